This design comes from an exercise in tuning for small area, a short achievable clock period and few clock cycles per item on the open sky130 flow, not from production work. Where RTL was checked, it was by simulation tests only, not by an equivalence proof against the original. The runs stand in the order in which they began. Some may have run side by side, so a run need not build on the results above it, and the first need not be the original design. Some runs may be left out. An edit can pass the tests and still lose a function that they never use. For run 2, only the layout was checked, not whether the RTL still works. Power is estimated from default activity; no workload was simulated.

File: flow/design.v
`timescale 1ns/1ps
`default_nettype none
package cube_pkg;
    localparam int color_w         = 3;
    localparam int sticker_count   = 54;
    localparam int face_count      = 6;
    localparam int cycles_per_face = 5;
    localparam int cycle_len       = 4;
    typedef logic [color_w-1:0] color_t;
    typedef logic [sticker_count*color_w-1:0] cube_state_t;
    typedef logic [5:0] sticker_idx_t;
    localparam logic [face_count*cycles_per_face*cycle_len*6-1:0] face_cycles = {
        6'd47, 6'd46, 6'd45, 6'd44, 6'd21, 6'd22, 6'd23, 6'd20, 6'd28, 6'd41,
        6'd38, 6'd33, 6'd5, 6'd16, 6'd15, 6'd10, 6'd4, 6'd19, 6'd14, 6'd9,
        6'd43, 6'd42, 6'd41, 6'd40, 6'd19, 6'd16, 6'd17, 6'd18, 6'd39, 6'd44,
        6'd31, 6'd24, 6'd15, 6'd21, 6'd7, 6'd3, 6'd12, 6'd22, 6'd4, 6'd0,
        6'd29, 6'd30, 6'd31, 6'd28, 6'd5, 6'd6, 6'd7, 6'd4, 6'd40, 6'd45,
        6'd34, 6'd25, 6'd17, 6'd21, 6'd9, 6'd1, 6'd16, 6'd20, 6'd8, 6'd0,
        6'd33, 6'd32, 6'd35, 6'd34, 6'd9, 6'd10, 6'd11, 6'd8, 6'd46, 6'd37,
        6'd26, 6'd29, 6'd6, 6'd20, 6'd14, 6'd2, 6'd5, 6'd23, 6'd13, 6'd1,
        6'd25, 6'd26, 6'd27, 6'd24, 6'd1, 6'd2, 6'd3, 6'd0, 6'd36, 6'd43,
        6'd30, 6'd35, 6'd12, 6'd17, 6'd6, 6'd11, 6'd13, 6'd18, 6'd7, 6'd8,
        6'd38, 6'd39, 6'd36, 6'd37, 6'd14, 6'd15, 6'd12, 6'd13, 6'd47, 6'd42,
        6'd27, 6'd32, 6'd23, 6'd19, 6'd3, 6'd11, 6'd22, 6'd18, 6'd2, 6'd10
    };
endpackage
`default_nettype wire
`timescale 1ns/1ps
`default_nettype none
package move_pkg;
    localparam int move_w     = 4;
    localparam int move_count = 50;
    typedef enum logic [move_w-1:0] {
        mv_nop = 4'd0,
        mv_r   = 4'd2,
        mv_ri,
        mv_u,
        mv_ui,
        mv_f,
        mv_fi,
        mv_l,
        mv_li,
        mv_b,
        mv_bi,
        mv_d,
        mv_di
    } move_t;
    typedef logic [move_count*move_w-1:0] move_list_t;
    typedef enum logic [1:0] {
        seq_idle,
        seq_moving,
        seq_done
    } seq_state_t;
endpackage
`default_nettype wire
`timescale 1ns/1ps
`default_nettype none
module move_sequencer (
    input  logic                 clock,
    input  logic                 rst,
    input  logic                 new_moves_ready,
    input  move_pkg::move_list_t moves_input,
    output logic                 load,
    output logic                 turn_en,
    output logic                 finish,
    output move_pkg::move_t      cur_move
);
    move_pkg::seq_state_t state;
    logic [5:0] move_idx;
    move_pkg::move_list_t moves_q;
    logic       last_move;
    assign load    = (state == move_pkg::seq_idle) && new_moves_ready;
    assign turn_en = (state == move_pkg::seq_moving);
    assign finish  = (state == move_pkg::seq_done);
    assign cur_move  = move_pkg::move_t'(moves_q[move_pkg::move_count*move_pkg::move_w-1 -: move_pkg::move_w]);
    assign last_move = (move_idx == 6'(move_pkg::move_count - 1));
    always_ff @(posedge clock) begin
        if (rst) begin
            state    <= move_pkg::seq_idle;
            move_idx <= '0;
        end else begin
            case (state)
                move_pkg::seq_idle: begin
                    move_idx <= '0;
                    if (new_moves_ready) begin
                        state <= move_pkg::seq_moving;
                    end
                end
                move_pkg::seq_moving: begin
                    move_idx <= move_idx + 6'd1;
                    if (last_move) begin
                        state <= move_pkg::seq_done;
                    end
                end
                move_pkg::seq_done: begin
                    state <= move_pkg::seq_idle;
                end
                default: begin
                    state <= move_pkg::seq_idle;
                end
            endcase
        end
    end
    always_ff @(posedge clock) begin
        if (load) begin
            moves_q <= moves_input;
        end else if (turn_en) begin
            moves_q <= moves_q << move_pkg::move_w;
        end
    end
endmodule
`default_nettype wire
`timescale 1ns/1ps
`default_nettype none
module cube_turner (
    input  logic                  clock,
    input  logic                  rst,
    input  logic                  load,
    input  logic                  turn_en,
    input  logic                  finish,
    input  move_pkg::move_t       cur_move,
    input  cube_pkg::cube_state_t cubestate_input,
    output cube_pkg::cube_state_t cubestate_updated,
    output logic                  state_updated
);
    cube_pkg::cube_state_t cube_q;
    cube_pkg::cube_state_t cube_turned;
    localparam int ring_n = cube_pkg::cycles_per_face*cube_pkg::cycle_len;
    localparam int cw     = cube_pkg::color_w;
    logic [3:0] code;
    logic [2:0] face;
    logic       valid;
    logic       inverse;
    assign code    = 4'(cur_move);
    assign valid   = (code >= 4'(move_pkg::mv_r)) && (code <= 4'(move_pkg::mv_di));
    assign face    = 3'((code - 4'd2) >> 1);
    assign inverse = code[0];
    always_comb begin
        cube_turned = cube_q;
        for (int f = 0; f < cube_pkg::face_count; f++) begin
            if (valid && face == 3'(f)) begin
                for (int c = 0; c < cube_pkg::cycles_per_face; c++) begin
                    for (int k = 0; k < cube_pkg::cycle_len; k++) begin
                        if (inverse) begin
                            cube_turned[cube_pkg::face_cycles[(f*ring_n + c*cube_pkg::cycle_len + k)*6 +: 6]*cw +: cw] =
                                cube_q[cube_pkg::face_cycles[(f*ring_n + c*cube_pkg::cycle_len + (k + 1) % cube_pkg::cycle_len)*6 +: 6]*cw +: cw];
                        end else begin
                            cube_turned[cube_pkg::face_cycles[(f*ring_n + c*cube_pkg::cycle_len + (k + 1) % cube_pkg::cycle_len)*6 +: 6]*cw +: cw] =
                                cube_q[cube_pkg::face_cycles[(f*ring_n + c*cube_pkg::cycle_len + k)*6 +: 6]*cw +: cw];
                        end
                    end
                end
            end
        end
    end
    always_ff @(posedge clock) begin
        if (load) begin
            cube_q <= cubestate_input;
        end else if (turn_en) begin
            cube_q <= cube_turned;
        end
    end
    always_ff @(posedge clock) begin
        if (rst) begin
            cubestate_updated <= '0;
            state_updated     <= 1'b0;
        end else begin
            state_updated <= finish;
            if (finish) begin
                cubestate_updated <= cube_q;
            end
        end
    end
endmodule
`default_nettype wire
`timescale 1ns/1ps
`default_nettype none
module cube_move_engine (
    input  logic                  clock,
    input  logic                  rst,
    input  move_pkg::move_list_t  moves_input,
    input  logic                  new_moves_ready,
    input  cube_pkg::cube_state_t cubestate_input,
    output cube_pkg::cube_state_t cubestate_updated,
    output logic                  state_updated
);
    logic  load;
    logic  turn_en;
    logic  finish;
    move_pkg::move_t cur_move;
    move_sequencer u_sequencer (
        .clock           (clock),
        .rst             (rst),
        .new_moves_ready (new_moves_ready),
        .moves_input     (moves_input),
        .load            (load),
        .turn_en         (turn_en),
        .finish          (finish),
        .cur_move        (cur_move)
    );
    cube_turner u_turner (
        .clock             (clock),
        .rst               (rst),
        .load              (load),
        .turn_en           (turn_en),
        .finish            (finish),
        .cur_move          (cur_move),
        .cubestate_input   (cubestate_input),
        .cubestate_updated (cubestate_updated),
        .state_updated     (state_updated)
    );
endmodule
`default_nettype wire
File: flow/run.sh
#!/bin/bash
# synth_recipe.tcl (not shown) runs the flow's synth.tcl, then flattens the netlist and writes it again
# the make line also repeats each setting of config.mk as NAME=value (left out here)
make -C /OpenROAD-flow-scripts/flow DESIGN_CONFIG=/design/flow/config.mk WORK_HOME=/design/flow/orfs CLKGATE_MAP_FILE= SYNTH_SCRIPT=/design/flow/synth_recipe.tcl finish
File: flow/config.mk
export PLATFORM = sky130hd
export DESIGN_NAME = cube_move_engine
export DESIGN_NICKNAME = cube_move_engine
export VERILOG_FILES = /design/flow/design.v
export SDC_FILE = /design/flow/constraint.sdc
export NUM_CORES = 4
export LEC_CHECK = 0
export CAP_MARGIN = 20
export CORE_MARGIN = 2
export CORE_UTILIZATION = 40
export SLEW_MARGIN = 20
File: flow/constraint.sdc
create_clock -name core_clock -period 5.0 [get_ports {clock}]
set_input_delay 1.0000 -clock core_clock [delete_from_list [all_inputs] [get_ports {clock}]]
set_output_delay 1.0000 -clock core_clock [all_outputs]
set_load 0.01 [all_outputs]
==> flow_summary.ini, run 1 <==
[detailed_routing]
vias = 23600
drtIter0Drc = 2500
wl_per_cell_um = 23.6
drc = 0
wirelength_mm = 98.9
vias_per_cell = 5.65
drtAntennaViolNets = 0
first_pass_iters = 8

[sta]
grt_setup_unrepaired = no
fin_skew_ps = 23.2
drv_slew = 0
hold_viol_final = 0
worst_pin_slew_ps = 1100
fmax_mhz = 274
hold-worst-slack_ps = 453
final.min_clock_period_ps = 3650
slew_headroom_pct = 26.7
fin_crit_sh_pct = 73.1
layout_setup_ws_ps = 1350
setup_violations = 0
fin_setup_tns_ps = 0

[yosys]
ys_ff_latch = 533
synth.distinct_cells = 64
syn_nets = 3243
synth_flop_cell = edfxtp_1
syn_area_um2 = 26500
ys_warn_count = 2
synth.yosys.seq_area_share_pct = 54.0
avgSynthCellArea_um2 = 9.21
synth-edff-count = 362
syn_inst = 2875
async_flop_share_pct = 0

[cells_and_area]
final_common_cell = nand2_1
final_cell_mix = 1130 x nand2_1, 526 x clkdlybuf4s50_1, 362 x edfxtp_1
final_cells = 4185
final_layout_size_suffix_gt1_share_pct = 6.83
fin_nets = 3628
syn_to_final_growth_pct = 29.1
nFillCells = 6024
fin_util_pct = 52.1
final_area_um2 = 34200

[clock_tree]
post_cts_buffers = 0
cts.sinks = 533
cts_tree = built
clk_pin_slew_ps = 60
cts_root_buffer = clkbuf_16
cts_hold_buf = 0
clockBufferDepth = 3
clk_latency_ps = 630
htreeDepth = 2
cts-buffers-inserted = 59
post_cts_resized = 0

[critical_path]
reg2reg_slack_ps = 1350
r2r_end = u_turner.cube_q[17]$_DFFE_PP_
worst-path-max-fanout = 38
crit_path_end = u_turner.cube_q[17]$_DFFE_PP_
worstPathRequired_ps = 5360
endpoint_kind = flip-flop
arrival_ps = 4020
crit_path_start = u_sequencer.moves_q[198]$_DFFE_PP_
reg2reg_from = u_sequencer.moves_q[198]$_DFFE_PP_
start_kind = flip-flop
ff2ff_path_depth = 8
critical_path_class = flip-flop to flip-flop

[min_path]
holdPathStages = 2
hp-class = flip-flop to flip-flop

[placed_design]
place_hpwl_mm = 68.2
preCtsSetupSlack_ps = 986
globalplace.congestion = 0.957
place_area_um2 = 32100
portBuffers = 527
dp_cells = 4062

[global_routing]
grtUsageTotal_pct = 28.0
first_global_vias = 22700
grt_max_degree = 255
antenna_found_initial = 18
grt_pass1_wl_mm = 144
grt_overflow_total = 0

[floorplan]
row_count = 94
die_h_um = 261
die_x_um = 261
coreArea_um2 = 65600
initial_core_util_pct = 40.3
io_pins = 528
die_area_um2 = 68300

[power_and_ir_drop]
irDropWorstVdd_mv = 0.279
power_density_nw_per_um2 = 377
p_leak_nw = 13.0
power.total_mw = 12.9

[run]
maxCapViolCount = 0

[outcome]
status = timing/DRC/antenna clean
==> worst max-delay path, stage by stage, from the launching register on <==
cell and delay (ps):
edfxtp_1 630, nor2_1 220, ha_1 440, o31a_1 490, nand2_2 610, buf_4 480
nand2_1 100, nand4_1 100, a32o_1 320
==> layout make-up <==
| type | instances | area, um2 | area share, % |
|---|---|---|---|
| diodes | 10 | 25.0 | 0.0732 |
| clock buffers | 93 | 1860 | 5.43 |
| clock inverters | 19 | 151 | 0.443 |
| inverters | 8 | 41.3 | 0.121 |
| multi-input cells | 2097 | 11100 | 32.4 |
| flip-flops and latches | 533 | 14300 | 41.8 |
| well taps | 864 | 1080 | 3.16 |
| repair buffers | 561 | 5650 | 16.5 |
==> flip-flops by register name (all words and copies together), names as in the netlist <==
register and flops:
u_sequencer.moves_q 200, u_turner.cube_q 162, u_turner.state_updated 1, u_sequencer.move_idx 6, u_turner.cubestate_updated 162, u_sequencer.state 2
==> kinds of logic (layout without fill, tap and decap cells) <==
kind of cell	after synthesis	after routing	synth area share [%]
AOI/OAI and AO/OA	455	455	10.9
buffers and inverters	245	681	4.40
xor gates and xnor gates	5	5	0.165
and+or+nand+nor	1497	1497	22.3
muxes	137	137	8.14
adders and majority gates	3	3	0.142
other	0	10	0
DFF	533	533	54.0
==> worst min-delay path by stage <==
stage / start / to / slack, ps
final: u_turner.cubestate_updated[148]$_SDFFE_PP0P_ / u_turner.cubestate_updated[148]$_SDFFE_PP0P_ / 450
after detailed placement: u_turner.cubestate_updated[148]$_SDFFE_PP0P_ / u_turner.cubestate_updated[148]$_SDFFE_PP0P_ / 450
after global placement: u_turner.cubestate_updated[156]$_SDFFE_PP0P_ / u_turner.cubestate_updated[156]$_SDFFE_PP0P_ / 440
after CTS: u_turner.cubestate_updated[31]$_SDFFE_PP0P_ / u_turner.cubestate_updated[31]$_SDFFE_PP0P_ / 450
after global routing: u_turner.cubestate_updated[143]$_SDFFE_PP0P_ / u_turner.cubestate_updated[143]$_SDFFE_PP0P_ / 470
after floorplan: u_sequencer.move_idx[5]$_SDFFE_PP0P_ / u_sequencer.state[1]$_SDFFE_PP0P_ / 470
==> Yosys cell counts, drive strengths merged (16+ instances only) <==
library cell	n	area, um2
a211oi	27	203
mux2i	59	591
a21oi	227	1140
clkbuf	96	362
a221o	20	200
o22ai	16	100
nand3	16	80.1
nand2	1132	4250
a211o	31	272
buf	141	773
a31oi	33	206
o21ai	29	145
dfxtp	171	3420
nor2	248	936
mux4	60	1350
and2	25	159
edfxtp	362	10900
mux2	18	214
nor3	25	125
and3	16	100
==> layer usage <==
metal	GRT usage (%)	up-vias	wire, um
li1	-	10700	-
met1	36.7	11400	38600
met2	44.1	1302	45600
met3	7.52	225	10600
met4	11.3	22	3880
met5	0	-	147
==> report_power, final <==
part | total, mW | internal (mW) | switching (mW)
combinational | 2.32 | 1.07 | 1.25
clock | 4.46 | 2.61 | 1.85
sequential | 6.09 | 5.35 | 0.745
total | 12.9 | 9.03 | 3.84
Testbench counts, summed over its fixed seeds: cycles 16,640, items 320.
==> run 2, diff against run 1 <==
==> flow/design.v (replaced) <==
`timescale 1ns/1ps
`default_nettype none
package cube_pkg;
    localparam int color_w       = 3;
    localparam int sticker_count = 54;
    typedef logic [sticker_count*color_w-1:0] cube_state_t;
endpackage
`default_nettype wire
`timescale 1ns/1ps
`default_nettype none
package move_pkg;
    localparam int move_w     = 4;
    localparam int move_count = 50;
    typedef logic [move_count*move_w-1:0] move_list_t;
endpackage
`default_nettype wire
`timescale 1ns/1ps
`default_nettype none
module move_decoder (
    input  logic [3:0]  code,
    output logic [11:0] sel
);
    always_comb begin
        for (int i = 0; i < 12; i++) sel[i] = (code == 4'(i + 2));
    end
endmodule
module move_active (
    input  logic [3:0] code,
    output logic       act
);
    assign act = (code[3:1] != 3'b000) && (code[3:1] != 3'b111);
endmodule
`default_nettype wire
`timescale 1ns/1ps
`default_nettype none
module cube_turner (
    input  logic [11:0]  sel,
    input  logic [143:0] cube_i,
    output logic [143:0] cube_o
);
    wire keep0 = ~(sel[2] | sel[3] | sel[6] | sel[7] | sel[8] | sel[9]);
    wire keep1 = ~(sel[2] | sel[3] | sel[4] | sel[5] | sel[6] | sel[7]);
    wire keep2 = ~(sel[0] | sel[1] | sel[2] | sel[3] | sel[4] | sel[5]);
    wire keep3 = ~(sel[0] | sel[1] | sel[2] | sel[3] | sel[8] | sel[9]);
    wire keep4 = ~(sel[6] | sel[7] | sel[8] | sel[9] | sel[10] | sel[11]);
    wire keep5 = ~(sel[4] | sel[5] | sel[6] | sel[7] | sel[10] | sel[11]);
    wire keep6 = ~(sel[0] | sel[1] | sel[4] | sel[5] | sel[10] | sel[11]);
    wire keep7 = ~(sel[0] | sel[1] | sel[8] | sel[9] | sel[10] | sel[11]);
    wire keep8 = ~(sel[2] | sel[3] | sel[8] | sel[9]);
    wire keep9 = ~(sel[2] | sel[3] | sel[6] | sel[7]);
    wire keep10 = ~(sel[2] | sel[3] | sel[4] | sel[5]);
    wire keep11 = ~(sel[0] | sel[1] | sel[2] | sel[3]);
    wire keep12 = ~(sel[6] | sel[7] | sel[10] | sel[11]);
    wire keep13 = ~(sel[4] | sel[5] | sel[6] | sel[7]);
    wire keep14 = ~(sel[6] | sel[7] | sel[8] | sel[9]);
    wire keep15 = ~(sel[0] | sel[1] | sel[4] | sel[5]);
    wire keep16 = ~(sel[4] | sel[5] | sel[10] | sel[11]);
    wire keep17 = ~(sel[0] | sel[1] | sel[10] | sel[11]);
    wire keep18 = ~(sel[0] | sel[1] | sel[8] | sel[9]);
    wire keep19 = ~(sel[8] | sel[9] | sel[10] | sel[11]);
    assign cube_o[0 +: 3] = ({3{keep0}} & cube_i[0 +: 3])
                         | ({3{sel[2]}} & cube_i[3 +: 3])
                         | ({3{sel[3]}} & cube_i[9 +: 3])
                         | ({3{sel[6]}} & cube_i[48 +: 3])
                         | ({3{sel[7]}} & cube_i[24 +: 3])
                         | ({3{sel[8]}} & cube_i[36 +: 3])
                         | ({3{sel[9]}} & cube_i[12 +: 3]);
    assign cube_o[3 +: 3] = ({3{keep1}} & cube_i[3 +: 3])
                         | ({3{sel[2]}} & cube_i[6 +: 3])
                         | ({3{sel[3]}} & cube_i[0 +: 3])
                         | ({3{sel[4]}} & cube_i[15 +: 3])
                         | ({3{sel[5]}} & cube_i[39 +: 3])
                         | ({3{sel[6]}} & cube_i[51 +: 3])
                         | ({3{sel[7]}} & cube_i[27 +: 3]);
    assign cube_o[6 +: 3] = ({3{keep2}} & cube_i[6 +: 3])
                         | ({3{sel[0]}} & cube_i[30 +: 3])
                         | ({3{sel[1]}} & cube_i[54 +: 3])
                         | ({3{sel[2]}} & cube_i[9 +: 3])
                         | ({3{sel[3]}} & cube_i[3 +: 3])
                         | ({3{sel[4]}} & cube_i[18 +: 3])
                         | ({3{sel[5]}} & cube_i[42 +: 3]);
    assign cube_o[9 +: 3] = ({3{keep3}} & cube_i[9 +: 3])
                         | ({3{sel[0]}} & cube_i[33 +: 3])
                         | ({3{sel[1]}} & cube_i[57 +: 3])
                         | ({3{sel[2]}} & cube_i[0 +: 3])
                         | ({3{sel[3]}} & cube_i[6 +: 3])
                         | ({3{sel[8]}} & cube_i[45 +: 3])
                         | ({3{sel[9]}} & cube_i[21 +: 3]);
    assign cube_o[12 +: 3] = ({3{keep4}} & cube_i[12 +: 3])
                         | ({3{sel[6]}} & cube_i[15 +: 3])
                         | ({3{sel[7]}} & cube_i[21 +: 3])
                         | ({3{sel[8]}} & cube_i[0 +: 3])
                         | ({3{sel[9]}} & cube_i[66 +: 3])
                         | ({3{sel[10]}} & cube_i[57 +: 3])
                         | ({3{sel[11]}} & cube_i[27 +: 3]);
    assign cube_o[15 +: 3] = ({3{keep5}} & cube_i[15 +: 3])
                         | ({3{sel[4]}} & cube_i[69 +: 3])
                         | ({3{sel[5]}} & cube_i[3 +: 3])
                         | ({3{sel[6]}} & cube_i[18 +: 3])
                         | ({3{sel[7]}} & cube_i[12 +: 3])
                         | ({3{sel[10]}} & cube_i[48 +: 3])
                         | ({3{sel[11]}} & cube_i[30 +: 3]);
    assign cube_o[18 +: 3] = ({3{keep1}} & cube_i[18 +: 3])
                         | ({3{sel[2]}} & cube_i[33 +: 3])
                         | ({3{sel[3]}} & cube_i[51 +: 3])
                         | ({3{sel[4]}} & cube_i[60 +: 3])
                         | ({3{sel[5]}} & cube_i[6 +: 3])
                         | ({3{sel[6]}} & cube_i[21 +: 3])
                         | ({3{sel[7]}} & cube_i[15 +: 3]);
    assign cube_o[21 +: 3] = ({3{keep0}} & cube_i[21 +: 3])
                         | ({3{sel[2]}} & cube_i[24 +: 3])
                         | ({3{sel[3]}} & cube_i[54 +: 3])
                         | ({3{sel[6]}} & cube_i[12 +: 3])
                         | ({3{sel[7]}} & cube_i[18 +: 3])
                         | ({3{sel[8]}} & cube_i[9 +: 3])
                         | ({3{sel[9]}} & cube_i[63 +: 3]);
    assign cube_o[24 +: 3] = ({3{keep1}} & cube_i[24 +: 3])
                         | ({3{sel[2]}} & cube_i[39 +: 3])
                         | ({3{sel[3]}} & cube_i[21 +: 3])
                         | ({3{sel[4]}} & cube_i[27 +: 3])
                         | ({3{sel[5]}} & cube_i[33 +: 3])
                         | ({3{sel[6]}} & cube_i[0 +: 3])
                         | ({3{sel[7]}} & cube_i[60 +: 3]);
    assign cube_o[27 +: 3] = ({3{keep5}} & cube_i[27 +: 3])
                         | ({3{sel[4]}} & cube_i[30 +: 3])
                         | ({3{sel[5]}} & cube_i[24 +: 3])
                         | ({3{sel[6]}} & cube_i[3 +: 3])
                         | ({3{sel[7]}} & cube_i[63 +: 3])
                         | ({3{sel[10]}} & cube_i[12 +: 3])
                         | ({3{sel[11]}} & cube_i[42 +: 3]);
    assign cube_o[30 +: 3] = ({3{keep6}} & cube_i[30 +: 3])
                         | ({3{sel[0]}} & cube_i[66 +: 3])
                         | ({3{sel[1]}} & cube_i[6 +: 3])
                         | ({3{sel[4]}} & cube_i[33 +: 3])
                         | ({3{sel[5]}} & cube_i[27 +: 3])
                         | ({3{sel[10]}} & cube_i[15 +: 3])
                         | ({3{sel[11]}} & cube_i[45 +: 3]);
    assign cube_o[33 +: 3] = ({3{keep2}} & cube_i[33 +: 3])
                         | ({3{sel[0]}} & cube_i[69 +: 3])
                         | ({3{sel[1]}} & cube_i[9 +: 3])
                         | ({3{sel[2]}} & cube_i[36 +: 3])
                         | ({3{sel[3]}} & cube_i[18 +: 3])
                         | ({3{sel[4]}} & cube_i[24 +: 3])
                         | ({3{sel[5]}} & cube_i[30 +: 3]);
    assign cube_o[36 +: 3] = ({3{keep3}} & cube_i[36 +: 3])
                         | ({3{sel[0]}} & cube_i[39 +: 3])
                         | ({3{sel[1]}} & cube_i[45 +: 3])
                         | ({3{sel[2]}} & cube_i[51 +: 3])
                         | ({3{sel[3]}} & cube_i[33 +: 3])
                         | ({3{sel[8]}} & cube_i[66 +: 3])
                         | ({3{sel[9]}} & cube_i[0 +: 3]);
    assign cube_o[39 +: 3] = ({3{keep2}} & cube_i[39 +: 3])
                         | ({3{sel[0]}} & cube_i[42 +: 3])
                         | ({3{sel[1]}} & cube_i[36 +: 3])
                         | ({3{sel[2]}} & cube_i[54 +: 3])
                         | ({3{sel[3]}} & cube_i[24 +: 3])
                         | ({3{sel[4]}} & cube_i[3 +: 3])
                         | ({3{sel[5]}} & cube_i[69 +: 3]);
    assign cube_o[42 +: 3] = ({3{keep6}} & cube_i[42 +: 3])
                         | ({3{sel[0]}} & cube_i[45 +: 3])
                         | ({3{sel[1]}} & cube_i[39 +: 3])
                         | ({3{sel[4]}} & cube_i[6 +: 3])
                         | ({3{sel[5]}} & cube_i[60 +: 3])
                         | ({3{sel[10]}} & cube_i[27 +: 3])
                         | ({3{sel[11]}} & cube_i[57 +: 3]);
    assign cube_o[45 +: 3] = ({3{keep7}} & cube_i[45 +: 3])
                         | ({3{sel[0]}} & cube_i[36 +: 3])
                         | ({3{sel[1]}} & cube_i[42 +: 3])
                         | ({3{sel[8]}} & cube_i[63 +: 3])
                         | ({3{sel[9]}} & cube_i[9 +: 3])
                         | ({3{sel[10]}} & cube_i[30 +: 3])
                         | ({3{sel[11]}} & cube_i[48 +: 3]);
    assign cube_o[48 +: 3] = ({3{keep4}} & cube_i[48 +: 3])
                         | ({3{sel[6]}} & cube_i[60 +: 3])
                         | ({3{sel[7]}} & cube_i[0 +: 3])
                         | ({3{sel[8]}} & cube_i[51 +: 3])
                         | ({3{sel[9]}} & cube_i[57 +: 3])
                         | ({3{sel[10]}} & cube_i[45 +: 3])
                         | ({3{sel[11]}} & cube_i[15 +: 3]);
    assign cube_o[51 +: 3] = ({3{keep0}} & cube_i[51 +: 3])
                         | ({3{sel[2]}} & cube_i[18 +: 3])
                         | ({3{sel[3]}} & cube_i[36 +: 3])
                         | ({3{sel[6]}} & cube_i[63 +: 3])
                         | ({3{sel[7]}} & cube_i[3 +: 3])
                         | ({3{sel[8]}} & cube_i[54 +: 3])
                         | ({3{sel[9]}} & cube_i[48 +: 3]);
    assign cube_o[54 +: 3] = ({3{keep3}} & cube_i[54 +: 3])
                         | ({3{sel[0]}} & cube_i[6 +: 3])
                         | ({3{sel[1]}} & cube_i[66 +: 3])
                         | ({3{sel[2]}} & cube_i[21 +: 3])
                         | ({3{sel[3]}} & cube_i[39 +: 3])
                         | ({3{sel[8]}} & cube_i[57 +: 3])
                         | ({3{sel[9]}} & cube_i[51 +: 3]);
    assign cube_o[57 +: 3] = ({3{keep7}} & cube_i[57 +: 3])
                         | ({3{sel[0]}} & cube_i[9 +: 3])
                         | ({3{sel[1]}} & cube_i[69 +: 3])
                         | ({3{sel[8]}} & cube_i[48 +: 3])
                         | ({3{sel[9]}} & cube_i[54 +: 3])
                         | ({3{sel[10]}} & cube_i[42 +: 3])
                         | ({3{sel[11]}} & cube_i[12 +: 3]);
    assign cube_o[60 +: 3] = ({3{keep5}} & cube_i[60 +: 3])
                         | ({3{sel[4]}} & cube_i[42 +: 3])
                         | ({3{sel[5]}} & cube_i[18 +: 3])
                         | ({3{sel[6]}} & cube_i[24 +: 3])
                         | ({3{sel[7]}} & cube_i[48 +: 3])
                         | ({3{sel[10]}} & cube_i[63 +: 3])
                         | ({3{sel[11]}} & cube_i[69 +: 3]);
    assign cube_o[63 +: 3] = ({3{keep4}} & cube_i[63 +: 3])
                         | ({3{sel[6]}} & cube_i[27 +: 3])
                         | ({3{sel[7]}} & cube_i[51 +: 3])
                         | ({3{sel[8]}} & cube_i[21 +: 3])
                         | ({3{sel[9]}} & cube_i[45 +: 3])
                         | ({3{sel[10]}} & cube_i[66 +: 3])
                         | ({3{sel[11]}} & cube_i[60 +: 3]);
    assign cube_o[66 +: 3] = ({3{keep7}} & cube_i[66 +: 3])
                         | ({3{sel[0]}} & cube_i[54 +: 3])
                         | ({3{sel[1]}} & cube_i[30 +: 3])
                         | ({3{sel[8]}} & cube_i[12 +: 3])
                         | ({3{sel[9]}} & cube_i[36 +: 3])
                         | ({3{sel[10]}} & cube_i[69 +: 3])
                         | ({3{sel[11]}} & cube_i[63 +: 3]);
    assign cube_o[69 +: 3] = ({3{keep6}} & cube_i[69 +: 3])
                         | ({3{sel[0]}} & cube_i[57 +: 3])
                         | ({3{sel[1]}} & cube_i[33 +: 3])
                         | ({3{sel[4]}} & cube_i[39 +: 3])
                         | ({3{sel[5]}} & cube_i[15 +: 3])
                         | ({3{sel[10]}} & cube_i[60 +: 3])
                         | ({3{sel[11]}} & cube_i[66 +: 3]);
    assign cube_o[72 +: 3] = ({3{keep8}} & cube_i[72 +: 3])
                         | ({3{sel[2]}} & cube_i[75 +: 3])
                         | ({3{sel[3]}} & cube_i[81 +: 3])
                         | ({3{sel[8]}} & cube_i[117 +: 3])
                         | ({3{sel[9]}} & cube_i[93 +: 3]);
    assign cube_o[75 +: 3] = ({3{keep9}} & cube_i[75 +: 3])
                         | ({3{sel[2]}} & cube_i[78 +: 3])
                         | ({3{sel[3]}} & cube_i[72 +: 3])
                         | ({3{sel[6]}} & cube_i[120 +: 3])
                         | ({3{sel[7]}} & cube_i[102 +: 3]);
    assign cube_o[78 +: 3] = ({3{keep10}} & cube_i[78 +: 3])
                         | ({3{sel[2]}} & cube_i[81 +: 3])
                         | ({3{sel[3]}} & cube_i[75 +: 3])
                         | ({3{sel[4]}} & cube_i[87 +: 3])
                         | ({3{sel[5]}} & cube_i[111 +: 3]);
    assign cube_o[81 +: 3] = ({3{keep11}} & cube_i[81 +: 3])
                         | ({3{sel[0]}} & cube_i[96 +: 3])
                         | ({3{sel[1]}} & cube_i[126 +: 3])
                         | ({3{sel[2]}} & cube_i[72 +: 3])
                         | ({3{sel[3]}} & cube_i[78 +: 3]);
    assign cube_o[84 +: 3] = ({3{keep12}} & cube_i[84 +: 3])
                         | ({3{sel[6]}} & cube_i[87 +: 3])
                         | ({3{sel[7]}} & cube_i[93 +: 3])
                         | ({3{sel[10]}} & cube_i[123 +: 3])
                         | ({3{sel[11]}} & cube_i[99 +: 3]);
    assign cube_o[87 +: 3] = ({3{keep13}} & cube_i[87 +: 3])
                         | ({3{sel[4]}} & cube_i[138 +: 3])
                         | ({3{sel[5]}} & cube_i[78 +: 3])
                         | ({3{sel[6]}} & cube_i[90 +: 3])
                         | ({3{sel[7]}} & cube_i[84 +: 3]);
    assign cube_o[90 +: 3] = ({3{keep9}} & cube_i[90 +: 3])
                         | ({3{sel[2]}} & cube_i[105 +: 3])
                         | ({3{sel[3]}} & cube_i[129 +: 3])
                         | ({3{sel[6]}} & cube_i[93 +: 3])
                         | ({3{sel[7]}} & cube_i[87 +: 3]);
    assign cube_o[93 +: 3] = ({3{keep14}} & cube_i[93 +: 3])
                         | ({3{sel[6]}} & cube_i[84 +: 3])
                         | ({3{sel[7]}} & cube_i[90 +: 3])
                         | ({3{sel[8]}} & cube_i[72 +: 3])
                         | ({3{sel[9]}} & cube_i[132 +: 3]);
    assign cube_o[96 +: 3] = ({3{keep15}} & cube_i[96 +: 3])
                         | ({3{sel[0]}} & cube_i[141 +: 3])
                         | ({3{sel[1]}} & cube_i[81 +: 3])
                         | ({3{sel[4]}} & cube_i[105 +: 3])
                         | ({3{sel[5]}} & cube_i[99 +: 3]);
    assign cube_o[99 +: 3] = ({3{keep16}} & cube_i[99 +: 3])
                         | ({3{sel[4]}} & cube_i[96 +: 3])
                         | ({3{sel[5]}} & cube_i[102 +: 3])
                         | ({3{sel[10]}} & cube_i[84 +: 3])
                         | ({3{sel[11]}} & cube_i[114 +: 3]);
    assign cube_o[102 +: 3] = ({3{keep13}} & cube_i[102 +: 3])
                         | ({3{sel[4]}} & cube_i[99 +: 3])
                         | ({3{sel[5]}} & cube_i[105 +: 3])
                         | ({3{sel[6]}} & cube_i[75 +: 3])
                         | ({3{sel[7]}} & cube_i[135 +: 3]);
    assign cube_o[105 +: 3] = ({3{keep10}} & cube_i[105 +: 3])
                         | ({3{sel[2]}} & cube_i[108 +: 3])
                         | ({3{sel[3]}} & cube_i[90 +: 3])
                         | ({3{sel[4]}} & cube_i[102 +: 3])
                         | ({3{sel[5]}} & cube_i[96 +: 3]);
    assign cube_o[108 +: 3] = ({3{keep11}} & cube_i[108 +: 3])
                         | ({3{sel[0]}} & cube_i[111 +: 3])
                         | ({3{sel[1]}} & cube_i[117 +: 3])
                         | ({3{sel[2]}} & cube_i[129 +: 3])
                         | ({3{sel[3]}} & cube_i[105 +: 3]);
    assign cube_o[111 +: 3] = ({3{keep15}} & cube_i[111 +: 3])
                         | ({3{sel[0]}} & cube_i[114 +: 3])
                         | ({3{sel[1]}} & cube_i[108 +: 3])
                         | ({3{sel[4]}} & cube_i[78 +: 3])
                         | ({3{sel[5]}} & cube_i[138 +: 3]);
    assign cube_o[114 +: 3] = ({3{keep17}} & cube_i[114 +: 3])
                         | ({3{sel[0]}} & cube_i[117 +: 3])
                         | ({3{sel[1]}} & cube_i[111 +: 3])
                         | ({3{sel[10]}} & cube_i[99 +: 3])
                         | ({3{sel[11]}} & cube_i[123 +: 3]);
    assign cube_o[117 +: 3] = ({3{keep18}} & cube_i[117 +: 3])
                         | ({3{sel[0]}} & cube_i[108 +: 3])
                         | ({3{sel[1]}} & cube_i[114 +: 3])
                         | ({3{sel[8]}} & cube_i[132 +: 3])
                         | ({3{sel[9]}} & cube_i[72 +: 3]);
    assign cube_o[120 +: 3] = ({3{keep14}} & cube_i[120 +: 3])
                         | ({3{sel[6]}} & cube_i[135 +: 3])
                         | ({3{sel[7]}} & cube_i[75 +: 3])
                         | ({3{sel[8]}} & cube_i[129 +: 3])
                         | ({3{sel[9]}} & cube_i[123 +: 3]);
    assign cube_o[123 +: 3] = ({3{keep19}} & cube_i[123 +: 3])
                         | ({3{sel[8]}} & cube_i[120 +: 3])
                         | ({3{sel[9]}} & cube_i[126 +: 3])
                         | ({3{sel[10]}} & cube_i[114 +: 3])
                         | ({3{sel[11]}} & cube_i[84 +: 3]);
    assign cube_o[126 +: 3] = ({3{keep18}} & cube_i[126 +: 3])
                         | ({3{sel[0]}} & cube_i[81 +: 3])
                         | ({3{sel[1]}} & cube_i[141 +: 3])
                         | ({3{sel[8]}} & cube_i[123 +: 3])
                         | ({3{sel[9]}} & cube_i[129 +: 3]);
    assign cube_o[129 +: 3] = ({3{keep8}} & cube_i[129 +: 3])
                         | ({3{sel[2]}} & cube_i[90 +: 3])
                         | ({3{sel[3]}} & cube_i[108 +: 3])
                         | ({3{sel[8]}} & cube_i[126 +: 3])
                         | ({3{sel[9]}} & cube_i[120 +: 3]);
    assign cube_o[132 +: 3] = ({3{keep19}} & cube_i[132 +: 3])
                         | ({3{sel[8]}} & cube_i[93 +: 3])
                         | ({3{sel[9]}} & cube_i[117 +: 3])
                         | ({3{sel[10]}} & cube_i[141 +: 3])
                         | ({3{sel[11]}} & cube_i[135 +: 3]);
    assign cube_o[135 +: 3] = ({3{keep12}} & cube_i[135 +: 3])
                         | ({3{sel[6]}} & cube_i[102 +: 3])
                         | ({3{sel[7]}} & cube_i[120 +: 3])
                         | ({3{sel[10]}} & cube_i[132 +: 3])
                         | ({3{sel[11]}} & cube_i[138 +: 3]);
    assign cube_o[138 +: 3] = ({3{keep16}} & cube_i[138 +: 3])
                         | ({3{sel[4]}} & cube_i[111 +: 3])
                         | ({3{sel[5]}} & cube_i[87 +: 3])
                         | ({3{sel[10]}} & cube_i[135 +: 3])
                         | ({3{sel[11]}} & cube_i[141 +: 3]);
    assign cube_o[141 +: 3] = ({3{keep17}} & cube_i[141 +: 3])
                         | ({3{sel[0]}} & cube_i[126 +: 3])
                         | ({3{sel[1]}} & cube_i[96 +: 3])
                         | ({3{sel[10]}} & cube_i[138 +: 3])
                         | ({3{sel[11]}} & cube_i[132 +: 3]);
endmodule
`default_nettype wire
`timescale 1ns/1ps
`default_nettype none
module cube_move_engine (
    input  logic                  clock,
    input  logic                  rst,
    input  move_pkg::move_list_t  moves_input,
    input  logic                  new_moves_ready,
    input  cube_pkg::cube_state_t cubestate_input,
    output cube_pkg::cube_state_t cubestate_updated,
    output logic                  state_updated
);
    localparam int K = 4;   
    localparam int A = 0;   
    logic         busy_q;      
    logic         done_q;      
    logic [143:0] cube_q;      
    logic [17:0]  center_q;    
    logic [199:0] moves_q;     
    logic [11:0]  sel1_q;      
    wire          idle = ~busy_q;
    wire          load = idle & new_moves_ready;
    wire  [199:0] moves_in = moves_input << (4*A);
    logic [143:0] ch [0:K];
    logic [11:0]  sel [1:K];
    logic [3:0]   code [1:K];
    assign sel[1] = sel1_q;
    assign code[2] = moves_q[199-4*1 -: 4];
    move_decoder u_dec2 (.code(code[2]), .sel(sel[2]));
    assign code[3] = moves_q[199-4*2 -: 4];
    move_decoder u_dec3 (.code(code[3]), .sel(sel[3]));
    assign code[4] = moves_q[199-4*3 -: 4];
    move_decoder u_dec4 (.code(code[4]), .sel(sel[4]));
    assign ch[0] = cube_q;
    cube_turner u_turn1 (.sel(sel[1]), .cube_i(ch[0]), .cube_o(ch[1]));
    cube_turner u_turn2 (.sel(sel[2]), .cube_i(ch[1]), .cube_o(ch[2]));
    cube_turner u_turn3 (.sel(sel[3]), .cube_i(ch[2]), .cube_o(ch[3]));
    cube_turner u_turn4 (.sel(sel[4]), .cube_i(ch[3]), .cube_o(ch[4]));
    wire  [143:0] cube_d = idle ? cubestate_input[143:0] : ch[K];
    wire  [199:0] moves_d = idle ? moves_in : (moves_q << (4*K));
    logic [49:0]  act_d;
    for (genvar g = 0; g < 50; g++) begin : g_act
        move_active u_act (.code(moves_d[4*g +: 4]), .act(act_d[g]));
    end
    wire          finish = ~|act_d;
    logic [11:0]  sel1_d;
    move_decoder u_dec_next (.code(moves_d[199 -: 4]), .sel(sel1_d));
    always_ff @(posedge clock) begin
        if (rst) begin
            busy_q <= 1'b0;
            done_q <= 1'b0;
        end else begin
            busy_q <= (load | busy_q) & ~finish;
            done_q <= (load | busy_q) & finish;
        end
    end
    always_ff @(posedge clock) begin
        cube_q  <= cube_d;
        moves_q <= moves_d;
        sel1_q  <= sel1_d;
        if (idle) center_q <= cubestate_input[161:144];
    end
    assign cubestate_updated = {center_q, cube_q};
    assign state_updated     = done_q;
endmodule
`default_nettype wire
==> run 2 against run 1 <==
Now fails the layout checks on setup timing. Hold slack worse by 3.7 ps. Worst setup slack worse by 1400 ps. Largest cell class is now multi-input gates. Clock skew is 20 ps higher. Combinational power grew to 4.6 times the previous value. Critical path type unchanged.
==> flow_summary.ini, run 2 <==
[outcome]
status = failed layout checks
violatedChecks = setup timing

[critical_path]
critical_path_class = flip-flop to flip-flop
ff2ff_path_depth = 13
cp_common_cell = buf_4
crit_buf_inv = 4
worst-path-max-fanout = 20
r2r_end = cube_q[111]$_DFF_P_
worst-path-stages = 13
worstPathRequired_ps = 5510
crit_path_start = sel1_q[10]$_DFF_P_
arrival_ps = 5590
endpoint_kind = flip-flop
start_kind = flip-flop
reg2reg_slack_ps = -80
critPathTopFamily = compound AO/OA/AOI/OAI gates
cp_slowest_cell = a2111oi_0
crit_chain = buf_4, nor4_1, buf_4, a211oi_2, o22ai_1, a211oi_1, buf_4, o22ai_1, a211oi_2, o22ai_1, a2111oi_0, buf_4, nor2_1
reg2reg_from = sel1_q[10]$_DFF_P_
crit_path_end = cube_q[111]$_DFF_P_
max_stage_delay_ps = 1030

[cells_and_area]
multi_input_area_um2 = 24300
largest_reg_flops = 184
final_cells = 6232
nFillCells = 8095
final_cell_mix = 564 x o21ai_0, 527 x clkdlybuf4s50_1, 454 x nor2_1
final_area_um2 = 43800
final_layout_size_suffix_gt1_share_pct = 16.7
fin_nets = 5463
syn_to_final_growth_pct = 30.0
final_common_cell = o21ai_0
seqCellArea_um2 = 7650

[placed_design]
place_area_um2 = 42300
portBuffers = 527
dp_cells = 6132
globalplace.congestion = 1.15
place_hpwl_mm = 185
preCtsSetupSlack_ps = 393

[min_path]
hp-class = flip-flop to flip-flop

[yosys]
synth_top_area_share_pct = 21.0
syn_inst = 4466
ys_warn_count = 8
async_flop_share_pct = 0
avgSynthCellArea_um2 = 7.55
synth_area_leader_cell = dfxtp_1
ys_ff_latch = 372
synth-edff-count = 18
synth.yosys.seq_area_share_pct = 22.6
syn_area_um2 = 33700
synth_flop_cell = dfxtp_1
synth.distinct_cells = 86
syn_nets = 4831
yosysMostFrequentCell = o21ai_0
synth_area_leaders = dfxtp_1 21%, o21ai_0 8.4%, o22ai_1 8.2%
synthTopCellsByCount = 564 x o21ai_0, 463 x nor2_1, 440 x o22ai_1, 354 x dfxtp_1, 270 x clkbuf_1

[floorplan]
die_h_um = 294
die_x_um = 294
die_area_um2 = 86700
io_pins = 528
row_count = 106
initial_core_util_pct = 40.4
coreArea_um2 = 83600

[sta]
slew_headroom_pct = 13.8
hold_viol_final = 0
layout_setup_ws_ps = -77.6
grt_setup_unrepaired = no
setup_violations = 1
drv_slew = 0
fin_skew_ps = 43.6
fmax_mhz = 197
worst_pin_slew_ps = 1280
final.min_clock_period_ps = 5080
hold-worst-slack_ps = 450
fin_crit_sh_pct = 102

[global_routing]
grt_overflow_total = 0
grt_pass1_wl_mm = 338
grt_max_degree = 122
first_global_vias = 45200
grtUsageTotal_pct = 53.5
antenna_found_initial = 21

[run]
maxCapViolCount = 0

[detailed_routing]
drtAntennaViolNets = 0
drc = 0
first_pass_iters = 13
vias_per_cell = 7.95
wl_per_cell_um = 39.6
drtIter0Drc = 11100
vias = 49500
wirelength_mm = 247

[clock_tree]
clockBufferDepth = 3
cts_hold_buf = 0
cts-buffers-inserted = 44
cts_root_buffer = clkbuf_16
cts_tree = built
clk_latency_ps = 640
cts.sinks = 372
clk_pin_slew_ps = 60
htreeDepth = 2

[power_and_ir_drop]
p_leak_nw = 15.7
irDropWorstVdd_mv = 0.348
power.total_mw = 18.7
power_density_nw_per_um2 = 426
-- run 2: cell types whose count changed in the layout (fill, tap and decap cells not counted), moves of 219 or more --
| cell | previous run | this run |
|---|---|---|
| o22ai_1 | 16 | 440 |
| edfxtp_1 | 362 | 18 |
| a22oi_1 | 4 | 223 |
| buf_4 | 26 | 449 |
| o21ai_0 | 27 | 564 |
| nand2_1 | 1130 | 142 |
-- run 2: final cells by class --
class / instances / area share, %
Multi-Input combinational cell: 3644 / 55.4
Timing Repair Buffer: 986 / 20.2
Sequential cell: 372 / 17.4
Tap cell: 1080 / 3.08
Clock buffer: 63 / 2.88
Clock inverter: 19 / 0.511
Inverter: 50 / 0.428
Antenna cell: 18 / 0.103
-- run 2: cell families (layout without fill, tap and decap cells) --
logic type | Yosys count | in the layout | synth area share (%)
AOI/OAI and AO/OA | 2324 | 2324 | 48.2
xor gates and xnor gates | 2 | 2 | 0.0519
buffers and inverters | 450 | 1118 | 5.99
DFF | 372 | 372 | 22.6
muxes | 227 | 227 | 7.44
other | 0 | 18 | 0
and+or+nand+nor | 1091 | 1091 | 15.7
-- run 2: report_power, final --
group / internal, mW / total, mW / switching (mW)
registers: 3.39 / 4.50 / 1.11
clock network: 1.94 / 3.45 / 1.51
logic: 3.60 / 10.7 / 7.12
-- run 2: stage by stage --
stage | setup TNS, ps | util, %
after floorplan | 0 | -
after global placement | 0 | 50.6
after detailed placement | 0 | 50.6
after CTS | 0 | 52.4
after global routing | 0 | 52.4
final | -77.6 | 52.5
-- run 2: what timing repair did --
action	CTS	global route
endpoints found under the setup margin	0	1
setup buffers	0	0
resized for setup	0	1
-- run 2: worst register-to-register path: stages, from the launching register on --
cell and delay [ps]:
dfxtp_2 520, buf_4 340, nor4_1 160, buf_4 200
a211oi_2 410, o22ai_1 240, a211oi_1 600, buf_4 280
o22ai_1 100, a211oi_2 650, o22ai_1 150, a2111oi_0 1030
buf_4 250, nor2_1 40
-- run 2: how the worst min path moves through the flow --
stage	cells past startpoint	end	from	slack, ps
floorplan	1	code[2][0]$_DFF_P_	moves_q[176]$_DFF_P_	430
global placement	1	moves_q[24]$_DFF_P_	moves_q[8]$_SDFF_PP0_	440
detailed placement	1	moves_q[140]$_DFF_P_	moves_q[124]$_DFF_P_	440
CTS	1	moves_q[124]$_DFF_P_	moves_q[108]$_DFF_P_	450
finish	1	moves_q[124]$_DFF_P_	moves_q[108]$_DFF_P_	450
global route	1	moves_q[168]$_DFF_P_	moves_q[152]$_DFF_P_	460
-- run 2: routing by layer --
| layer | global-route usage (%) | up-vias | part of all wire, % | wire (um) |
|---|---|---|---|---|
| met3 | 34.4 | 1428 | 20 | 49000 |
| li1 | - | 19400 | - | - |
| met2 | 68.7 | 5481 | 36 | 88300 |
| met1 | 67.5 | 23200 | 37 | 90700 |
| met4 | 25.8 | 38 | 7.1 | 17400 |
| met5 | 4.14 | - | 0.44 | 1080 |
==> run 3, diff against run 2 <==
--- a/flow/design.v
+++ b/flow/design.v
@@ -359,8 +359,8 @@
     output cube_pkg::cube_state_t cubestate_updated,
     output logic                  state_updated
 );
-    localparam int K = 4;   
-    localparam int A = 0;   
+    localparam int K = 2;   
+    localparam int A = 1;   
     logic         busy_q;      
     logic         done_q;      
     logic [143:0] cube_q;      
@@ -374,24 +374,21 @@
     logic [11:0]  sel [1:K];
     logic [3:0]   code [1:K];
     assign sel[1] = sel1_q;
-    assign code[2] = moves_q[199-4*1 -: 4];
+    assign code[2] = idle ? moves_input[199-4*0 -: 4] : moves_q[199-4*1 -: 4];
     move_decoder u_dec2 (.code(code[2]), .sel(sel[2]));
-    assign code[3] = moves_q[199-4*2 -: 4];
-    move_decoder u_dec3 (.code(code[3]), .sel(sel[3]));
-    assign code[4] = moves_q[199-4*3 -: 4];
-    move_decoder u_dec4 (.code(code[4]), .sel(sel[4]));
     assign ch[0] = cube_q;
     cube_turner u_turn1 (.sel(sel[1]), .cube_i(ch[0]), .cube_o(ch[1]));
-    cube_turner u_turn2 (.sel(sel[2]), .cube_i(ch[1]), .cube_o(ch[2]));
-    cube_turner u_turn3 (.sel(sel[3]), .cube_i(ch[2]), .cube_o(ch[3]));
-    cube_turner u_turn4 (.sel(sel[4]), .cube_i(ch[3]), .cube_o(ch[4]));
-    wire  [143:0] cube_d = idle ? cubestate_input[143:0] : ch[K];
+    cube_turner u_turn2 (.sel(sel[2]), .cube_i((idle ? cubestate_input[143:0] : ch[1])), .cube_o(ch[2]));
+    wire  [143:0] cube_d = ch[K];
     wire  [199:0] moves_d = idle ? moves_in : (moves_q << (4*K));
-    logic [49:0]  act_d;
+    logic [49:0]  act_q, act_i;
     for (genvar g = 0; g < 50; g++) begin : g_act
-        move_active u_act (.code(moves_d[4*g +: 4]), .act(act_d[g]));
+        move_active u_act_q (.code(moves_q[4*g +: 4]), .act(act_q[g]));
+        move_active u_act_i (.code(moves_input[4*g +: 4]), .act(act_i[g]));
     end
-    wire          finish = ~|act_d;
+    wire          fin_q = ~|act_q[49-K:0];
+    wire          fin_i = ~|act_i[49-A:0];
+    wire          finish = idle ? fin_i : fin_q;
     logic [11:0]  sel1_d;
     move_decoder u_dec_next (.code(moves_d[199 -: 4]), .sel(sel1_d));
     always_ff @(posedge clock) begin
==> flow/flow/run.sh (new file) <==
#!/bin/bash
# The standard layout, with the ports buffered by the smallest buffer (buf_1) instead of
# the clkdlybuf4s50_1 that buffer_ports picks by default; the resizer still upsizes any
# port buffer that timing needs. Everything else is standard.sh unchanged.
set -euo pipefail
echo 'export BUFFER_PORTS_ARGS = -buffer_cell sky130_fd_sc_hd__buf_1' >> config.mk
bash standard.sh > standard_flow.log 2>&1
==> flow/standard.sh (new file) <==
#!/bin/bash
# synth_recipe.tcl (not shown) runs the flow's synth.tcl, then flattens the netlist and writes it again
# the make line also repeats each setting of config.mk as NAME=value (left out here)
make -C /OpenROAD-flow-scripts/flow DESIGN_CONFIG=/design/flow/config.mk WORK_HOME=/design/flow/orfs CLKGATE_MAP_FILE= SYNTH_SCRIPT=/design/flow/synth_recipe.tcl "${@:-finish}"
--- a/flow/config.mk
+++ b/flow/config.mk
@@ -7,5 +7,7 @@
 export LEC_CHECK = 0
 export CAP_MARGIN = 20
 export CORE_MARGIN = 2
-export CORE_UTILIZATION = 40
+export CORE_UTILIZATION = 30
+export SETUP_SLACK_MARGIN = 2.5
 export SLEW_MARGIN = 20
+export BUFFER_PORTS_ARGS = -buffer_cell sky130_fd_sc_hd__buf_1
removed: flow/run.sh
==> run 3 against run 2 <==
Now clean on timing, DRC and antenna. Sequential share of layout area is 9.5 points higher. Highest routed layer unchanged. Synthesized cell count is 40% lower. First-iteration DRC count fell by 47%. Critical endpoint is now cube_q[118]$_DFF_P_. Maximum frequency grew 98%. Final cell count decreased by 34%. Synthesized area is 33% lower. Global-route usage shrank 22 points.
==> flow_summary.ini, run 3 <==
[placed_design]
dp_cells = 3991
globalplace.congestion = 1.02
place_hpwl_mm = 87.9
portBuffers = 527

[critical_path]
ff2ff_path_depth = 7
r2r_end = cube_q[118]$_DFF_P_
crit_chain = buf_4, nor4_4, buf_6, nand2_1, a31oi_4, o21ai_0, nand3_1
worstPathRequired_ps = 5540
reg2reg_slack_ps = 2430
critical_path_class = flip-flop to flip-flop
endpoint_kind = flip-flop
reg2reg_from = sel1_q[1]$_DFF_P_
crit_buf_inv = 2
critPathTopFamily = simple AND/OR/NAND/NOR gates
cp_slowest_cell = nor4_4
worst-path-max-fanout = 24
start_kind = flip-flop
max_stage_delay_ps = 490
arrival_ps = 3110

[sta]
final.min_clock_period_ps = 2570
fin_crit_sh_pct = 51.3
fin_setup_tns_ps = 0
slew_headroom_pct = 35.6
hold_viol_final = 0
setup_violations = 0
worst_pin_slew_ps = 962
grt_setup_unrepaired = yes
drv_slew = 0
fmax_mhz = 390
fin_skew_ps = 44.5

[cells_and_area]
final_layout_size_suffix_gt1_share_pct = 17.2
syn_to_final_growth_pct = 25.0
final_common_cell = buf_1
largest_reg_flops = 192
final_cells = 4113
fin_util_pct = 38.0
final_cell_mix = 521 x buf_1, 311 x a22oi_1, 309 x dfxtp_1
fin_nets = 3473

[detailed_routing]
wl_per_cell_um = 31.8
drc = 0
vias = 28300
wirelength_mm = 131
vias_per_cell = 6.87
first_pass_iters = 12
drtIter0Drc = 5907
drtAntennaViolNets = 0

[floorplan]
die_h_um = 279
coreArea_um2 = 74600
die_x_um = 279
die_area_um2 = 77700
initial_core_util_pct = 30.4
row_count = 100
io_pins = 528

[min_path]
holdPathStages = 1
worstHoldStart = g_act[41].u_act_q.code[0]$_DFF_P_
worstHoldEndpoint = g_act[43].u_act_q.code[0]$_DFF_P_
hp-class = flip-flop to flip-flop

[clock_tree]
cts.sinks = 368
cts-buffers-inserted = 44
htreeDepth = 2
clk_latency_ps = 620
cts_root_buffer = clkbuf_16
cts_tree = built
clk_pin_slew_ps = 60
clockBufferDepth = 3

[yosys]
async_flop_share_pct = 0
synth_top_area_share_pct = 30.9
synth_flop_cell = dfxtp_1
ys_warn_count = 8
synthTopCellsByCount = 350 x dfxtp_1, 311 x a22oi_1, 304 x nor2_1, 282 x nand2_1, 185 x mux2_2
synth_comb_area_leader = compound AO/OA/AOI/OAI gates
syn_area_um2 = 22600
synth-edff-count = 18
synth_fa_ha_area_share_pct = 0
synth.distinct_cells = 73
synth_area_leader_cell = dfxtp_1
synth_mux_area_share_pct = 9.69
syn_nets = 3033
yosysMostFrequentCell = dfxtp_1
synthSimpleGateAreaFrac_pct = 18.2
avgSynthCellArea_um2 = 8.49
syn_inst = 2668
synth-xor-area-share_pct = 0
ys_ff_latch = 368
synth.yosys.seq_area_share_pct = 33.3
synth_compound_area_share_pct = 33.5
synth_area_leaders = dfxtp_1 31%, a22oi_1 10%, mux2_2 9.2%

[power_and_ir_drop]
p_leak_nw = 9.61
power_density_nw_per_um2 = 403
power.total_mw = 11.4
irDropWorstVdd_mv = 0.278

[global_routing]
grtUsageTotal_pct = 31.4
grt_max_degree = 151
grt_pass1_wl_mm = 184
grt_overflow_total = 0
antenna_found_initial = 12
first_global_vias = 26600

[outcome]
status = timing/DRC/antenna clean

[run]
maxCapViolCount = 0
-- run 3: kinds of logic after synthesis --
group	after synthesis
muxes	194
AOI/OAI and AO/OA	976
and+or+nand+nor	890
DFF	368
buffers and inverters	240
-- run 3: what timing repair did --
action	4_1_cts	5_1_grt
setup buffers	18	17
gates resized for setup	117	101
hold buffers	0	0
cloned	1	4
pin swaps	7	10
endpoints found under the setup margin	305	231
-- run 3: where the power goes --
part	internal, mW	switching (mW)
Sequential	3.44	1.20
Clock	2.04	1.44
Combinational	1.16	2.12
-- run 3: final cells by class --
class | count | area, um2
Tap cell | 969 | 1210
Multi-Input combinational cell | 2061 | 14800
Timing Repair Buffer | 620 | 3030
Fill cell | 7749 | 46300
Antenna cell | 3 | 7.51
Sequential cell | 368 | 7620
Clock buffer | 65 | 1310
Clock inverter | 14 | 246
Inverter | 13 | 51.3
-- run 3: worst reg2reg max path, delay by kind of cell (launching register included) --
family          cells  cell delay, ps
simple gates        3             780
compound gates      2             750
buf+inv             2             560
flops               1             450
-- run 3: worst max path at each step --
stage	slack, ps	cells after the start	endpoint	from
4_1_cts	2420	7	cube_q[49]$_DFF_P_	busy_q$_SDFF_PP0_
3_3_place_gp	1510	7	cube_q[29]$_DFF_P_	moves_input[197]
6_report	2430	7	cube_q[118]$_DFF_P_	sel1_q[1]$_DFF_P_
5_1_grt	2410	7	cube_q[3]$_DFF_P_	moves_input[199]
3_5_place_dp	1500	7	cube_q[43]$_DFF_P_	moves_input[197]
2_1_floorplan	2540	7	cube_q[60]$_DFF_P_	moves_input[197]
-- run 3: metrics by stage --
step | hold slack (ps) | setup WS [ps] | cell area (um2)
after floorplan | 433 | 2540 | 22600
after global placement | 437 | 1510 | 25200
after detailed placement | 439 | 1500 | 25200
after CTS | 443 | 2420 | 27600
after global routing | 454 | 2410 | 28300
final | 442 | 2430 | 28300
-- run 3: routing by layer --
metal | up-vias | GRT usage, % | share of wire [%]
li1 | 11600 | - | -
met1 | 13100 | 38.4 | 35
met2 | 2830 | 46.2 | 41
met3 | 735 | 12.8 | 16
met4 | 12 | 18.4 | 7.6
met5 | - | 0 | 0.057
Testbench counts for the RTL of run 3, summed over its fixed seeds: cycles 5,878, items 320.
==> run 4, diff against run 3 <==
--- a/flow/design.v
+++ b/flow/design.v
@@ -359,28 +359,38 @@
     output cube_pkg::cube_state_t cubestate_updated,
     output logic                  state_updated
 );
-    localparam int K = 2;   
-    localparam int A = 1;   
-    logic         busy_q;      
+    localparam int K   = 2;   
+    localparam int A   = 1;   
+    localparam int NCM = 3;   
+    logic [NCM+1:0] busy_q;
     logic         done_q;      
     logic [143:0] cube_q;      
     logic [17:0]  center_q;    
     logic [199:0] moves_q;     
-    logic [11:0]  sel1_q;      
-    wire          idle = ~busy_q;
-    wire          load = idle & new_moves_ready;
+    logic [11:0]  sel1_q, sel1n_q;
+    wire          idle = ~busy_q[0];
     wire  [199:0] moves_in = moves_input << (4*A);
     logic [143:0] ch [0:K];
     logic [11:0]  sel [1:K];
     logic [3:0]   code [1:K];
-    assign sel[1] = sel1_q;
     assign code[2] = idle ? moves_input[199-4*0 -: 4] : moves_q[199-4*1 -: 4];
     move_decoder u_dec2 (.code(code[2]), .sel(sel[2]));
     assign ch[0] = cube_q;
-    cube_turner u_turn1 (.sel(sel[1]), .cube_i(ch[0]), .cube_o(ch[1]));
-    cube_turner u_turn2 (.sel(sel[2]), .cube_i((idle ? cubestate_input[143:0] : ch[1])), .cube_o(ch[2]));
+    logic [143:0] cin;
+    for (genvar g = 0; g < NCM; g++) begin : g_cin
+        localparam int lo = g*144/NCM;
+        localparam int hi = (g+1)*144/NCM - 1;
+        assign cin[hi:lo] = busy_q[1+g] ? ch[1][hi:lo] : cubestate_input[hi:lo];
+    end
+    logic [143:0] ch1a, ch1b;
+    wire  [11:0]  sel1a = sel1_q;
+    wire  [11:0]  sel1b = ~sel1n_q;
+    cube_turner u_turn1a (.sel(sel1a), .cube_i(ch[0]), .cube_o(ch1a));
+    cube_turner u_turn1b (.sel(sel1b), .cube_i(ch[0]), .cube_o(ch1b));
+    assign ch[1] = {ch1b[143:72], ch1a[71:0]};
+    cube_turner u_turn2 (.sel(sel[2]), .cube_i(cin), .cube_o(ch[2]));
     wire  [143:0] cube_d = ch[K];
-    wire  [199:0] moves_d = idle ? moves_in : (moves_q << (4*K));
+    wire  [199:0] moves_d = busy_q[NCM+1] ? (moves_q << (4*K)) : moves_in;
     logic [49:0]  act_q, act_i;
     for (genvar g = 0; g < 50; g++) begin : g_act
         move_active u_act_q (.code(moves_q[4*g +: 4]), .act(act_q[g]));
@@ -388,22 +398,23 @@
     end
     wire          fin_q = ~|act_q[49-K:0];
     wire          fin_i = ~|act_i[49-A:0];
-    wire          finish = idle ? fin_i : fin_q;
     logic [11:0]  sel1_d;
     move_decoder u_dec_next (.code(moves_d[199 -: 4]), .sel(sel1_d));
     always_ff @(posedge clock) begin
         if (rst) begin
-            busy_q <= 1'b0;
+            busy_q <= '0;
             done_q <= 1'b0;
         end else begin
-            busy_q <= (load | busy_q) & ~finish;
-            done_q <= (load | busy_q) & finish;
+            for (int c = 0; c < NCM + 2; c++)
+                busy_q[c] <= busy_q[c] ? ~fin_q : (new_moves_ready & ~fin_i);
+            done_q <= busy_q[0] ? fin_q : (new_moves_ready & fin_i);
         end
     end
     always_ff @(posedge clock) begin
         cube_q  <= cube_d;
         moves_q <= moves_d;
         sel1_q  <= sel1_d;
+        sel1n_q <= ~sel1_d;
         if (idle) center_q <= cubestate_input[161:144];
     end
     assign cubestate_updated = {center_q, cube_q};
==> run 4 against run 3 <==
Critical endpoint is now cube_q[117]$_DFF_P_. Register-to-register slack worse by 70 ps. Final area down 2.3%. First-iteration DRC count down 8.9%. Critical path depth unchanged. Clock skew down 16 ps. Largest cell class unchanged. Highest routed layer unchanged. Hold slack better by 10 ps. Non-clock buffer count down 18. Largest power group unchanged. Via count down 2.4%. Sequential cell count up 16. Critical path type unchanged.
==> flow_summary.ini, run 4 <==
[placed_design]
portBuffers = 527
place_hpwl_mm = 87.1
place_area_um2 = 25200
globalplace.congestion = 1.05

[min_path]
hp-class = flip-flop to flip-flop

[yosys]
synth_compound_area_share_pct = 29.5
synth_top_area_share_pct = 32.4
syn_nets = 3083
yosysMostFrequentCell = dfxtp_1
synth.yosys.seq_area_share_pct = 34.8
synth_area_leaders = dfxtp_1 32%, a22oi_1 11%, mux2_2 9.3%
synth_flop_cell = dfxtp_1
synth_mux_area_share_pct = 9.48
ys_ff_latch = 384
ys_warn_count = 7
synthTopCellsByCount = 366 x dfxtp_1, 339 x a22oi_1, 281 x nor2_1, 195 x nand2_1, 188 x o22ai_1
synth-edff-count = 18
synthSimpleGateAreaFrac_pct = 20.0
synth_fa_ha_area_share_pct = 0
syn_inst = 2718
synth_comb_area_leader = compound AO/OA/AOI/OAI gates
synth-xor-area-share_pct = 0
avgSynthCellArea_um2 = 8.33
async_flop_share_pct = 0
synth_area_leader_cell = dfxtp_1
synth.distinct_cells = 50
syn_area_um2 = 22600

[detailed_routing]
wirelength_mm = 123
vias = 27600
first_pass_iters = 15
vias_per_cell = 6.65
drtAntennaViolNets = 0
drc = 0
drtIter0Drc = 5380
wl_per_cell_um = 29.7

[cells_and_area]
largest_reg_flops = 192
fin_nets = 3508
nFillCells = 7880
final_layout_size_suffix_gt1_share_pct = 15.0
final_area_um2 = 27600
final_common_cell = buf_1
final_cell_mix = 527 x buf_1, 350 x dfxtp_1, 339 x a22oi_1
syn_to_final_growth_pct = 22.1

[floorplan]
initial_core_util_pct = 30.3
die_h_um = 279
coreArea_um2 = 74600
die_area_um2 = 77700
die_x_um = 279
row_count = 100
io_pins = 528

[outcome]
status = timing/DRC/antenna clean

[sta]
slew_headroom_pct = 25.9
drv_slew = 0
setup_violations = 0
hold_viol_final = 0
grt_setup_unrepaired = yes
fin_setup_tns_ps = 0
final.min_clock_period_ps = 2630
fmax_mhz = 380
fin_crit_sh_pct = 52.7
hold-worst-slack_ps = 452
worst_pin_slew_ps = 1100
fin_skew_ps = 28.6

[critical_path]
worst-path-max-fanout = 25
max_stage_delay_ps = 770
critical_path_class = flip-flop to flip-flop
endpoint_kind = flip-flop
crit_buf_inv = 1
crit_chain = buf_4, nand2_1, nor2_2, a2111oi_1, nor2_1, a22oi_1, nand3_1
reg2reg_slack_ps = 2370
arrival_ps = 3090
start_kind = flip-flop
worstPathRequired_ps = 5450
critPathTopFamily = compound AO/OA/AOI/OAI gates
cp_slowest_cell = a2111oi_1

[clock_tree]
cts-buffers-inserted = 46
clk_latency_ps = 610
cts_root_buffer = clkbuf_16
cts_tree = built
clockBufferDepth = 3
clk_pin_slew_ps = 60
cts.sinks = 384
htreeDepth = 2

[power_and_ir_drop]
power.total_mw = 12.5
p_leak_nw = 9.76
power_density_nw_per_um2 = 453
irDropWorstVdd_mv = 0.258

[run]
maxCapViolCount = 0

[global_routing]
first_global_vias = 26300
grt_max_degree = 145
grt_overflow_total = 0
grt_pass1_wl_mm = 177
grtUsageTotal_pct = 29.8
antenna_found_initial = 6
-- run 4: cell types whose count changed in the layout (fill, tap and decap cells not counted), moves of 35 or more --
cell and change:
o22ai_1 +140, nand3_1 +103, nand2_1 -85, inv_1 +83, a221oi_1 -75, a222oi_1 +69, nor2_1 -54, a22o_1 -44
a2111oi_0 +43, nor3_1 +42, dfxtp_1 +41, and3_1 +40, nor2_2 +35
-- run 4: logic make-up after synthesis --
logic type,after synthesis
flip-flops,384
AND/OR/NAND/NOR,948
buffers and inverters,325
AO/OA/AOI/OAI,872
multiplexers,189
-- run 4: routing by layer --
| layer | track usage [%] | wire [um] | share of wire (%) | vias to the layer above |
|---|---|---|---|---|
| met3 | 9.43 | 16500 | 13 | 644 |
| li1 | - | - | - | 11600 |
| met1 | 34.7 | 42400 | 34 | 12800 |
| met4 | 15.7 | 8490 | 6.9 | 8 |
| met5 | 0 | 49 | 0.040 | - |
| met2 | 48.8 | 55700 | 45 | 2552 |
-- run 4: where the power goes --
group / internal [mW] / switching, mW / total (mW)
logic: 1.32 / 2.69 / 4.01
registers: 3.71 / 1.23 / 4.94
clock network: 2.09 / 1.48 / 3.57
total: 7.12 / 5.40 / 12.5
-- run 4: area by class of cell --
cell class	count	area, um2	area share (%)
Clock inverter	24	319	1.15
Antenna cell	2	5.00	0.0181
Sequential cell	384	7900	28.6
Tap cell	969	1210	4.39
Inverter	97	370	1.34
Multi-Input combinational cell	2012	13900	50.3
Clock buffer	62	1280	4.65
Timing Repair Buffer	602	2650	9.58
-- run 4: metrics by stage --
stage | instances | setup WS, ps | utilization, %
6_report | 4152 | 2370 | 37.1
5_1_grt | 4150 | 2350 | 37.1
4_1_cts | 4137 | 2440 | 36.4
3_5_place_dp | 4042 | 1490 | 33.8
3_3_place_gp | 4042 | 1440 | 33.8
2_1_floorplan | 2718 | 2620 | -
-- run 4: repair_timing --
action / CTS / global route
resized for setup: 79 / 87
gates cloned: 3 / 0
setup buffers: 6 / 13
hold buffers: 0 / 0
endpoints found under the setup margin: 150 / 150
pin swaps: 5 / 7
-- run 4: worst reg2reg max path, delay by kind of cell, from the launching register on --
kind	cells	cell delay, ps
AO/OA/AOI/OAI	2	1060
buffers and inverters	1	230
flip-flops	1	300
AND/OR/NAND/NOR	4	900
-- run 4: worst paths after layout --
| kind | start | to | depth (start not counted) |
|---|---|---|---|
| max | sel1n_q[2]$_DFF_P_ | cube_q[117]$_DFF_P_ | 7 |
| min | g_act[30].u_act_q.code[0]$_DFF_P_ | g_act[32].u_act_q.code[0]$_DFF_P_ | 1 |
| max reg2reg | sel1n_q[2]$_DFF_P_ | cube_q[117]$_DFF_P_ | 7 |
| min reg2reg | g_act[30].u_act_q.code[0]$_DFF_P_ | g_act[32].u_act_q.code[0]$_DFF_P_ | 1 |
Testbench counts for the RTL of run 4, summed over its fixed seeds: cycles 5,878, items 320.
==> run 5, diff against run 4 <==
--- a/flow/config.mk
+++ b/flow/config.mk
@@ -7,7 +7,7 @@
 export LEC_CHECK = 0
 export CAP_MARGIN = 20
 export CORE_MARGIN = 2
-export CORE_UTILIZATION = 30
+export CORE_UTILIZATION = 40
 export SETUP_SLACK_MARGIN = 2.5
 export SLEW_MARGIN = 20
 export BUFFER_PORTS_ARGS = -buffer_cell sky130_fd_sc_hd__buf_1
==> run 5 against run 4 <==
Register-to-register slack improved by 20 ps. Critical endpoint is now cube_q[15]$_DFF_P_. Worst setup slack better by 24 ps. Via count increased by 0.72%. Critical path type unchanged. Critical path depth unchanged. Synthesized cell count did not move. Die area decreased by 25%. First-iteration DRC count is 2.2% higher. Still clean. Sequential cell count unchanged. Total power decreased by 3.2%.
==> flow_summary.ini, run 5 <==
[placed_design]
preCtsSetupSlack_ps = 1490
globalplace.congestion = 0.986
place_hpwl_mm = 85.0
portBuffers = 527

[critical_path]
critical_path_class = flip-flop to flip-flop
start_kind = flip-flop
reg2reg_slack_ps = 2390
worstPathRequired_ps = 5530
arrival_ps = 3140
r2r_end = cube_q[15]$_DFF_P_
reg2reg_from = sel1_q[4]$_DFF_P_
ff2ff_path_depth = 7
worst-path-max-fanout = 37
crit_path_end = cube_q[15]$_DFF_P_
crit_path_start = sel1_q[4]$_DFF_P_
endpoint_kind = flip-flop

[sta]
hold_viol_final = 0
slew_headroom_pct = 17.5
final.min_clock_period_ps = 2610
fin_crit_sh_pct = 52.2
grt_setup_unrepaired = yes
setup_violations = 0
fin_setup_tns_ps = 0
fmax_mhz = 383
worst_pin_slew_ps = 1230
drv_slew = 0
fin_skew_ps = 32.1
layout_setup_ws_ps = 2390

[yosys]
ys_warn_count = 7
synthSimpleGateAreaFrac_pct = 20.0
synth_fa_ha_area_share_pct = 0
async_flop_share_pct = 0
synth_top_area_share_pct = 32.4
avgSynthCellArea_um2 = 8.33
syn_inst = 2718
synthTopCellsByCount = 366 x dfxtp_1, 339 x a22oi_1, 281 x nor2_1, 195 x nand2_1, 188 x o22ai_1
synth.yosys.seq_area_share_pct = 34.8
yosysMostFrequentCell = dfxtp_1
ys_ff_latch = 384
synth_flop_cell = dfxtp_1
synth_area_leaders = dfxtp_1 32%, a22oi_1 11%, mux2_2 9.3%
synth.distinct_cells = 50
synth-edff-count = 18
synth_comb_area_leader = compound AO/OA/AOI/OAI gates
syn_nets = 3083
synth_mux_area_share_pct = 9.48
synth-xor-area-share_pct = 0
synth_compound_area_share_pct = 29.5
synth_area_leader_cell = dfxtp_1
syn_area_um2 = 22600

[power_and_ir_drop]
irDropWorstVdd_mv = 0.290
power_frac_comb_pct = 32.9
p_int_mw = 6.84
power_density_nw_per_um2 = 448
p_clk_share_pct = 26.5
power.switching_mw = 5.27
p_leak_nw = 9.68
power_frac_seq_pct = 40.6
switching_share_pct = 43.5

[clock_tree]
cts.sinks = 384
cts_root_buffer = clkbuf_16
clk_pin_slew_ps = 70
cts_tree = built
clk_latency_ps = 600
htreeDepth = 2
clockBufferDepth = 3
cts-buffers-inserted = 43

[global_routing]
grtUsageTotal_pct = 39.3
antenna_found_initial = 16
first_global_vias = 26800
grt_pass1_wl_mm = 177
grt_max_degree = 131
grt_overflow_total = 0

[run]
maxCapViolCount = 0

[cells_and_area]
final_cell_mix = 527 x buf_1, 354 x dfxtp_1, 339 x a22oi_1
fin_nets = 3516
multi_input_area_um2 = 13700
final_common_cell = buf_1
final_layout_size_suffix_gt1_share_pct = 14.6
largest_reg_flops = 192
syn_to_final_growth_pct = 19.5
seqCellArea_um2 = 7900
nFillCells = 5627

[floorplan]
initial_core_util_pct = 40.3
row_count = 87
io_pins = 528
die_area_um2 = 58500
die_h_um = 242
coreArea_um2 = 56200
die_x_um = 242

[min_path]
hp-class = flip-flop to flip-flop

[detailed_routing]
wirelength_mm = 122
drtIter0Drc = 5499
first_pass_iters = 12
drc = 0
vias_per_cell = 7.04
drtAntennaViolNets = 0
vias = 27800
wl_per_cell_um = 30.9

[outcome]
status = timing/DRC/antenna clean
==> run 5: layer usage <==
layer	global-route usage [%]	vias up	routed length, um
li1	-	11700	-
met1	47.7	13200	43900
met2	62.4	2414	54800
met3	12.2	540	16000
met4	20.3	16	7230
met5	0.163	-	120
==> run 5: layout make-up <==
class,count,share of cell area [%]
diodes,7,0.0647
inverters,97,1.37
repair buffers,611,9.99
multi-input cells,2013,50.7
repair inverters,1,0.0277
flip-flops and latches,384,29.2
well taps,756,3.50
clock buffers,60,4.51
clock inverters,18,0.661
==> run 5: worst min-delay path by stage <==
| stage | from | end | slack (ps) | cells past startpoint |
|---|---|---|---|---|
| 2_1_floorplan | g_act[1].u_act_q.code[0]$_SDFF_PP0_ | g_act[3].u_act_q.code[0]$_DFF_P_ | 430 | 1 |
| 3_3_place_gp | g_act[2].u_act_q.code[0]$_SDFF_PP0_ | g_act[4].u_act_q.code[0]$_DFF_P_ | 440 | 1 |
| 3_5_place_dp | g_act[30].u_act_q.code[0]$_DFF_P_ | g_act[32].u_act_q.code[0]$_DFF_P_ | 440 | 1 |
| 4_1_cts | g_act[7].u_act_q.code[0]$_DFF_P_ | g_act[9].u_act_q.code[0]$_DFF_P_ | 440 | 1 |
| 5_1_grt | g_act[6].u_act_q.code[0]$_DFF_P_ | g_act[8].u_act_q.code[0]$_DFF_P_ | 450 | 1 |
| 6_report | g_act[3].u_act_q.code[0]$_DFF_P_ | g_act[5].u_act_q.code[0]$_DFF_P_ | 440 | 1 |
==> run 5: through the flow <==
step	total power [mW]	area (um2)	instances	util, %	hold WS [ps]
4_1_cts	11.8	26700	3931	47.6	443
5_1_grt	12.4	27000	3945	48.2	453
2_1_floorplan	6.60	22600	2718	-	433
3_3_place_gp	8.53	25000	3828	44.4	435
6_report	12.1	27100	3947	48.2	440
3_5_place_dp	8.54	25000	3829	44.5	441
==> run 5: timing repair <==
| action | 4_1_cts | 5_1_grt |
|---|---|---|
| gates cloned | 5 | 0 |
| endpoints found under the setup margin | 145 | 154 |
| hold buffers | 0 | 0 |
| setup buffers | 19 | 9 |
| pin swaps | 8 | 6 |
| gates resized for setup | 56 | 73 |
==> run 5: kinds of logic after synthesis <==
logic type / count (synthesis)
muxes: 189
AOI/OAI and AO/OA: 872
buffers and inverters: 325
and+or+nand+nor: 948
DFF: 384
==> run 5: power groups by stage <==
stage	Sequential, mW	Clock (mW)	Combinational (mW)
6_report	4.92	3.21	3.99
3_3_place_gp	4.88	0	3.65
3_5_place_dp	4.89	0	3.65
5_1_grt	4.91	3.35	4.18
2_1_floorplan	4.45	0	2.15
4_1_cts	4.81	3.23	3.75
==> run 5: worst max-delay path: stages (launching register included) <==
cell      delay, ps
dfxtp_1         350
buf_4           310
nor4_1          360
and2_2          470
a21oi_1         130
nor2_1          520
a222oi_1        250
nand3_1         150
==> run 6, diff against run 5 <==
--- a/flow/config.mk
+++ b/flow/config.mk
@@ -7,7 +7,9 @@
 export LEC_CHECK = 0
 export CAP_MARGIN = 20
 export CORE_MARGIN = 2
-export CORE_UTILIZATION = 40
+export CORE_UTILIZATION = 30
+export CTS_CLUSTER_DIAMETER = 80
+export CTS_CLUSTER_SIZE = 20
 export SETUP_SLACK_MARGIN = 2.5
 export SLEW_MARGIN = 20
 export BUFFER_PORTS_ARGS = -buffer_cell sky130_fd_sc_hd__buf_1
==> run 6 against run 5 <==
Sequential share of layout area is essentially flat. Via count decreased by 1.0%. Synthesized area stayed put. Core utilization down 12 points. Critical endpoint is now cube_q[98]$_DFF_P_. Largest power group unchanged. Highest routed layer unchanged.
==> flow_summary.ini, run 6 <==
[global_routing]
grt_overflow_total = 0
grtUsageTotal_pct = 29.6
grt_max_degree = 145
antenna_found_initial = 7
first_global_vias = 25900
grt_pass1_wl_mm = 176

[critical_path]
max_stage_delay_ps = 640
cp_slowest_cell = a2111oi_0
arrival_ps = 3040
critPathTopFamily = compound AO/OA/AOI/OAI gates
crit_chain = clkinvlp_4, buf_4, a2111oi_0, nor2_1, a22oi_1, nand3_1
endpoint_kind = flip-flop
start_kind = flip-flop
r2r_end = cube_q[98]$_DFF_P_
crit_buf_inv = 2
reg2reg_from = busy_q[3]$_SDFF_PP0_
worst-path-max-fanout = 36
reg2reg_slack_ps = 2430
critical_path_class = flip-flop to flip-flop
worstPathRequired_ps = 5470
ff2ff_path_depth = 6

[detailed_routing]
first_pass_iters = 20
drc = 0
wirelength_mm = 123
vias = 27500
drtIter0Drc = 5684
drtAntennaViolNets = 0
wl_per_cell_um = 29.8
vias_per_cell = 6.68

[yosys]
synthTopCellsByCount = 366 x dfxtp_1, 339 x a22oi_1, 281 x nor2_1, 195 x nand2_1, 188 x o22ai_1
synth_area_leaders = dfxtp_1 32%, a22oi_1 11%, mux2_2 9.3%
async_flop_share_pct = 0
ys_ff_latch = 384
avgSynthCellArea_um2 = 8.33
yosysMostFrequentCell = dfxtp_1
synth-edff-count = 18
syn_nets = 3083
syn_area_um2 = 22600
ys_warn_count = 7
synth_top_area_share_pct = 32.4
synth_area_leader_cell = dfxtp_1
synth.yosys.seq_area_share_pct = 34.8
synth_flop_cell = dfxtp_1
syn_inst = 2718
synth.distinct_cells = 50

[cells_and_area]
largest_reg_flops = 192
nFillCells = 7928
fin_nets = 3491
final_cell_mix = 527 x buf_1, 348 x dfxtp_1, 339 x a22oi_1
final_layout_size_suffix_gt1_share_pct = 14.3
syn_to_final_growth_pct = 19.6
final_common_cell = buf_1

[floorplan]
coreArea_um2 = 74600
die_x_um = 279
die_area_um2 = 77700
row_count = 100
initial_core_util_pct = 30.3
die_h_um = 279
io_pins = 528

[clock_tree]
clockBufferDepth = 3
cts-buffers-inserted = 30
htreeDepth = 1
cts_tree = built
clk_latency_ps = 630
cts_root_buffer = clkbuf_16
cts.sinks = 384
clk_pin_slew_ps = 80
cts_hold_buf = 0

[run]
maxCapViolCount = 0

[sta]
drv_slew = 0
final.min_clock_period_ps = 2570
grt_setup_unrepaired = yes
fin_setup_tns_ps = 0
setup_violations = 0
fmax_mhz = 388
slew_headroom_pct = 19.2
fin_skew_ps = 37.4
fin_crit_sh_pct = 51.5
worst_pin_slew_ps = 1200
hold_viol_final = 0

[outcome]
status = timing/DRC/antenna clean

[power_and_ir_drop]
p_leak_nw = 9.46
irDropWorstVdd_mv = 0.337
power_density_nw_per_um2 = 426
power.total_mw = 11.5
power_frac_seq_pct = 42.8
p_int_mw = 6.26
p_clk_share_pct = 22.4
power.switching_mw = 5.27
power_frac_comb_pct = 34.8
switching_share_pct = 45.7

[min_path]
worstHoldEndpoint = g_act[31].u_act_q.code[0]$_DFF_P_
hp-class = flip-flop to flip-flop
worstHoldStart = g_act[29].u_act_q.code[0]$_DFF_P_
holdPathStages = 1

[placed_design]
globalplace.congestion = 1.05
place_hpwl_mm = 87.1
portBuffers = 527
[run 6: changes by cell type in the layout (fill, tap and decap cells not counted), sizes merged]
| cell | delta |
|---|---|
| diode | -4 |
| bufinv | -1 |
| clkbuf | -25 |
| buf | -13 |
| clkinv | -6 |
| clkinvlp | +2 |
| nor2 | -1 |
| inv | +5 |
[run 6: worst reg2reg max path: stages (launching register included)]
cell	delay, ps
dfxtp_2	360
clkinvlp_4	310
buf_4	400
a2111oi_0	660
nor2_1	310
a22oi_1	260
nand3_1	140
[run 6: power groups by stage]
stage / logic [mW] / registers [mW] / clock network (mW)
after global placement: 3.65 / 4.90 / 0
after floorplan: 2.15 / 4.45 / 0
after CTS: 3.71 / 4.82 / 2.61
after detailed placement: 3.63 / 4.88 / 0
final: 4.01 / 4.94 / 2.58
after global routing: 4.21 / 4.94 / 2.70
[run 6: worst max path at each step]
stage,end,startpoint,slack [ps],cells past startpoint
floorplan,busy_q[0]$_SDFF_PP0_,moves_input[175],2620,5
global placement,busy_q[0]$_SDFF_PP0_,moves_input[19],1440,7
detailed placement,busy_q[0]$_SDFF_PP0_,moves_input[19],1490,7
CTS,cube_q[85]$_DFF_P_,sel1n_q[6]$_DFF_P_,2500,6
global route,cube_q[77]$_DFF_P_,moves_input[199],2490,6
finish,cube_q[98]$_DFF_P_,busy_q[3]$_SDFF_PP0_,2430,6
[run 6: timing repair]
action | 4_1_cts | 5_1_grt
cloned | 3 | 0
setup buffers | 6 | 12
pin swaps | 5 | 5
resized for setup | 83 | 90
endpoints found under the setup margin | 152 | 152
[run 6: logic make-up after synthesis]
group,after synthesis,synth area share (%)
AO/OA/AOI/OAI,872,29.5
buffers and inverters,325,6.34
flip-flops,384,34.8
multiplexers,189,9.48
AND/OR/NAND/NOR,948,20.0
[run 6: cell type report]
cell class / instances / area [um2] / area share, %
Sequential cell: 384 / 7900 / 29.2
Clock buffer: 32 / 779 / 2.88
Clock inverter: 19 / 225 / 0.832
Antenna cell: 3 / 7.51 / 0.0277
Inverter: 97 / 370 / 1.37
Multi-Input combinational cell: 2012 / 13900 / 51.4
Timing Repair Buffer: 601 / 2660 / 9.82
Tap cell: 969 / 1210 / 4.48
[run 6: through the flow]
step | hold slack, ps | worst slack (ps) | cells | area (um2) | util (%)
floorplan | 433 | 2620 | 2718 | 22600 | -
global placement | 437 | 1440 | 4042 | 25200 | 33.8
detailed placement | 442 | 1490 | 4042 | 25200 | 33.8
CTS | 462 | 2500 | 4102 | 26500 | 35.6
global route | 470 | 2490 | 4114 | 27100 | 36.3
finish | 460 | 2430 | 4117 | 27100 | 36.3
[run 6: layer usage]
layer | routed length (um) | global-route usage [%] | vias up
met3 | 16400 | 8.50 | 587
met1 | 42500 | 35.2 | 12800
met4 | 8060 | 14.2 | 6
met2 | 55700 | 49.0 | 2533
met5 | 35 | 0 | -
li1 | - | - | 11600
==> run 7, diff against run 6 <==
--- a/flow/config.mk
+++ b/flow/config.mk
@@ -7,7 +7,7 @@
 export LEC_CHECK = 0
 export CAP_MARGIN = 20
 export CORE_MARGIN = 2
-export CORE_UTILIZATION = 30
+export CORE_UTILIZATION = 40
 export CTS_CLUSTER_DIAMETER = 80
 export CTS_CLUSTER_SIZE = 20
 export SETUP_SLACK_MARGIN = 2.5
==> run 7 against run 6 <==
Sequential cell count is the same. Via count grew 1.1%. Register-to-register slack gained 50 ps. Die area shrank 25%. Clock power shrank about 10%. Combinational power is essentially flat. Count of clock-buffer cells in the layout grew 2. Total power shrank 2.6%. Routed wire length shrank 0.57%. First-iteration DRC count shrank 7.3%. Core utilization grew 11 points.
==> flow_summary.ini, run 7 <==
[outcome]
status = timing/DRC/antenna clean

[floorplan]
die_area_um2 = 58500
coreArea_um2 = 56200
die_h_um = 242
io_pins = 528
die_x_um = 242
initial_core_util_pct = 40.3
row_count = 87

[clock_tree]
cts_root_buffer = clkbuf_16
cts.sinks = 384
clockBufferDepth = 3
cts_tree = built
cts-buffers-inserted = 27
clk_pin_slew_ps = 80
clk_latency_ps = 600
htreeDepth = 1

[power_and_ir_drop]
power_density_nw_per_um2 = 423
switching_share_pct = 45.8
p_leak_nw = 9.39
power.total_mw = 11.2
irDropWorstVdd_mv = 0.257
power_frac_comb_pct = 35.7
power.switching_mw = 5.14
power_frac_seq_pct = 43.7
p_int_mw = 6.09
p_clk_share_pct = 20.6

[sta]
slew_headroom_pct = 20.4
hold_viol_final = 0
worst_pin_slew_ps = 1190
drv_slew = 0
fin_setup_tns_ps = 0
fin_skew_ps = 13.7
grt_setup_unrepaired = yes
setup_violations = 0
final.min_clock_period_ps = 2530
fmax_mhz = 396
fin_crit_sh_pct = 50.5

[cells_and_area]
syn_to_final_growth_pct = 17.3
final_cell_mix = 527 x buf_1, 351 x dfxtp_1, 339 x a22oi_1
final_layout_size_suffix_gt1_share_pct = 14.4
largest_reg_flops = 192
final_common_cell = buf_1
fin_nets = 3499

[min_path]
worstHoldStart = g_act[30].u_act_q.code[0]$_DFF_P_
holdPathStages = 1
worstHoldEndpoint = g_act[32].u_act_q.code[0]$_DFF_P_
hp-class = flip-flop to flip-flop

[critical_path]
reg2reg_from = sel1_q[4]$_DFF_P_
r2r_end = cube_q[39]$_DFF_P_
critical_path_class = flip-flop to flip-flop
worst-path-max-fanout = 37
start_kind = flip-flop
arrival_ps = 2990
endpoint_kind = flip-flop
reg2reg_slack_ps = 2470
ff2ff_path_depth = 7
worstPathRequired_ps = 5460

[detailed_routing]
drtIter0Drc = 5268
drc = 0
first_pass_iters = 15
vias_per_cell = 7.11
wirelength_mm = 122
wl_per_cell_um = 31.2
drtAntennaViolNets = 0
vias = 27800

[yosys]
synth_flop_cell = dfxtp_1
syn_nets = 3083
synthTopCellsByCount = 366 x dfxtp_1, 339 x a22oi_1, 281 x nor2_1, 195 x nand2_1, 188 x o22ai_1
synth-edff-count = 18
synth.distinct_cells = 50
synth_top_area_share_pct = 32.4
ys_ff_latch = 384
syn_inst = 2718
ys_warn_count = 7
yosysMostFrequentCell = dfxtp_1
synth_area_leader_cell = dfxtp_1
synth.yosys.seq_area_share_pct = 34.8
async_flop_share_pct = 0
avgSynthCellArea_um2 = 8.33
syn_area_um2 = 22600
synth_area_leaders = dfxtp_1 32%, a22oi_1 11%, mux2_2 9.3%

[global_routing]
first_global_vias = 26500
grt_pass1_wl_mm = 175
grt_max_degree = 131
grtUsageTotal_pct = 38.9
antenna_found_initial = 13
grt_overflow_total = 0

[placed_design]
place_hpwl_mm = 85.0
portBuffers = 527
globalplace.congestion = 0.986

[run]
maxCapViolCount = 0
## run 7: metal layers
| layer | up-vias | wire length [um] | part of all wire [%] | global-route usage (%) |
|---|---|---|---|---|
| met4 | 10 | 7140 | 5.8 | 19.0 |
| met1 | 13200 | 44200 | 36 | 48.1 |
| met2 | 2429 | 54800 | 45 | 62.2 |
| met5 | - | 69 | 0.057 | 0.163 |
| met3 | 564 | 15900 | 13 | 10.8 |
| li1 | 11600 | - | - | - |
## run 7: layout make-up
type                       count  area [um2]
clock inverter                11         116
antenna                        8        20.0
tap                          756         946
multi-input combinational   2013       13700
timing repair buffer         610        2710
clock buffer                  34         732
inverter                      97         370
timing repair inverter         1        7.51
sequential                   384        7900
fill                        5661       29600
## run 7: kinds of logic after synthesis
group	Yosys count	synth area share [%]
buf+inv	325	6.34
flops	384	34.8
simple gates	948	20.0
mux	189	9.48
compound gates	872	29.5
## run 7: critical path, stage by stage (launching register included)
cell      delay [ps]
dfxtp_1          410
buf_4            500
nor4_1           130
and2_2           380
a21oi_1          230
nor2_2           130
a222oi_1         430
nand3_1          130
## run 7: what timing repair did
| action | in CTS | in global routing |
|---|---|---|
| setup buffers | 19 | 8 |
| pin swaps | 8 | 5 |
| gates resized for setup | 59 | 79 |
| hold buffers | 0 | 0 |
| endpoints found under the hold margin | 0 | 0 |
| cloned | 5 | 0 |
| setup endpoints to repair | 148 | 154 |
## run 7: worst max-delay path by stage
stage,to,startpoint,cells past startpoint
6_report,cube_q[39]$_DFF_P_,sel1_q[4]$_DFF_P_,7
4_1_cts,cube_q[2]$_DFF_P_,sel1_q[3]$_DFF_P_,6
5_1_grt,cube_q[104]$_DFF_P_,busy_q[3]$_SDFF_PP0_,8
3_5_place_dp,cube_q[10]$_DFF_P_,moves_input[199],7
2_1_floorplan,busy_q[0]$_SDFF_PP0_,moves_input[175],5
3_3_place_gp,cube_q[40]$_DFF_P_,moves_input[199],7
## run 7: per-stage QoR
step	area [um2]	cells	hold WS (ps)	util, %	worst slack [ps]
finish	26500	3914	457	47.3	2470
global route	26500	3911	473	47.2	2330
CTS	26200	3898	460	46.6	2500
detailed placement	25000	3829	441	44.5	1490
global placement	25000	3828	435	44.4	1600
floorplan	22600	2718	433	-	2620
## run 7: power groups by stage
| stage | clock, mW | sequential, mW | combinational (mW) |
|---|---|---|---|
| global route | 2.43 | 4.91 | 4.20 |
| floorplan | 0 | 4.45 | 2.15 |
| global placement | 0 | 4.88 | 3.65 |
| detailed placement | 0 | 4.89 | 3.65 |
| finish | 2.31 | 4.91 | 4.01 |
| CTS | 2.32 | 4.82 | 3.73 |
==> run 8, diff against run 7 <==
--- a/flow/config.mk
+++ b/flow/config.mk
@@ -7,7 +7,7 @@
 export LEC_CHECK = 0
 export CAP_MARGIN = 20
 export CORE_MARGIN = 2
-export CORE_UTILIZATION = 40
+export CORE_UTILIZATION = 50
 export CTS_CLUSTER_DIAMETER = 80
 export CTS_CLUSTER_SIZE = 20
 export SETUP_SLACK_MARGIN = 2.5
==> run 8 against run 7 <==
Routed wire length is 0.34% lower. Critical path type unchanged. Global-route usage grew 10 points. Register-to-register slack lost 140 ps. Final area about the same. Still clean on timing, DRC and antenna. Non-clock buffer count is 10 higher. Highest routed layer unchanged. First-iteration DRC count is 53% higher. Sequential cell count is the same. Combinational power rose by 5.0%. Synthesized cell count unchanged. Critical path depth did not move. Die area is 20% lower. Worst setup slack got worse by 140 ps.
==> flow_summary.ini, run 8 <==
[critical_path]
crit_path_end = cube_q[5]$_DFF_P_
reg2reg_slack_ps = 2340
crit_chain = buf_4, nor2_4, and2_2, a21oi_1, nor2_1, a222oi_1, nand3_1
cp_slowest_cell = nor2_1
worst-path-stages = 7
ff2ff_path_depth = 7
critical_path_class = flip-flop to flip-flop
endpoint_kind = flip-flop
arrival_ps = 3190
crit_path_start = sel1_q[6]$_DFF_P_
r2r_end = cube_q[5]$_DFF_P_
max_stage_delay_ps = 560
start_kind = flip-flop
reg2reg_from = sel1_q[6]$_DFF_P_
worst-path-max-fanout = 37
critPathTopFamily = simple AND/OR/NAND/NOR gates
worstPathRequired_ps = 5520
crit_buf_inv = 1

[clock_tree]
cts_hold_buf = 0
htreeDepth = 1
cts_root_buffer = clkbuf_16
clk_latency_ps = 590
clk_pin_slew_ps = 80
cts.sinks = 384
cts-buffers-inserted = 25
clockBufferDepth = 3
cts_tree = built

[detailed_routing]
wl_per_cell_um = 32.4
vias_per_cell = 7.69
wirelength_mm = 122
drtAntennaViolNets = 0
vias = 28900
drc = 0
first_pass_iters = 15
drtIter0Drc = 8034

[yosys]
syn_nets = 3083
synth-edff-count = 18
synth.yosys.seq_area_share_pct = 34.8
synth.distinct_cells = 50
synth_flop_cell = dfxtp_1
syn_area_um2 = 22600
ys_ff_latch = 384
synthTopCellsByCount = 366 x dfxtp_1, 339 x a22oi_1, 281 x nor2_1, 195 x nand2_1, 188 x o22ai_1
synth_area_leaders = dfxtp_1 32%, a22oi_1 11%, mux2_2 9.3%
ys_warn_count = 7
synth_top_area_share_pct = 32.4
syn_inst = 2718
avgSynthCellArea_um2 = 8.33
yosysMostFrequentCell = dfxtp_1
async_flop_share_pct = 0
synth_area_leader_cell = dfxtp_1

[floorplan]
die_area_um2 = 47000
row_count = 77
io_pins = 528
initial_core_util_pct = 51.0
die_h_um = 217
die_x_um = 217
coreArea_um2 = 44400

[min_path]
hp-class = flip-flop to flip-flop

[cells_and_area]
largest_reg_flops = 192
final_common_cell = buf_1
final_cell_mix = 520 x buf_1, 339 x a22oi_1, 339 x dfxtp_1
final_layout_size_suffix_gt1_share_pct = 14.8
syn_to_final_growth_pct = 17.3
fin_util_pct = 59.8
fin_nets = 3508

[global_routing]
grt_pass1_wl_mm = 175
first_global_vias = 26700
grt_max_degree = 100
grt_overflow_total = 0
grtUsageTotal_pct = 49.0
antenna_found_initial = 16

[sta]
fin_skew_ps = 32.2
final.min_clock_period_ps = 2660
fmax_mhz = 376
fin_setup_tns_ps = 0
fin_crit_sh_pct = 53.3
slew_headroom_pct = 30.1
drv_slew = 0
grt_setup_unrepaired = yes
setup_violations = 0
hold_viol_final = 0
worst_pin_slew_ps = 1040

[outcome]
status = timing/DRC/antenna clean

[placed_design]
globalplace.congestion = 1.07
place_hpwl_mm = 82.4
portBuffers = 527

[run]
maxCapViolCount = 0

[power_and_ir_drop]
power_density_nw_per_um2 = 425
irDropWorstVdd_mv = 0.312
p_leak_nw = 9.49
run 8: cell types whose count changed in the layout (fill, tap and decap cells not counted), moves of 6 or more:
cell / change
buf_1: -7
nor2_2: -26
nor2_4: +8
a21oi_2: +6
dfxtp_2: +10
a21oi_1: -7
nor2_1: +17
dfxtp_1: -12
a31oi_2: -7
run 8: worst min-delay path by stage:
stage	startpoint	cells after the start	to
floorplan	g_act[1].u_act_q.code[0]$_SDFF_PP0_	1	g_act[3].u_act_q.code[0]$_DFF_P_
CTS	g_act[37].u_act_q.code[0]$_DFF_P_	1	g_act[39].u_act_q.code[0]$_DFF_P_
global placement	g_act[39].u_act_q.code[0]$_DFF_P_	1	g_act[41].u_act_q.code[0]$_DFF_P_
finish	g_act[37].u_act_q.code[0]$_DFF_P_	1	g_act[39].u_act_q.code[0]$_DFF_P_
detailed placement	g_act[28].u_act_q.code[0]$_DFF_P_	1	g_act[30].u_act_q.code[0]$_DFF_P_
global route	g_act[22].u_act_q.code[0]$_DFF_P_	1	g_act[24].u_act_q.code[0]$_DFF_P_
run 8: power by group:
group / internal, mW / total [mW] / switching, mW
clock network: 0.949 / 2.10 / 1.15
logic: 1.35 / 4.21 / 2.86
registers: 3.71 / 4.98 / 1.27
run 8: kinds of logic (layout without fill, tap and decap cells):
group / after synthesis / count (layout) / synth area share, %
AO/OA/AOI/OAI: 872 / 872 / 29.5
buffers and inverters: 325 / 755 / 6.34
flip-flops: 384 / 384 / 34.8
multiplexers: 189 / 189 / 9.48
other: 0 / 12 / 0
AND/OR/NAND/NOR: 948 / 954 / 20.0
run 8: per-layer routing:
layer  global-route usage (%)  part of all wire (%)  routed length [um]  vias to the layer above
met4                     27.7                   8.8               10700                       10
li1                         -                     -                   -                    11600
met5                        0                 0.072                  87                        -
met1                     61.1                    35               42000                    13300
met2                     69.5                    39               47900                     3094
met3                     22.4                    17               21000                      889
run 8: timing repair:
item,4_1_cts,5_1_grt
endpoints found under the setup margin,148,167
endpoints found under the hold margin,0,0
pin swaps,9,25
gates resized for setup,60,132
setup buffers,11,32
gates cloned,6,3
run 8: metrics by stage:
| step | hold WS, ps | total power [mW] | worst slack (ps) | cell area [um2] | cells |
|---|---|---|---|---|---|
| 6_report | 460 | 11.3 | 2340 | 26600 | 3758 |
| 5_1_grt | 479 | 11.5 | 2360 | 26500 | 3751 |
| 4_1_cts | 462 | 10.6 | 2490 | 25800 | 3711 |
| 3_5_place_dp | 439 | 8.52 | 1500 | 24700 | 3656 |
| 3_3_place_gp | 438 | 8.52 | 1570 | 24700 | 3655 |
| 2_1_floorplan | 433 | 6.60 | 2620 | 22600 | 2718 |
run 8: area by class of cell:
cell class / instances / area, um2
Inverter: 97 / 367
Tap cell: 592 / 741
Timing Repair Buffer: 620 / 2910
Antenna cell: 12 / 30.0
Sequential cell: 384 / 7920
Multi-Input combinational cell: 2015 / 13900
Fill cell: 4123 / 17900
Clock buffer: 30 / 654
Clock inverter: 8 / 78.8
run 8: worst reg2reg max path: stages (launching register included):
cell and delay [ps]:
dfxtp_1 330, buf_4 290, nor2_4 410, and2_2 480
a21oi_1 160, nor2_1 560, a222oi_1 250, nand3_1 130
==> run 9, diff against run 8 <==
--- a/flow/config.mk
+++ b/flow/config.mk
@@ -7,9 +7,9 @@
 export LEC_CHECK = 0
 export CAP_MARGIN = 20
 export CORE_MARGIN = 2
-export CORE_UTILIZATION = 50
+export CORE_UTILIZATION = 40
 export CTS_CLUSTER_DIAMETER = 80
 export CTS_CLUSTER_SIZE = 20
-export SETUP_SLACK_MARGIN = 2.5
+export SETUP_SLACK_MARGIN = 2.7
 export SLEW_MARGIN = 20
 export BUFFER_PORTS_ARGS = -buffer_cell sky130_fd_sc_hd__buf_1
==> run 9 against run 8 <==
Final cell count increased by 4.5%. Hold slack got worse by 3.7 ps. Worst setup slack improved by 290 ps. First-iteration DRC count decreased by 28%. Combinational power about the same. Core utilization decreased by 11 points. Critical path depth unchanged. Largest cell class unchanged. Register-to-register slack improved by 290 ps. Sequential cell count unchanged.
==> flow_summary.ini, run 9 <==
[outcome]
status = timing/DRC/antenna clean

[detailed_routing]
first_pass_iters = 13
drc = 0
drtAntennaViolNets = 0
wirelength_mm = 122
vias = 27800
wl_per_cell_um = 31.0
vias_per_cell = 7.09
drtIter0Drc = 5790

[power_and_ir_drop]
power_frac_seq_pct = 42.8
power.switching_mw = 5.20
power.total_mw = 11.5
power_frac_comb_pct = 36.5
power_density_nw_per_um2 = 422
p_int_mw = 6.33
switching_share_pct = 45.1
p_leak_nw = 9.65
irDropWorstVdd_mv = 0.263
p_clk_share_pct = 20.7

[critical_path]
endpoint_kind = flip-flop
max_stage_delay_ps = 490
crit_chain = buf_4, nand2_2, nor2_4, a2111oi_0, nor2_1, a22oi_1, nand3_1
critical_path_class = flip-flop to flip-flop
cp_slowest_cell = nor2_1
ff2ff_path_depth = 7
arrival_ps = 2920
reg2reg_from = sel1n_q[5]$_DFF_P_
r2r_end = cube_q[106]$_DFF_P_
crit_path_start = sel1n_q[5]$_DFF_P_
worstPathRequired_ps = 5550
reg2reg_slack_ps = 2630
worst-path-max-fanout = 25
start_kind = flip-flop

[sta]
hold_viol_final = 0
layout_setup_ws_ps = 2630
fin_crit_sh_pct = 47.5
drv_slew = 0
final.min_clock_period_ps = 2370
grt_setup_unrepaired = yes
fmax_mhz = 421
worst_pin_slew_ps = 949
slew_headroom_pct = 36.3
fin_skew_ps = 28.7
setup_violations = 0
fin_setup_tns_ps = 0

[cells_and_area]
final_common_cell = buf_1
largest_reg_flops = 192
final_layout_size_suffix_gt1_share_pct = 18.2
fin_nets = 3515
fin_util_pct = 48.6
final_cell_mix = 518 x buf_1, 339 x a22oi_1, 289 x dfxtp_1
syn_to_final_growth_pct = 20.7

[global_routing]
grt_pass1_wl_mm = 175
grtUsageMet3_pct = 11.2
grtUsageTotal_pct = 38.8
grt_max_degree = 61
grtUsageMet2_pct = 61.4
antenna_found_initial = 17
top_usage_layer = met2
use_met1_pct = 48.1
grt_overflow_total = 0
first_global_vias = 26100

[min_path]
worstHoldStart = g_act[41].u_act_q.code[0]$_DFF_P_
worstHoldEndpoint = g_act[43].u_act_q.code[0]$_DFF_P_
hp-class = flip-flop to flip-flop
holdPathStages = 1

[yosys]
ys_ff_latch = 384
ys_warn_count = 7
synthTopCellsByCount = 366 x dfxtp_1, 339 x a22oi_1, 281 x nor2_1, 195 x nand2_1, 188 x o22ai_1
synth-edff-count = 18
syn_inst = 2718
synth.distinct_cells = 50
synth_area_leaders = dfxtp_1 32%, a22oi_1 11%, mux2_2 9.3%
synth.yosys.seq_area_share_pct = 34.8
synth_area_leader_cell = dfxtp_1
synth_flop_cell = dfxtp_1
yosysMostFrequentCell = dfxtp_1
syn_area_um2 = 22600
syn_nets = 3083
synth_top_area_share_pct = 32.4
async_flop_share_pct = 0
avgSynthCellArea_um2 = 8.33

[floorplan]
coreArea_um2 = 56200
die_h_um = 242
row_count = 87
die_area_um2 = 58500
io_pins = 528
die_x_um = 242
initial_core_util_pct = 40.3

[placed_design]
preCtsSetupSlack_ps = 1550
portBuffers = 527
globalplace.congestion = 1.01
place_hpwl_mm = 83.8

[clock_tree]
cts_root_buffer = clkbuf_16
htreeDepth = 1
clk_pin_slew_ps = 80
cts_tree = built
cts.sinks = 384
clk_latency_ps = 620
cts-buffers-inserted = 27
clockBufferDepth = 3

[run]
maxCapViolCount = 0
==> run 9: critical path, delay by kind of cell (launching register included) <==
family / cells / cell delay (ps)
simple gates: 4 / 1230
buf+inv: 1 / 370
compound gates: 2 / 360
flops: 1 / 320
==> run 9: worst max path at each step <==
stage / end / slack, ps / cells past startpoint
after floorplan: busy_q[0]$_SDFF_PP0_ / 2700 / 5
after global placement: cube_q[56]$_DFF_P_ / 1600 / 7
after detailed placement: cube_q[56]$_DFF_P_ / 1550 / 7
after CTS: cube_q[114]$_DFF_P_ / 2670 / 7
after global routing: cube_q[108]$_DFF_P_ / 2610 / 7
final: cube_q[106]$_DFF_P_ / 2630 / 7
==> run 9: logic make-up after synthesis <==
group / synth area share [%]
multiplexers: 9.48
buffers and inverters: 6.34
AO/OA/AOI/OAI: 29.5
flip-flops: 34.8
AND/OR/NAND/NOR: 20.0
==> run 9: final cells by class <==
| cell class | instances | area [um2] |
|---|---|---|
| Fill cell | 5697 | 28900 |
| Multi-Input combinational cell | 2013 | 14000 |
| Sequential cell | 384 | 8040 |
| Timing Repair Buffer | 627 | 3030 |
| Tap cell | 756 | 946 |
| Clock buffer | 32 | 694 |
| Inverter | 97 | 373 |
| Clock inverter | 12 | 193 |
| Antenna cell | 5 | 12.5 |
==> run 9: metal layers <==
layer | up-vias | wire [um] | share of wire [%]
li1 | 11600 | - | -
met1 | 13100 | 42900 | 35
met2 | 2500 | 53900 | 44
met3 | 583 | 16800 | 14
met4 | 18 | 7840 | 6.5
met5 | - | 117 | 0.096
==> run 9: stage by stage <==
step	hold WS, ps	instances	area, um2
after global placement	435	3827	24900
after detailed placement	443	3827	24900
after floorplan	433	2718	22600
after global routing	474	3924	27300
final	457	3926	27300
after CTS	462	3904	26800
==> run 9: what timing repair did <==
item / in CTS / in global routing
hold buffers: 0 / 0
setup buffers: 29 / 17
endpoints found under the setup margin: 273 / 165
pin swaps: 21 / 15
resized for setup: 238 / 114
cloned: 4 / 0
==> run 9: power groups by stage <==
stage | Clock (mW) | Combinational (mW) | Sequential [mW]
floorplan | 0 | 2.15 | 4.45
CTS | 2.41 | 3.89 | 4.83
global route | 2.52 | 4.38 | 4.93
finish | 2.39 | 4.20 | 4.94
global placement | 0 | 3.65 | 4.86
detailed placement | 0 | 3.64 | 4.86
==> run 10, diff against run 9 <==
--- a/flow/config.mk
+++ b/flow/config.mk
@@ -10,6 +10,6 @@
 export CORE_UTILIZATION = 40
 export CTS_CLUSTER_DIAMETER = 80
 export CTS_CLUSTER_SIZE = 20
-export SETUP_SLACK_MARGIN = 2.7
+export SETUP_SLACK_MARGIN = 2.9
 export SLEW_MARGIN = 20
 export BUFFER_PORTS_ARGS = -buffer_cell sky130_fd_sc_hd__buf_1
==> run 10 against run 9 <==
First-iteration DRC count up 8.1%. Register-to-register slack better by 130 ps. Synthesized area unchanged. Via count up 7.2%. Maximum frequency up 1.4%. Hold slack better by 0.94 ps. Combinational power up 49%. Routed wire length up 12%. Die area unchanged. Global-route usage up 3.3 points. Critical path depth unchanged. Largest cell class unchanged. Highest routed layer unchanged.
==> flow_summary.ini, run 10 <==
[critical_path]
cp_common_cell = o22ai_1
worstPathRequired_ps = 5450
critical_path_class = input pin to flip-flop
r2r_end = cube_q[21]$_DFF_P_
start_kind = input pin
endpoint_kind = flip-flop
worst-path-max-fanout = 6
max_stage_delay_ps = 410
crit_chain = buf_1, and3_1, o22ai_1, a221oi_1, o221ai_1, nor3_4, o22ai_1
crit_buf_inv = 1
ff2ff_path_depth = 7
arrival_ps = 2790
cp_slowest_cell = a221oi_1
reg2reg_slack_ps = 2760
critPathTopFamily = compound AO/OA/AOI/OAI gates
reg2reg_from = sel1_q[11]$_DFF_P_

[clock_tree]
clk_pin_slew_ps = 80
htreeDepth = 1
cts_tree = built
cts.sinks = 384
cts_hold_buf = 0
clk_latency_ps = 630
cts-buffers-inserted = 26
cts_root_buffer = clkbuf_16
clockBufferDepth = 3

[sta]
fin_skew_ps = 55.2
drv_slew = 0
final.min_clock_period_ps = 2340
hold_viol_final = 0
worst_pin_slew_ps = 995
hold-worst-slack_ps = 458
setup_violations = 0
slew_headroom_pct = 33.5
fin_crit_sh_pct = 46.8
fin_setup_tns_ps = 0
fmax_mhz = 427
grt_setup_unrepaired = yes

[global_routing]
grt_max_degree = 108
antenna_found_initial = 12
grtUsageTotal_pct = 42.1
grt_pass1_wl_mm = 187
first_global_vias = 27500
top_usage_layer = met2
grt_overflow_total = 0
use_met1_pct = 49.7
grtUsageMet2_pct = 65.4
grtUsageMet3_pct = 15.1

[yosys]
syn_nets = 3083
synthTopCellsByCount = 366 x dfxtp_1, 339 x a22oi_1, 281 x nor2_1, 195 x nand2_1, 188 x o22ai_1
synth.yosys.seq_area_share_pct = 34.8
syn_inst = 2718
ys_ff_latch = 384
synth-edff-count = 18
synth.distinct_cells = 50
synth_top_area_share_pct = 32.4
synth_area_leader_cell = dfxtp_1
avgSynthCellArea_um2 = 8.33
async_flop_share_pct = 0
ys_warn_count = 7
synth_area_leaders = dfxtp_1 32%, a22oi_1 11%, mux2_2 9.3%
syn_area_um2 = 22600
yosysMostFrequentCell = dfxtp_1
synth_flop_cell = dfxtp_1

[placed_design]
place_area_um2 = 25200
place_hpwl_mm = 84.8
portBuffers = 527
globalplace.congestion = 1.06

[outcome]
status = timing/DRC/antenna clean

[min_path]
worstHoldStart = g_act[26].u_act_q.code[0]$_DFF_P_
worstHoldEndpoint = g_act[28].u_act_q.code[0]$_DFF_P_
holdPathStages = 1
hp-class = flip-flop to flip-flop

[detailed_routing]
drtIter0Drc = 6259
vias = 29800
drtAntennaViolNets = 0
first_pass_iters = 14
wirelength_mm = 136
drc = 0
vias_per_cell = 7.20
wl_per_cell_um = 32.8

[cells_and_area]
final_area_um2 = 31600
syn_to_final_growth_pct = 39.7
final_layout_size_suffix_gt1_share_pct = 33.2
fin_nets = 3733
largest_reg_flops = 192
final_common_cell = buf_1
final_cell_mix = 361 x buf_1, 313 x a22oi_1, 241 x buf_4

[power_and_ir_drop]
power_density_nw_per_um2 = 421
p_leak_nw = 11.8
irDropWorstVdd_mv = 0.288
power.total_mw = 13.3

[floorplan]
die_x_um = 242
io_pins = 528
coreArea_um2 = 56200
die_area_um2 = 58500
row_count = 87
die_h_um = 242
initial_core_util_pct = 40.3

[run]
maxCapViolCount = 0
==> run 10: cell counts after synthesis <==
No cell type changed its count.
==> run 10: area by class of cell <==
cell class	instances	area, um2
Inverter	97	380
Antenna cell	4	10.0
Tap cell	756	946
Clock buffer	31	669
Timing Repair Buffer	841	6100
Fill cell	5201	24500
Timing Repair inverter	1	7.51
Multi-Input combinational cell	2017	15000
Sequential cell	384	8380
Clock inverter	11	165
==> run 10: metal layers <==
metal	up-vias	wire length, um	share of wire (%)
li1	12100	-	-
met1	13800	45300	33
met2	2944	57900	43
met3	955	20300	15
met4	16	12000	8.9
met5	-	112	0.083
==> run 10: through the flow <==
step / instances / setup slack, ps / utilization (%)
floorplan: 2718 / 2700 / -
global placement: 3824 / 1680 / 44.8
finish: 4142 / 2660 / 56.3
global route: 4140 / 2640 / 56.3
CTS: 4055 / 2760 / 53.1
detailed placement: 3824 / 1640 / 44.8
==> run 10: how the worst max path moves through the flow <==
stage / from / endpoint / slack [ps] / cells after the start
3_5_place_dp: moves_input[197] / cube_q[46]$_DFF_P_ / 1640 / 7
5_1_grt: moves_input[175] / busy_q[3]$_SDFF_PP0_ / 2640 / 6
2_1_floorplan: moves_input[163] / busy_q[0]$_SDFF_PP0_ / 2700 / 5
3_3_place_gp: moves_input[197] / cube_q[46]$_DFF_P_ / 1680 / 7
6_report: moves_input[193] / busy_q[0]$_SDFF_PP0_ / 2660 / 7
4_1_cts: moves_input[175] / busy_q[3]$_SDFF_PP0_ / 2760 / 6
==> run 10: repair_timing <==
action / in CTS / in global routing
setup buffers: 179 / 74
pin swaps: 53 / 72
gates cloned: 10 / 9
setup endpoints to repair: 313 / 251
gates resized for setup: 774 / 243
==> run 10: cells by family (layout without fill, tap and decap cells) <==
logic type | count (synthesis) | count (layout) | synth area share (%)
flip-flops | 384 | 384 | 34.8
other | 0 | 4 | 0
buffers and inverters | 325 | 981 | 6.34
AND/OR/NAND/NOR | 948 | 955 | 20.0
multiplexers | 189 | 190 | 9.48
AO/OA/AOI/OAI | 872 | 872 | 29.5
==> run 10: where the power goes <==
group | internal, mW | switching, mW | leakage [nW] | total (mW)
clock | 1.09 | 1.23 | 0.406 | 2.32
combinational | 2.49 | 3.75 | 8.04 | 6.24
sequential | 3.89 | 0.884 | 3.31 | 4.77
total | 7.46 | 5.86 | 11.8 | 13.3

-- static timing again, ports no longer ideal --
The flow's constraints put no driver on any port. The routed layouts listed below were extracted and timed again, unchanged, in two steps.
Step 1, drivers: a clkbuf_16 drives clock and a buf_2 each remaining input, both assumed.
Step 2 times the ports against the registers' clock, not the clock port: input delays grow and output delays shrink by t, the midpoint of the rising clock arrivals with the driver on.
a / b / c = ideal ports / drivers / drivers and shift; a / b = the first two.
run	t, ns	setup WS [ns]	worst hold slack (ns)
run 1	0.684	1.346 / 1.346 / 1.229	0.453 / 0.453 / 0.453
run 2	0.696	-0.078 / -0.078 / -0.078	0.450 / 0.450 / 0.450
run 3	0.657	2.433 / 2.403 / 1.777	0.442 / 0.442 / 0.442
run 4	0.643	2.365 / 2.365 / 1.830	0.452 / 0.452 / 0.452
run 5	0.639	2.390 / 2.390 / 1.917	0.440 / 0.440 / 0.440
run 6	0.663	2.426 / 2.426 / 1.795	0.460 / 0.460 / 0.460
run 7	0.652	2.473 / 2.416 / 1.913	0.457 / 0.457 / 0.457
run 8	0.637	2.337 / 2.319 / 1.847	0.460 / 0.460 / 0.460
run 9	0.671	2.625 / 2.625 / 2.050	0.457 / 0.457 / 0.457
run 10	0.662	2.658 / 2.697 / 2.035	0.458 / 0.458 / 0.458
For run 3, which loses most, drivers alone change the setup slack by -0.030 ns; drivers and shift together by -0.656 ns.
